Source: an optimization exercise on an open RTL-to-GDS flow (aim: small area and a short achievable clock period). Production flows keep margins and buffers that such runs may drop. In this exercise RTL edits were held to simulation tests only and were not proved equivalent to the original. Runs are listed by start time; runs that overlapped did not see each other's results, and the first one shown may already differ from the original design. The series may have gaps, and a smaller design here may also do less where the tests do not look. Power is estimated from default activity; no workload was simulated.

--- design.v ---
module rho_pi_inv_serial #(
    parameter bit BYPASS_RHO = 1'b0
) (
    input  logic        clk,
    input  logic        rst_n,
    input  logic        s_valid,
    output logic        s_ready,
    input  logic [63:0] s_data,
    output logic        m_valid,
    input  logic        m_ready,
    output logic [63:0] m_data,
    output logic        m_last,
    output logic        busy
);
    localparam logic [0:0] FILL  = 1'b0;
    localparam logic [0:0] DRAIN = 1'b1;
    logic [0:0]  state;
    logic [4:0]  wr_cnt;
    logic [4:0]  rd_cnt;
    logic [63:0] lanes [25];
    logic        in_hs;
    logic        out_hs;
    logic [4:0]  rd_src;
    logic [5:0]  rd_rot;
    function automatic logic [4:0] src_lane(input logic [4:0] m);
        logic [4:0] s;
        case (m)
            5'd0:  s = 5'd0;   5'd1:  s = 5'd10;  5'd2:  s = 5'd20;  5'd3:  s = 5'd5;
            5'd4:  s = 5'd15;  5'd5:  s = 5'd16;  5'd6:  s = 5'd1;   5'd7:  s = 5'd11;
            5'd8:  s = 5'd21;  5'd9:  s = 5'd6;   5'd10: s = 5'd7;   5'd11: s = 5'd17;
            5'd12: s = 5'd2;   5'd13: s = 5'd12;  5'd14: s = 5'd22;  5'd15: s = 5'd23;
            5'd16: s = 5'd8;   5'd17: s = 5'd18;  5'd18: s = 5'd3;   5'd19: s = 5'd13;
            5'd20: s = 5'd14;  5'd21: s = 5'd24;  5'd22: s = 5'd9;   5'd23: s = 5'd19;
            5'd24: s = 5'd4;
            default: s = 5'd0;
        endcase
        src_lane = s;
    endfunction
    function automatic logic [5:0] rot_amt(input logic [4:0] m);
        logic [5:0] k;
        case (m)
            5'd0:  k = 6'd0;   5'd1:  k = 6'd1;   5'd2:  k = 6'd62;  5'd3:  k = 6'd28;
            5'd4:  k = 6'd27;  5'd5:  k = 6'd36;  5'd6:  k = 6'd44;  5'd7:  k = 6'd6;
            5'd8:  k = 6'd55;  5'd9:  k = 6'd20;  5'd10: k = 6'd3;   5'd11: k = 6'd10;
            5'd12: k = 6'd43;  5'd13: k = 6'd25;  5'd14: k = 6'd39;  5'd15: k = 6'd41;
            5'd16: k = 6'd45;  5'd17: k = 6'd15;  5'd18: k = 6'd21;  5'd19: k = 6'd8;
            5'd20: k = 6'd18;  5'd21: k = 6'd2;   5'd22: k = 6'd61;  5'd23: k = 6'd56;
            5'd24: k = 6'd14;
            default: k = 6'd0;
        endcase
        rot_amt = k;
    endfunction
    function automatic logic [63:0] rotr(input logic [63:0] x, input logic [5:0] k);
        logic [127:0] d;
        d = {x, x} >> k;
        rotr = d[63:0];
    endfunction
    assign s_ready = rst_n && (state == FILL);
    assign m_valid = rst_n && (state == DRAIN);
    assign m_last  = m_valid && (rd_cnt == 5'd24);
    assign busy    = rst_n && ((state == DRAIN) || (wr_cnt != 5'd0));
    assign in_hs   = s_valid && s_ready;
    assign out_hs  = m_valid && m_ready;
    always_comb begin
        rd_src = src_lane(rd_cnt);
        rd_rot = BYPASS_RHO ? 6'd0 : rot_amt(rd_cnt);
        m_data = '0;
        if (m_valid) begin
            m_data = rotr(lanes[rd_src], rd_rot);
        end
    end
    always_ff @(posedge clk) begin
        if (in_hs) begin
            lanes[wr_cnt] <= s_data;
        end
    end
    always_ff @(posedge clk) begin
        if (!rst_n) begin
            state  <= FILL;
            wr_cnt <= '0;
            rd_cnt <= '0;
        end else if (state == FILL) begin
            if (in_hs) begin
                if (wr_cnt == 5'd24) begin
                    wr_cnt <= '0;
                    rd_cnt <= '0;
                    state  <= DRAIN;
                end else begin
                    wr_cnt <= wr_cnt + 5'd1;
                end
            end
        end else begin
            if (out_hs) begin
                if (rd_cnt == 5'd24) begin
                    rd_cnt <= '0;
                    state  <= FILL;
                end else begin
                    rd_cnt <= rd_cnt + 5'd1;
                end
            end
        end
    end
endmodule
--- run.sh ---
#!/bin/bash
# synth_recipe.tcl (not shown) runs the flow's synth.tcl, then flattens the netlist and writes it again
# the make line also repeats each setting of config.mk as NAME=value (left out here)
make -C /OpenROAD-flow-scripts/flow DESIGN_CONFIG=/design/flow/config.mk WORK_HOME=/design/flow/orfs CLKGATE_MAP_FILE= SYNTH_SCRIPT=/design/flow/synth_recipe.tcl finish
--- config.mk ---
export PLATFORM = sky130hd
export DESIGN_NAME = rho_pi_inv_serial
export DESIGN_NICKNAME = rho_pi_inv_serial
export VERILOG_FILES = /design/flow/design.v
export SDC_FILE = /design/flow/constraint.sdc
export NUM_CORES = 4
export LEC_CHECK = 0
export CAP_MARGIN = 20
export CORE_MARGIN = 2
export CORE_UTILIZATION = 40
export SETUP_SLACK_MARGIN = 0.3
export SLEW_MARGIN = 20
--- constraint.sdc ---
create_clock -name core_clock -period 7.0 [get_ports {clk}]
set_input_delay 1.4000 -clock core_clock [delete_from_list [all_inputs] [get_ports {clk}]]
set_output_delay 1.4000 -clock core_clock [all_outputs]
set_load 0.01 [all_outputs]
==> results of run 1 <==
==> cells by family (layout without fill, tap and decap cells) <==
kind of cell / after synthesis / after routing / synth area share (%)
xor gates and xnor gates: 8 / 8 / 0.102
muxes: 809 / 809 / 16.7
AOI/OAI and AO/OA: 637 / 637 / 6.78
and+or+nand+nor: 537 / 537 / 3.70
other: 0 / 7 / 0
buffers and inverters: 278 / 719 / 2.08
DFF: 1622 / 1622 / 70.4
adders and majority gates: 12 / 12 / 0.218
==> worst max-delay path: stages (launching register included) <==
cell	delay [ns]
dfxtp_4	0.60
nor2b_4	0.38
buf_12	0.19
buf_4	0.23
a22oi_1	0.23
o211ai_1	0.48
nand3_1	0.26
mux4_2	0.58
mux4_2	0.54
mux2i_1	0.24
o221ai_1	0.19
clkdlybuf4s50_1	0.52
==> through the flow <==
step	setup WS [ns]	power [mW]
floorplan	1.43	11.1
global placement	0.509	11.4
detailed placement	0.501	11.4
CTS	0.277	19.9
global route	0.236	20.3
finish	0.300	19.8
==> per-layer routing <==
metal | vias to the layer above | track usage (%)
met5 | - | 0
met4 | 12 | 7.92
met3 | 396 | 4.46
met2 | 2271 | 38.1
met1 | 21600 | 34.8
li1 | 16800 | -
==> synthesized netlist by cell type, types with 7 or more instances <==
cell type,number
a211oi_1,13
a21oi_1,63
a221o_1,20
a221oi_1,57
a22o_1,8
a22oi_1,168
a2bb2oi_1,13
a31oi_1,13
a32oi_1,15
and2_1,21
and3_1,11
buf_1,22
buf_2,63
buf_4,29
buf_6,19
clkbuf_1,116
dfxtp_1,22
edfxtp_1,1600
ha_1,12
inv_1,23
mux2_2,97
mux2i_1,449
mux4_2,258
nand2_1,165
nand2b_1,12
nand3_1,99
nand3b_1,8
nand4_1,13
nor2_1,130
nor2b_1,21
nor3_1,14
o211a_1,7
o211ai_1,39
o21ai_0,58
o21ai_1,12
o221ai_1,20
o22ai_1,60
o31a_1,8
or2_2,11
==> power breakdown <==
group          internal [mW]  switching, mW
Sequential              10.7        0.00886
Clock                   4.86           3.71
Combinational          0.165          0.375
==> layout make-up <==
cell class	count	area (um^2)	area share, %
diodes	7	17.5	0.0218
clock buffers	209	4270	5.30
clock inverters	79	903	1.12
inverters	25	103	0.127
multi-input cells	2003	19600	24.3
flip-flops and latches	1622	48500	60.2
well taps	2310	2890	3.59
repair buffers	406	4240	5.26
==> worst paths after layout <==
| path | end | slack, ns | depth (start not counted) |
|---|---|---|---|
| worst min-delay path | wr_cnt[1] | 0.54 | 2 |
| worst max-delay path | m_data[25] | 0.30 | 11 |
| worst max register to register | rd_src[1] | 2.69 | 11 |
| worst min register to register | wr_cnt[1] | 0.54 | 2 |
==> sequential cells by signal, indices dropped and copies added (netlist names) <==
register / cells
rd_src: 5
lanes: 1600
rd_rot: 6
rd_cnt: 5
wr_cnt: 5
state: 1
==> timing repair <==
item / 4_1_cts / 5_1_grt
cloned: 2 / 1
setup buffers: 43 / 11
setup endpoints to repair: 64 / 58
resized for setup: 65 / 41
pin swaps: 10 / 4
==> run summary, run 1 <==
- Outcome: no timing/DRC/antenna violations
- Fmax: 149 MHz
- Post-CTS Hold Fix Bufs: 0
- Commonest non-fill, non-tap cell in the layout: edfxtp_1
- Fin. Hold Viols: 0
- 1st-pass router iterations: 7
- Clock latency (worst-skew pair): 0.83 ns
- Die W: between 400 and 500 um
- Clk_skew: 0.0262 ns
- Type of origin of the critical path: flop
- Vias per std cell: around 6.2
- WP data arrival: 5.30 ns
- Commonest cells after routing, fill and taps aside: edfxtp_1, mux2i_1, mux4_2
- RSZ-0062 raised after global routing: yes
- Core Util, Final: roughly 47%
- Worst-margin pin slew: 1.13 ns
- Post-Syn Area: ~70,000 um^2
- EDFF count, synth: ~1.6k
- Die height: 419 um
- Drt drc: 0
- Power density over the cells: between 200 and 250 nW/um^2
- Drt total wl: 218 mm
- Netlist cell types: 86
- Row count: between 150 and 200
- H-Tree Depth: 4
- Main flop type after synthesis: edfxtp_1
- Min Hold Slack: approximately 0.54 ns
- Origin of the worst min-delay path: wr_cnt[1]
- Finished Layout Cells: between 6k and 7k
- Area leader, netlist: edfxtp_1
- Register area share after synthesis: 70.4%
- Yosys warns: 1
- Initial antenna violation count: 16
- Syn Inst Count: around 3.9k
- Core area: approximately 170,000 um^2
- CTS tree: done
- Critical path class: flop to output port
- Drt initial violations: approximately 5.4k
- Layout cell share with drive strength beyond 1: approximately 23%
- Number of global-route vias before repair: 39.3k
- Wl on met1: about 90 mm
- Synth top area cells: edfxtp_1, mux4_2, mux2i_1, a22oi_1, mux2_2
- DIE AREA: 176,000 um^2
- Post-route ant nets: 0
- Global-route wire length before repair: 304 mm
- HP Class: flop to flop
- Post-synth net total: approximately 4.0k
- Final critical-path share of the clock period: a little over nine tenths
- Filler Cells Inserted: 14.4k
- Wire per inst: about 33 um
- Max Slew Vio Count: 0
- Synth top area share: 69.8%
- DR top layer: met5
- Layout area overhead: 16.9%
- # IOs: about 140
- Final setup violation count: 0
- Critical path endpoint category: output port
- Worst slew margin: 24.7%
- Gr ovfl total: 0
- Async set-reset flop share out of synthesis: 0%
- Clock sink count: 1,622
- CP startpoint: rd_src[2]
- Total GRT Usage: between 20% and 30%
- Leakage: roughly 25 nW
- FF+latch count, synth: between 1.5k and 2k
- Layout net count: around 4.3k
- Design Area, Final: between 80,000 and 90,000 um^2
- Largest net degree at the start of global routing: 65
- Clock root cell: clkbuf_16
- Worst-path clk slew: about 0.06 ns
- Number of port buffers: between 100 and 150
- Max Cap Violations: 0
- Met3 WL: roughly 19 mm
- Dpl hpwl: between 100 and 150 mm
- Area of placed instances: between 70,000 and 80,000 um^2
- Cts bufs inserted: ~160
- Starting Density: between 40% and 50%
- Post-Syn Area per Cell: about 18 um^2
- Met2 Wirelength: 100 mm
- Critical R2R Launch: wr_cnt[0]
- Total number of vias: between 40k and 50k
- Setup_tns: 0 ns
- Req. time, crit path: between 5 and 6 ns
- Longest Clk Path Bufs: 3
- Placed instance count: approximately 6.3k
- Min cycle time layout: around 6.7 ns
- Crit path max fanout: 13
- Routability congestion estimate: between 0.9 and 1
- Worst VDD drop: approximately 0.27 mV
==> inputs of run 2 (changes only) <==
==> design.v (replaced) <==
module rho_pi_inv_serial #(
    parameter bit BYPASS_RHO = 1'b0
) (
    input  logic        clk,
    input  logic        rst_n,
    input  logic        s_valid,
    output logic        s_ready,
    input  logic [63:0] s_data,
    output logic        m_valid,
    input  logic        m_ready,
    output logic [63:0] m_data,
    output logic        m_last,
    output logic        busy
);
    function automatic int src_lane(input int m);
        int s;
        case (m)
            0:  s = 0;   1:  s = 10;  2:  s = 20;  3:  s = 5;
            4:  s = 15;  5:  s = 16;  6:  s = 1;   7:  s = 11;
            8:  s = 21;  9:  s = 6;   10: s = 7;   11: s = 17;
            12: s = 2;   13: s = 12;  14: s = 22;  15: s = 23;
            16: s = 8;   17: s = 18;  18: s = 3;   19: s = 13;
            20: s = 14;  21: s = 24;  22: s = 9;   23: s = 19;
            24: s = 4;
            default: s = 0;
        endcase
        src_lane = s;
    endfunction
    function automatic int rot_amt(input int m);
        int k;
        case (m)
            0:  k = 0;   1:  k = 1;   2:  k = 62;  3:  k = 28;
            4:  k = 27;  5:  k = 36;  6:  k = 44;  7:  k = 6;
            8:  k = 55;  9:  k = 20;  10: k = 3;   11: k = 10;
            12: k = 43;  13: k = 25;  14: k = 39;  15: k = 41;
            16: k = 45;  17: k = 15;  18: k = 21;  19: k = 8;
            20: k = 18;  21: k = 2;   22: k = 61;  23: k = 56;
            24: k = 14;
            default: k = 0;
        endcase
        rot_amt = BYPASS_RHO ? 0 : k;
    endfunction
    logic        drain;      
    logic        busy_r;     
    logic [4:0]  wr_cnt;
    logic [4:0]  rd_cnt;
    logic [63:0] lanes [1:24];
    logic [63:0] out_r;
    logic [63:0] rd_next;
    assign s_ready = rst_n & ~drain;
    assign m_valid = rst_n & drain;
    assign busy    = rst_n & busy_r;
    assign m_data  = out_r;
    assign m_last  = rd_cnt[4] & rd_cnt[3];
    for (genvar i = 1; i < 25; i++) begin : g_lane
        always_ff @(posedge clk) begin
            if (!drain && wr_cnt == 5'(i)) lanes[i] <= s_data;
        end
    end
    always_comb begin
        rd_next = '0;
        for (int m = 1; m < 25; m++) begin
            if (rd_cnt == 5'(m - 1)) begin
                for (int j = 0; j < 64; j++) begin
                    rd_next[j] = rd_next[j] | lanes[src_lane(m)][(j + rot_amt(m)) % 64];
                end
            end
        end
    end
    always_ff @(posedge clk) begin
        if (drain) begin
            if (m_ready) out_r <= rd_next;
        end else if (wr_cnt == 5'd0) begin
            out_r <= s_data;
        end
    end
    always_ff @(posedge clk) begin
        if (!rst_n) begin
            drain  <= 1'b0;
            busy_r <= 1'b0;
            wr_cnt <= '0;
            rd_cnt <= '0;
        end else if (!drain) begin
            if (s_valid) begin
                busy_r <= 1'b1;
                if (wr_cnt == 5'd24) begin
                    wr_cnt <= '0;
                    rd_cnt <= '0;
                    drain  <= 1'b1;
                end else begin
                    wr_cnt <= wr_cnt + 5'd1;
                end
            end
        end else begin
            if (m_ready) begin
                if (rd_cnt == 5'd24) begin
                    rd_cnt <= '0;
                    drain  <= 1'b0;
                    busy_r <= 1'b0;
                end else begin
                    rd_cnt <= rd_cnt + 5'd1;
                end
            end
        end
    end
endmodule
==> run summary, run 2 <==
- Outcome: no timing/DRC/antenna violations (unchanged)
- Area leader, netlist: edfxtp_1 (unchanged)
- Setup WS post-layout: 2.80 ns (was 0.300 ns)
- 1st-pass router iterations: 6 (was 7)
- Top-count cell post-synth: edfxtp_1 (unchanged)
- Initial antenna violation count: 32 (was 16)
- Commonest non-fill, non-tap cell in the layout: edfxtp_1 (unchanged)
- Power density over the cells: 292 nW/um^2 (was 246 nW/um^2)
- Wire per inst: 46.1 um (was 32.7 um)
- Clock root cell: clkbuf_16 (unchanged)
- CTS tree: done (unchanged)
- Layout area overhead: 15.8% (was 16.9%)
- Post-CTS resize count: 0 (was 65)
- RSZ-0062 raised after global routing: no (was yes)
- Filler Cells Inserted: 12.2k (was 14.4k)
- Post-Syn Area per Cell: 18.6 um^2 (was 17.6 um^2)
- Top reg by flops: lanes (unchanged)
- Min cycle time layout: 4.20 ns (was 6.70 ns)
- Largest register FFs: 1,536 (was 1,600)
- Most frequent cells after synthesis: edfxtp_1, a22oi_1, nand2_1 (was edfxtp_1, mux2i_1, mux4_2)
- Fmax: 238 MHz (was 149 MHz)
- Multi-input gate area in the final layout: 10,500 um^2 (was 19,600 um^2)
- Dpl hpwl: 127 mm (was 130 mm)
- Worst slew margin: 12.0% (was 24.7%)
- Total Power: 20.1 mW (was 19.8 mW)
- Synth top area share: 80.9% (was 69.8%)
- Setup_tns: 0 ns (unchanged)
- Drt initial violations: 9,854 (was 5,384)
- WP data arrival: 4.69 ns (was 5.30 ns)
- Register area share after synthesis: 81.3% (was 70.4%)
- Pre-CTS setup slack: 2.82 ns (was 0.501 ns)
- Worst-path clk slew: 0.06 ns (about the same)
- Total GRT Usage: 33.3% (was 24.5%)
- FF+latch count, synth: 1,612 (was 1,622)
- Worst-margin pin slew: 1.32 ns (was 1.13 ns)
- Clk_skew: 0.0355 ns (was 0.0262 ns)
- Final setup violation count: 0 (unchanged)
- Layout cell share with drive strength beyond 1: 16.2% (was 22.7%)
- HP Class: flop to flop (unchanged)
- Postcts setup bufs: 0 (was 43)
- Yosys warns: 2 (was 1)
- Die height: 389 um (was 419 um)
- Core area: 148,000 um^2 (was 171,000 um^2)
- DIE AREA: 152,000 um^2 (was 176,000 um^2)
- Gr ovfl total: 0 (unchanged)
- Number of port buffers: 135 (unchanged)
- Post-route ant nets: 0 (unchanged)
- Layout net count: 3,544 (was 4,299)
- Crit path max fanout: 37 (was 13)
- Min Hold Slack: 0.493 ns (was 0.537 ns)
- Largest net degree at the start of global routing: 70 (was 65)
- Main flop type after synthesis: edfxtp_1 (unchanged)
- Clock latency (worst-skew pair): 0.78 ns (was 0.83 ns)
- Final critical-path share of the clock period: 60.1% (was 95.7%)
- Req. time, crit path: 7.49 ns (was 5.60 ns)
- Drt drc: 0 (unchanged)
- Post-CTS Hold Fix Bufs: 0 (unchanged)
- Longest Clk Path Bufs: 3 (unchanged)
- Die W: 389 um (was 419 um)
- Cts bufs inserted: 162 (was 161)
- Number of global-route vias before repair: 36.2k (was 39.3k)
- EDFF count, synth: 1,600 (unchanged)
- Worst VDD drop: 0.256 mV (was 0.267 mV)
- Type of origin of the critical path: flop (unchanged)
- Vias per std cell: 7.12 (was 6.16)
- Starting Density: 40.2% (about the same)
- Netlist cell types: 70 (was 86)
- Async set-reset flop share out of synthesis: 0% (unchanged)
- Max Cap Violations: 0 (unchanged)
- Post-Syn Area: 59,400 um^2 (was 68,900 um^2)
- Max Slew Vio Count: 0 (unchanged)
- Critical path endpoint category: flop (was output port)
- Global-route wire length before repair: 337 mm (was 304 mm)
- Synth top area cells: edfxtp_1, a22oi_1, a221oi_1, mux2i_1, a22o_1 (was edfxtp_1, mux4_2, mux2i_1, a22oi_1, mux2_2)
- Drt total wl: 257 mm (was 218 mm)
- Routability congestion estimate: 0.857 (was 0.950)
- # IOs: 136 (unchanged)
- Clock sink count: 1,612 (was 1,622)
- H-Tree Depth: 4 (unchanged)
- Leakage: 21.0 nW (was 24.9 nW)
- Total number of vias: 39.7k (was 41.0k)
- Row count: 141 (was 152)
- Syn Inst Count: 3,197 (was 3,903)
- Critical path class: flop to flop (was flop to output port)
- Sequential cell area: 48,300 um^2 (was 48,500 um^2)
- Commonest cells after routing, fill and taps aside: edfxtp_1, a22oi_1, clkbuf_16 (was edfxtp_1, mux2i_1, mux4_2)
- Fin. Hold Viols: 0 (unchanged)
- Post-synth net total: 3,275 (was 3,983)
-- run 2: cell types whose count changed after synthesis, moves of 42 or more --
cell / before / now
nand4_1: 13 / 65
a22o_1: 8 / 80
o22ai_1: 60 / 12
mux2i_1: 449 / 72
clkbuf_1: 116 / 70
a221oi_1: 57 / 109
a22oi_1: 168 / 298
a222oi_1: 2 / 44
nand3_1: 99 / 35
mux4_2: 258 / 0
-- run 2: per-layer routing --
| layer | routed length [um] | GRT usage (%) |
|---|---|---|
| met3 | 44100 | 10.7 |
| met2 | 112000 | 49.3 |
| met4 | 15600 | 18.3 |
| met1 | 85300 | 43.5 |
| met5 | 79 | 0 |
-- run 2: final timing paths --
kind         startpoint        end  slack, ns  depth (start not counted)
min reg2reg      busy_r     busy_r       0.49                          2
min              busy_r     busy_r       0.49                          2
max           rd_cnt[2]  out_r[11]       2.80                          7
max reg2reg   rd_cnt[2]  out_r[11]       2.80                          7
-- run 2: layout make-up --
cell class	count	area share, %
well taps	1930	3.51
multi-input cells	1379	15.2
diodes	47	0.171
flip-flops and latches	1612	70.2
repair buffers	303	3.38
clock inverters	83	1.10
inverters	8	0.0436
clock buffers	212	6.37
-- run 2: stage by stage --
step                cells  cell area, um^2  util (%)
finish               5574            68800      46.6
global route         5529            68700      46.5
CTS                  5527            68700      46.5
detailed placement   5232            63500      43.0
global placement     5231            63500      43.0
floorplan            3197            59400         -
-- run 2: critical path, cell delays in order, from the launching register on --
cell and delay [ns]:
dfxtp_4 0.82, buf_4 0.69, and4bb_2 0.56, buf_4 0.38, a221oi_1 0.36, nand4_1 0.16
nor3_1 0.73, a31oi_1 0.17
-- run 2: power breakdown --
part,total [mW],internal [mW],switching [mW]
registers,10.8,10.7,0.0427
clock network,8.58,4.85,3.73
logic,0.738,0.123,0.616
total,20.1,15.7,4.38
-- run 2: cells by family after synthesis --
family	after synthesis	synth area share [%]
and+or+nand+nor	447	3.78
adders and majority gates	10	0.211
buffers and inverters	206	1.74
DFF	1612	81.3
AOI/OAI and AO/OA	785	10.6
xor gates and xnor gates	3	0.0442
muxes	134	2.39
==> inputs of run 3 (changes only) <==
==> design.v (replaced) <==
module rho_pi_inv_serial #(
    parameter bit BYPASS_RHO = 1'b0
) (
    input  logic        clk,
    input  logic        rst_n,
    input  logic        s_valid,
    output logic        s_ready,
    input  logic [63:0] s_data,
    output logic        m_valid,
    input  logic        m_ready,
    output logic [63:0] m_data,
    output logic        m_last,
    output logic        busy
);
    localparam int NA = 11;
    function automatic int rot_in(input int a);
        int k;
        case (a)
            0: k = 2;   1: k = 4;   2: k = 14;  3: k = 21;  4: k = 23;  5: k = 37;
            6: k = 43;  7: k = 44;  8: k = 48;  9: k = 60;  10: k = 61;
            default: k = 0;
        endcase
        rot_in = k;
    endfunction
    function automatic int rot_out(input int c);
        int k;
        case (c)
            0: k = 0;  1: k = 24;  2: k = 4;  3: k = 13;  4: k = 18;
            default: k = 0;
        endcase
        rot_out = k;
    endfunction
    function automatic int rot_idx(input int l);
        int a;
        case (l)
            1:  a = 7;  2:  a = 6;  3:  a = 3;  4:  a = 2;
            5:  a = 1;  6:  a = 9;  7:  a = 6;  8:  a = 3;  9:  a = 5;
            10: a = 10; 11: a = 0;  12: a = 3;  13: a = 1;  14: a = 2;
            15: a = 2;  16: a = 4;  17: a = 10; 18: a = 0;  19: a = 6;
            20: a = 7;  21: a = 5;  22: a = 3;  23: a = 4;  24: a = 8;
            default: a = 0;
        endcase
        rot_idx = a;
    endfunction
    function automatic logic [4:0] lane_chain(input logic [4:0] l);
        logic [4:0] c;
        if (l == 5'd0)      c = 5'b00000;
        else if (l < 5'd5)  c = 5'b00001;
        else if (l < 5'd10) c = 5'b00010;
        else if (l < 5'd15) c = 5'b00100;
        else if (l < 5'd20) c = 5'b01000;
        else                c = 5'b10000;
        lane_chain = c;
    endfunction
    function automatic logic [4:0] src_lane(input logic [4:0] m);
        logic [4:0] s;
        case (m)
            5'd0:  s = 5'd0;   5'd1:  s = 5'd10;  5'd2:  s = 5'd20;  5'd3:  s = 5'd5;
            5'd4:  s = 5'd15;  5'd5:  s = 5'd16;  5'd6:  s = 5'd1;   5'd7:  s = 5'd11;
            5'd8:  s = 5'd21;  5'd9:  s = 5'd6;   5'd10: s = 5'd7;   5'd11: s = 5'd17;
            5'd12: s = 5'd2;   5'd13: s = 5'd12;  5'd14: s = 5'd22;  5'd15: s = 5'd23;
            5'd16: s = 5'd8;   5'd17: s = 5'd18;  5'd18: s = 5'd3;   5'd19: s = 5'd13;
            5'd20: s = 5'd14;  5'd21: s = 5'd24;  5'd22: s = 5'd9;   5'd23: s = 5'd19;
            5'd24: s = 5'd4;
            default: s = 5'd0;
        endcase
        src_lane = s;
    endfunction
    function automatic logic [63:0] rotr(input logic [63:0] x, input int k);
        rotr = BYPASS_RHO ? x : ((x >> k) | (x << ((64 - k) % 64)));
    endfunction
    logic        drain;      
    logic        fill;       
    logic        busy_r;     
    logic        w0;         
    logic [4:0]  wr_cnt;
    logic [4:0]  rd_cnt;
    logic [4:0]  csel;
    logic        hs;
    logic [4:0]  cw;         
    logic [4:0]  cr;         
    logic [4:0]  shift;      
    logic [4:0][63:0] chain0;       
    logic [3:0][4:0][63:0] chain;   
    logic [63:0] head_d;
    logic [63:0] out_d;
    logic [63:0] out_r;
    logic [NA-1:0] asel;
    logic        a_drain;
    logic        a_busy;
    logic        a_w0;
    logic [4:0]  a_wr_cnt;
    logic [4:0]  a_rd_cnt;
    logic [4:0]  a_csel;
    assign s_ready = rst_n & fill;
    assign m_valid = rst_n & drain;
    assign busy    = rst_n & busy_r;
    assign m_data  = out_r;
    assign m_last  = rd_cnt[4] & rd_cnt[3];
    assign hs = drain ? m_ready : s_valid;
    assign cw = fill ? csel : 5'b00000;
    assign cr = drain ? csel : 5'b00000;
    assign shift = (cw & {5{s_valid}}) | (cr & {5{m_ready}});
    always_comb begin
        asel = '0;
        for (int l = 1; l < 25; l++) begin
            if (wr_cnt == 5'(l)) asel[rot_idx(l)] = 1'b1;
        end
        head_d = '0;
        for (int a = 0; a < NA; a++) begin
            head_d = head_d | ({64{asel[a]}} & rotr(s_data, rot_in(a)));
        end
    end
    always_ff @(posedge clk) begin
        if (shift[0]) begin
            chain0[0] <= head_d;
            for (int p = 1; p < 4; p++) chain0[p] <= chain0[p-1];
        end
    end
    for (genvar c = 1; c < 5; c++) begin : g_chain
        always_ff @(posedge clk) begin
            if (shift[c]) begin
                chain[c-1][0] <= head_d;
                for (int p = 1; p < 5; p++) chain[c-1][p] <= chain[c-1][p-1];
            end
        end
    end
    always_comb begin
        out_d = ({64{w0}} & s_data) | ({64{csel[0]}} & rotr(chain0[3], rot_out(0)));
        for (int c = 1; c < 5; c++) begin
            out_d = out_d | ({64{csel[c]}} & rotr(chain[c-1][4], rot_out(c)));
        end
    end
    always_ff @(posedge clk) begin
        if (w0 || (drain && m_ready)) out_r <= out_d;
    end
    always_comb begin
        a_drain  = drain;
        a_wr_cnt = wr_cnt;
        a_rd_cnt = rd_cnt;
        if (!drain) begin
            if (wr_cnt == 5'd24) begin
                a_wr_cnt = '0;
                a_drain  = 1'b1;
            end else begin
                a_wr_cnt = wr_cnt + 5'd1;
            end
        end else begin
            if (rd_cnt == 5'd24) begin
                a_rd_cnt = '0;
                a_drain  = 1'b0;
            end else begin
                a_rd_cnt = rd_cnt + 5'd1;
            end
        end
        a_busy = a_drain || (a_wr_cnt != 5'd0);
        a_w0   = !a_drain && (a_wr_cnt == 5'd0);
        a_csel = 5'b00000;
        for (int i = 0; i < 25; i++) begin
            if (!drain && wr_cnt == 5'(i))
                a_csel = (i == 24) ? lane_chain(src_lane(5'd1)) : lane_chain(5'(i + 1));
            if (drain && rd_cnt == 5'(i))
                a_csel = (i >= 23) ? 5'b00000 : lane_chain(src_lane(5'(i + 2)));
        end
    end
    always_ff @(posedge clk) begin
        if (!rst_n) begin
            drain  <= 1'b0;
            fill   <= 1'b1;
            busy_r <= 1'b0;
            w0     <= 1'b1;
            wr_cnt <= '0;
            rd_cnt <= '0;
            csel   <= 5'b00000;
        end else if (hs) begin
            drain  <= a_drain;
            fill   <= !a_drain;
            wr_cnt <= a_wr_cnt;
            rd_cnt <= a_rd_cnt;
            busy_r <= a_busy;
            w0     <= a_w0;
            csel   <= a_csel;
        end
    end
endmodule
==> flow/run.sh (new file) <==
#!/bin/bash
# Own layout flow: the standard synthesis unchanged, then the standard ORFS
# steps with a few extra settings (port buffer cell, clock tree options).
set -euo pipefail
W=$PWD
bash standard.sh synth > synth_std.log 2>&1
source flow/params.sh
make -C "$FLOW_HOME" DESIGN_CONFIG="$FLOW_CONFIG" WORK_HOME="$W/orfs" CLKGATE_MAP_FILE= \
  SYNTH_SCRIPT="$W/synth_recipe.tcl" "${EXTRA[@]}" finish > layout.log 2>&1
R=$W/orfs/results/$FLOW_PLATFORM/rho_pi_inv_serial/base
: # left out here: write the final layout as DEF
==> flow/params.sh (new file) <==
EXTRA=(
  CORE_UTILIZATION=40
  SETUP_SLACK_MARGIN=3.8
  PLACE_DENSITY=0.45
  CELL_PAD_IN_SITES_DETAIL_PLACEMENT=1
  BUFFER_PORTS_ARGS="-buffer_cell sky130_fd_sc_hd__buf_2"
  CTS_ARGS="-sink_clustering_enable -repair_clock_nets -sink_clustering_size 30 -sink_clustering_max_diameter 100 -buf_list sky130_fd_sc_hd__clkbuf_16 -dont_use_dummy_load"
)
==> standard.sh (new file) <==
#!/bin/bash
# synth_recipe.tcl (not shown) runs the flow's synth.tcl, then flattens the netlist and writes it again
# the make line also repeats each setting of config.mk as NAME=value (left out here)
make -C /OpenROAD-flow-scripts/flow DESIGN_CONFIG=/design/flow/config.mk WORK_HOME=/design/flow/orfs CLKGATE_MAP_FILE= SYNTH_SCRIPT=/design/flow/synth_recipe.tcl "${@:-finish}"
removed: run.sh
==> run summary, run 3 <==
- Area leader, netlist: edfxtp_1 (unchanged)
- Top-count cell post-synth: edfxtp_1 (unchanged)
- Filler Cells Inserted: 12.8k (was 12.2k)
- Req. time, crit path: 5.60 ns (was 7.49 ns)
- Min cycle time layout: 3.19 ns (was 4.20 ns)
- Core area: 139,000 um^2 (was 148,000 um^2)
- Dpl hpwl: 102 mm (was 127 mm)
- Min Hold Slack: 0.390 ns (was 0.493 ns)
- FF+latch count, synth: 1,619 (was 1,612)
- Gr ovfl total: 0 (unchanged)
- Drt drc: 0 (unchanged)
- Post-Syn Area: 56,100 um^2 (was 59,400 um^2)
- DIE AREA: 143,000 um^2 (was 152,000 um^2)
- Drt initial violations: 5,182 (was 9,854)
- Largest register FFs: 1,280 (was 1,536)
- Worst-path clk slew: 0.11 ns (was 0.06 ns)
- Yosys warns: 1 (was 2)
- Critical path class: primary input to output port (was flop to flop)
- Top reg by flops: chain (was lanes)
- Syn Inst Count: 2,752 (was 3,197)
- Setup WS post-layout: 3.81 ns (was 2.80 ns)
- # IOs: 136 (unchanged)
- Power density over the cells: 264 nW/um^2 (was 292 nW/um^2)
- Max Slew Vio Count: 0 (unchanged)
- Post-synth net total: 2,830 (was 3,275)
- Fmax: 314 MHz (was 238 MHz)
- Type of origin of the critical path: primary input (was flop)
- Clock root cell: clkbuf_16 (unchanged)
- Layout cell share with drive strength beyond 1: 13.4% (was 16.2%)
- Crit path max fanout: 4 (was 37)
- Wire per inst: 36.5 um (was 46.1 um)
- Longest Clk Path Bufs: 3 (unchanged)
- 1st-pass router iterations: 13 (was 6)
- Critical path endpoint category: output port (was flop)
- HP Class: flop to flop (unchanged)
- RSZ-0062 raised after global routing: no (unchanged)
- Routability congestion estimate: 0.864 (was 0.857)
- Initial antenna violation count: 19 (was 32)
- Drt total wl: 171 mm (was 257 mm)
- Most frequent cells after synthesis: edfxtp_1, a22oi_1, nand2_1 (unchanged)
- Post-Syn Area per Cell: 20.4 um^2 (was 18.6 um^2)
- Synth top area share: 85.7% (was 80.9%)
- Outcome: no timing/DRC/antenna violations (unchanged)
- Clk_skew: 0.0898 ns (was 0.0355 ns)
- Fin. Hold Viols: 0 (unchanged)
- Register area share after synthesis: 86.4% (was 81.3%)
- Post-CTS Hold Fix Bufs: 0 (unchanged)
- Cts bufs inserted: 67 (was 162)
- Final critical-path share of the clock period: 45.5% (was 60.1%)
- Layout net count: 2,885 (was 3,544)
- Commonest cells after routing, fill and taps aside: edfxtp_1, a22oi_1, nand2_1 (was edfxtp_1, a22oi_1, clkbuf_16)
- Number of port buffers: 135 (unchanged)
- Global-route wire length before repair: 235 mm (was 337 mm)
- Vias per std cell: 6.02 (was 7.12)
- Clock latency (worst-skew pair): 0.72 ns (was 0.78 ns)
- Clock sink count: 1,619 (was 1,612)
- Starting Density: 40.2% (about the same)
- CTS tree: done (unchanged)
- Leakage: 18.9 nW (was 21.0 nW)
- EDFF count, synth: 1,600 (unchanged)
- Total GRT Usage: 23.7% (was 33.3%)
- Total number of vias: 28.3k (was 39.7k)
- Multi-input gate area in the final layout: 6990 um^2 (was 10,500 um^2)
- H-Tree Depth: 3 (was 4)
- Netlist cell types: 73 (was 70)
- Max Cap Violations: 0 (unchanged)
- Main flop type after synthesis: edfxtp_1 (unchanged)
- Number of global-route vias before repair: 27.8k (was 36.2k)
- Commonest non-fill, non-tap cell in the layout: edfxtp_1 (unchanged)
- Async set-reset flop share out of synthesis: 0% (unchanged)
- Largest net degree at the start of global routing: 174 (was 70)
- Post-route ant nets: 0 (unchanged)
- Worst slew margin: 15.4% (was 12.0%)
- Pre-CTS setup slack: 2.94 ns (was 2.82 ns)
- Sequential cell area: 48,500 um^2 (was 48,300 um^2)
- Synth top area cells: edfxtp_1, a22oi_1, a222oi_1, nand3_1, a221oi_2 (was edfxtp_1, a22oi_1, a221oi_1, mux2i_1, a22o_1)
- Die W: 378 um (was 389 um)
- Worst-margin pin slew: 1.27 ns (was 1.32 ns)
- Worst VDD drop: 0.191 mV (was 0.256 mV)
- Setup_tns: 0 ns (unchanged)
- WP data arrival: 1.79 ns (was 4.69 ns)
- Row count: 137 (was 141)
- Final setup violation count: 0 (unchanged)
- Layout area overhead: 8.66% (was 15.8%)
- Die height: 378 um (was 389 um)
==> run 3: cell count changes after synthesis, sizes merged, moves of 56 or more <==
cell	before	now
nor2	114	16
mux2i	72	2
mux2	62	0
buf	128	72
clkbuf	70	128
a22o	80	4
a222oi	44	128
nand3	35	136
nand4	65	3
==> run 3: logic make-up after synthesis <==
kind of cell | after synthesis | share of synthesized area [%]
AND/OR/NAND/NOR | 380 | 3.31
AO/OA/AOI/OAI | 530 | 8.32
XOR/XNOR | 1 | 0.0156
multiplexers | 2 | 0.0357
flip-flops | 1619 | 86.4
adder cells (fa/ha/maj) | 10 | 0.223
buffers and inverters | 210 | 1.70
==> run 3: what timing repair did <==
action / 4_1_cts / 5_1_grt
setup buffers: 4 / 6
resized for setup: 41 / 18
pin swaps: 2 / 7
setup endpoints to repair: 423 / 256
gates cloned: 1 / 1
==> run 3: worst max-delay path: stages <==
cell,delay (ns)
buf_16,0.12
and2_4,0.15
buf_6,0.11
==> run 3: metal layers <==
metal  track usage [%]  up-vias  share of wire, %
li1                  -    11400                 -
met1              34.0    15000                43
met2              35.4     1496                44
met3              6.12      353               9.4
met4              7.35        8               3.6
met5                 0        -             0.033
==> run 3: path summary, 6_finish.rpt <==
kind                            cells after the start  slack, ns        from    endpoint
worst max-delay path                                3       3.81       rst_n     s_ready
worst min-delay path                                0       0.39  chain[537]  chain[601]
worst max register to register                      9       3.90   wr_cnt[0]  chain[970]
worst min register to register                      0       0.39  chain[537]  chain[601]
==> run 3: final cells by class <==
cell class,instances,area share [%]
Tap cell,1876,3.85
Timing Repair Buffer,186,2.27
Inverter,10,0.0637
Multi-Input combinational cell,923,11.5
Sequential cell,1619,79.5
Clock buffer,67,2.75
Antenna cell,12,0.0493
==> run 3: per-stage QoR <==
| step | util (%) | instances | total power [mW] | instance area (um^2) |
|---|---|---|---|---|
| floorplan | - | 2752 | 11.3 | 56100 |
| detailed placement | 42.1 | 4601 | 11.7 | 58700 |
| finish | 43.7 | 4693 | 16.1 | 60900 |
| global placement | 42.1 | 4601 | 11.7 | 58700 |
| global route | 43.7 | 4682 | 16.5 | 60900 |
| CTS | 43.5 | 4673 | 16.2 | 60600 |
==> run 3: report_power, final <==
group | total (mW) | switching (mW) | internal [mW]
clock | 4.56 | 2.82 | 1.74
combinational | 0.773 | 0.608 | 0.165
sequential | 10.8 | 0.0550 | 10.7
==> inputs of run 4 (changes only) <==
--- a/design.v
+++ b/design.v
@@ -77,6 +77,5 @@
     logic [4:0]  rd_cnt;
-    logic [4:0]  csel;
+    logic [4:0]  cw;
+    logic [4:0]  cr;
     logic        hs;
-    logic [4:0]  cw;         
-    logic [4:0]  cr;         
     logic [4:0]  shift;      
@@ -100,4 +99,2 @@
     assign hs = drain ? m_ready : s_valid;
-    assign cw = fill ? csel : 5'b00000;
-    assign cr = drain ? csel : 5'b00000;
     assign shift = (cw & {5{s_valid}}) | (cr & {5{m_ready}});
@@ -128,5 +125,5 @@
     always_comb begin
-        out_d = ({64{w0}} & s_data) | ({64{csel[0]}} & rotr(chain0[3], rot_out(0)));
+        out_d = ({64{w0}} & s_data) | ({64{cr[0]}} & rotr(chain0[3], rot_out(0)));
         for (int c = 1; c < 5; c++) begin
-            out_d = out_d | ({64{csel[c]}} & rotr(chain[c-1][4], rot_out(c)));
+            out_d = out_d | ({64{cr[c]}} & rotr(chain[c-1][4], rot_out(c)));
         end
@@ -173,3 +170,4 @@
             rd_cnt <= '0;
-            csel   <= 5'b00000;
+            cw     <= 5'b00000;
+            cr     <= 5'b00000;
         end else if (hs) begin
@@ -181,3 +179,4 @@
             w0     <= a_w0;
-            csel   <= a_csel;
+            cw     <= a_drain ? 5'b00000 : a_csel;
+            cr     <= a_drain ? a_csel : 5'b00000;
         end
==> run summary, run 4 <==
- Outcome: no timing/DRC/antenna violations (unchanged)
- FF+latch count, synth: 1,624 (was 1,619)
- HP Class: flop to flop (unchanged)
- Drt total wl: 166 mm (was 171 mm)
- Fraction of the mapped netlist area in adder cells: 0.224% (was 0.223%)
- Xor/xnor cell area share of the yosys netlist: 0.0157% (was 0.0156%)
- Starting Density: 40.2% (about the same)
- Setup_tns: 0 ns (unchanged)
- Critical path depth: 3 (unchanged)
- Commonest cells after routing, fill and taps aside: edfxtp_1, a22oi_1, nand2_1 (unchanged)
- Sw Ratio: 21.4% (was 21.7%)
- CP Buf/Inv Count: 2 (unchanged)
- Critical path endpoint category: output port (unchanged)
- WP data arrival: 1.79 ns (about the same)
- Dpl hpwl: 97.0 mm (was 102 mm)
- Min-Delay Endpoint: chain0[82] (was chain[601])
- Final setup violation count: 0 (unchanged)
- Layout area overhead: 10.4% (was 8.66%)
- Layout cell share with drive strength beyond 1: 13.5% (was 13.4%)
- Multi-input gate area in the final layout: 7300 um^2 (was 6990 um^2)
- Max Slew Vio Count: 0 (unchanged)
- EDFF count, synth: 1,600 (unchanged)
- Post-synthesis compound-gate area fraction: 7.86% (was 8.32%)
- Register area share after synthesis: 86.7% (was 86.4%)
- Core Util, Final: 44.4% (was 43.7%)
- Layout net count: 2,943 (was 2,885)
- CP max stage delay: 0.15 ns (about the same)
- Setup WS post-layout: 3.81 ns (about the same)
- Area leader, netlist: edfxtp_1 (unchanged)
- Top-count cell post-synth: edfxtp_1 (unchanged)
- FF-to-FF path depth: 9 (unchanged)
- Multiplexer share of the synthesized area: 0.127% (was 0.0357%)
- Seq pwr share: 66.9% (about the same)
- Clock share of power: 28.1% (was 28.3%)
- Min Hold Slack: 0.352 ns (was 0.390 ns)
- Placed instance count: 4,632 (was 4,601)
- Post-Syn Area per Cell: 20.0 um^2 (was 20.4 um^2)
- Top reg by flops: chain (unchanged)
- Pre-CTS setup slack: 3.03 ns (was 2.94 ns)
- Filler Cells Inserted: 12.8k (about the same)
- DIE AREA: 143,000 um^2 (about the same)
- Largest register FFs: 1,280 (unchanged)
- Netlist cell types: 71 (was 73)
- Worst-margin pin slew: 1.03 ns (was 1.27 ns)
- Post-Syn Area: 56,000 um^2 (was 56,100 um^2)
- WHS Path Cells: 0 (unchanged)
- Fmax: 314 MHz (about the same)
- Yosys warns: 1 (unchanged)
- Post-CTS Hold Fix Bufs: 0 (unchanged)
- Worst-path clk slew: 0.11 ns (about the same)
- Post-synth net total: 2,873 (was 2,830)
- Simple-gate portion of the synthesized area: 3.44% (was 3.31%)
- Final critical-path share of the clock period: 45.5% (about the same)
- Total number of vias: 28.5k (was 28.3k)
- Clk_skew: 0.0929 ns (was 0.0898 ns)
- Clock latency (worst-skew pair): 0.69 ns (was 0.72 ns)
- Crit path max fanout: 12 (was 4)
- Synth top area cells: edfxtp_1, a22oi_1, a222oi_1, nand3_1, clkbuf_1 (was edfxtp_1, a22oi_1, a222oi_1, nand3_1, a221oi_2)
- Clock root cell: clkbuf_16 (unchanged)
- Cts bufs inserted: 67 (unchanged)
- CP startpoint: rst_n (unchanged)
- Commonest non-fill, non-tap cell in the layout: edfxtp_1 (unchanged)
- Synth top area share: 85.9% (was 85.7%)
- Gr ovfl total: 0 (unchanged)
- Wire per inst: 34.8 um (was 36.5 um)
- Worst slew margin: 31.3% (was 15.4%)
- Origin of the worst min-delay path: chain0[18] (was chain[537])
- Max Cap Violations: 0 (unchanged)
- Power density over the cells: 261 nW/um^2 (was 264 nW/um^2)
- Most frequent cells after synthesis: edfxtp_1, a22oi_1, clkbuf_1 (was edfxtp_1, a22oi_1, nand2_1)
- Net switching power: 3.44 mW (was 3.48 mW)
- RSZ-0062 raised after global routing: yes (was no)
- Initial antenna violation count: 31 (was 19)
- Total GRT Usage: 23.0% (was 23.7%)
- Leakage: 19.3 nW (was 18.9 nW)
- Crit-path cells: buf_12 > and2_4 > buf_6 (was buf_16 > and2_4 > buf_6)
- Req. time, crit path: 5.60 ns (about the same)
- Main combinational cell family by area after synthesis: compound AO/OA/AOI/OAI gates (unchanged)
- Critical R2R Launch: wr_cnt[0] (unchanged)
- Drt initial violations: 5,087 (was 5,182)
- Top delay family on crit path: buffers and inverters (unchanged)
- Setup slack, reg-to-reg: 3.82 ns (was 3.90 ns)
- Type of origin of the critical path: primary input (unchanged)
- Critical path class: primary input to output port (unchanged)
- 1st-pass router iterations: 13 (unchanged)
- Fin. Hold Viols: 0 (unchanged)
- H-Tree Depth: 3 (unchanged)
- Global-route wire length before repair: 230 mm (was 235 mm)
- Largest net degree at the start of global routing: 165 (was 174)
- Pint: 12.6 mW (about the same)
- Vias per std cell: 5.98 (was 6.02)
- Sequential cell area: 48,600 um^2 (was 48,500 um^2)
- Number of port buffers: 135 (unchanged)
- Slowest CP cell: and2_4 (unchanged)
- Syn Inst Count: 2,795 (was 2,752)
- Min cycle time layout: 3.19 ns (about the same)
- Drt drc: 0 (unchanged)
- Clock sink count: 1,624 (was 1,619)
- Die height: 378 um (about the same)
- Number of global-route vias before repair: 28.0k (was 27.8k)
- Worst r2r dst: chain0[45] (was chain[970])
- Core area: 139,000 um^2 (about the same)
- Longest Clk Path Bufs: 3 (unchanged)
- Power share of the combinational group: 5.1% (was 4.8%)
- # IOs: 136 (unchanged)
- Routability congestion estimate: 0.894 (was 0.864)
- Finished Layout Cells: 4,765 (was 4,693)
- Async set-reset flop share out of synthesis: 0% (unchanged)
- CTS tree: done (unchanged)
- Main flop type after synthesis: edfxtp_1 (unchanged)
- Row count: 137 (unchanged)
- Post-route ant nets: 0 (unchanged)
- Worst VDD drop: 0.180 mV (was 0.191 mV)
- Die W: 378 um (about the same)
-- run 4: changes by cell type after synthesis, sizes merged, moves of 4 or more --
cell and delta:
clkbuf +42, buf -34, nor2b -11, nor2 +9
a21oi +8, nand3 +8, dfxtp +5, o22ai -4
o31ai +4
-- run 4: worst max path at each step --
stage	slack, ns	to
floorplan	2.87	chain[0]
global placement	2.95	chain[1016]
detailed placement	3.03	chain[1016]
CTS	3.80	m_valid
global route	3.78	chain[24]
finish	3.81	s_ready
-- run 4: cells by family after synthesis --
| kind of cell | count (synthesis) |
|---|---|
| flops | 1624 |
| buf+inv | 220 |
| simple gates | 398 |
| mux | 6 |
| compound gates | 536 |
| xor+xnor | 1 |
| fa+ha+maj | 10 |
-- run 4: worst reg2reg max path, delay by kind of cell, from the launching register on --
kind	cells	cell delay [ns]
buffers and inverters	3	0.63
AOI/OAI and AO/OA	2	0.99
adders and majority gates	1	0.35
and+or+nand+nor	3	0.57
DFF	1	0.45
-- run 4: metal layers --
layer,part of all wire [%],GRT usage [%],vias up
li1,-,-,11600
met1,43,32.7,15100
met2,45,34.8,1399
met3,8.8,5.95,399
met4,3.9,7.34,8
met5,0.019,0,-
-- run 4: power by group through the flow --
stage               sequential (mW)  clock [mW]  combinational [mW]
floorplan                      11.0           0               0.231
global route                   10.8        4.94               0.830
finish                         10.8        4.51               0.817
detailed placement             11.0           0               0.689
CTS                            10.8        4.69               0.733
global placement               11.0           0               0.683
-- run 4: repair_timing --
item	in CTS	in global routing
pin swaps	9	37
setup endpoints to repair	270	266
resized for setup	80	47
gates cloned	0	0
setup buffers	10	27
-- run 4: stage by stage --
stage | cell area [um^2] | total power [mW]
6_report | 61700 | 16.1
3_5_place_dp | 58600 | 11.7
3_3_place_gp | 58600 | 11.7
5_1_grt | 61700 | 16.5
2_1_floorplan | 56000 | 11.2
4_1_cts | 60900 | 16.2
-- run 4: cell type report --
cell class	count	share of cell area [%]
antenna	26	0.105
clock buffer	67	2.72
inverter	12	0.0750
multi-input combinational	951	11.8
sequential	1624	78.6
tap	1876	3.80
timing repair buffer	209	2.86
==> inputs of run 5 (changes only) <==
==> flow/params.sh (replaced) <==
EXTRA=(
  CORE_UTILIZATION=40
  SETUP_SLACK_MARGIN=3.8
  PLACE_DENSITY=0.45
  CELL_PAD_IN_SITES_DETAIL_PLACEMENT=1
  BUFFER_PORTS_ARGS="-buffer_cell sky130_fd_sc_hd__buf_1"
  CTS_ARGS="-sink_clustering_enable -repair_clock_nets -sink_clustering_size 30 -sink_clustering_max_diameter 100 -buf_list sky130_fd_sc_hd__clkbuf_16 -dont_use_dummy_load"
)
==> run summary, run 5 <==
- Outcome: no timing/DRC/antenna violations (unchanged)
- CP max stage delay: 0.15 ns (about the same)
- Met2 Wirelength: 76.8 mm (was 74.0 mm)
- Post-Syn Area: 56,000 um^2 (unchanged)
- Setup_tns: 0 ns (unchanged)
- Top-count cell post-synth: edfxtp_1 (unchanged)
- Final setup violation count: 0 (unchanged)
- Drt total wl: 171 mm (was 166 mm)
- RSZ-0062 raised after global routing: yes (unchanged)
- Register area share after synthesis: 86.7% (unchanged)
- Commonest non-fill, non-tap cell in the layout: edfxtp_1 (unchanged)
- Met3 WL: 14.7 mm (was 14.6 mm)
- Core area: 139,000 um^2 (unchanged)
- Min Hold Slack: 0.348 ns (was 0.352 ns)
- CTS tree: done (unchanged)
- Routability congestion estimate: 0.901 (was 0.894)
- Layout area overhead: 10.2% (was 10.4%)
- H-Tree Depth: 3 (unchanged)
- Commonest cells after routing, fill and taps aside: edfxtp_1, a22oi_1, nand2_1 (unchanged)
- Most frequent cells after synthesis: edfxtp_1, a22oi_1, clkbuf_1 (unchanged)
- HP Class: flop to flop (unchanged)
- Core Util, Final: 44.3% (was 44.4%)
- Dpl hpwl: 99.8 mm (was 97.0 mm)
- Fmax: 314 MHz (about the same)
- Fin. Hold Viols: 0 (unchanged)
- Main flop type after synthesis: edfxtp_1 (unchanged)
- Starting Density: 40.2% (unchanged)
- Setup WS post-layout: 3.82 ns (was 3.81 ns)
- Total Power: 16.1 mW (about the same)
- CP Buf/Inv Count: 2 (unchanged)
- Clock sink count: 1,624 (unchanged)
- Crit-path cells: buf_12 > and2_4 > buf_6 (unchanged)
- Post-route ant nets: 0 (unchanged)
- Largest net degree at the start of global routing: 154 (was 165)
- Row count: 137 (unchanged)
- Async set-reset flop share out of synthesis: 0% (unchanged)
- WHS Path Cells: 0 (unchanged)
- Cts bufs inserted: 66 (was 67)
- Slowest CP cell: and2_4 (unchanged)
- Total number of vias: 28.7k (was 28.5k)
- 1st-pass router iterations: 17 (was 13)
- Synth top area share: 85.9% (unchanged)
- Type of origin of the critical path: primary input (unchanged)
- Number of global-route vias before repair: 28.7k (was 28.0k)
- Post-Syn Area per Cell: 20.0 um^2 (unchanged)
- Clock latency (worst-skew pair): 0.72 ns (was 0.69 ns)
- Die height: 378 um (unchanged)
- Syn Inst Count: 2,795 (unchanged)
- Pre-CTS setup slack: 2.97 ns (was 3.03 ns)
- Netlist cell types: 71 (unchanged)
- Number of port buffers: 135 (unchanged)
- Post-CTS Hold Fix Bufs: 0 (unchanged)
- Post-synth net total: 2,873 (unchanged)
- Layout cell share with drive strength beyond 1: 10.3% (was 13.5%)
- Vias per std cell: 5.99 (was 5.98)
- Crit path max fanout: 12 (unchanged)
- Origin of the worst min-delay path: chain[73] (was chain0[18])
- Wire per inst: 35.6 um (was 34.8 um)
- EDFF count, synth: 1,600 (unchanged)
- Area leader, netlist: edfxtp_1 (unchanged)
- Critical R2R Launch: wr_cnt[1] (was wr_cnt[0])
- FF-to-FF path depth: 9 (unchanged)
- Longest Clk Path Bufs: 3 (unchanged)
- Critical path class: primary input to output port (unchanged)
- Setup slack, reg-to-reg: 3.87 ns (was 3.82 ns)
- Yosys warns: 1 (unchanged)
- Drt initial violations: 4,627 (was 5,087)
- Req. time, crit path: 5.60 ns (about the same)
- Synth top area cells: edfxtp_1, a22oi_1, a222oi_1, nand3_1, clkbuf_1 (unchanged)
- Critical path endpoint category: output port (unchanged)
- Layout net count: 2,988 (was 2,943)
- Top delay family on crit path: buffers and inverters (unchanged)
- Max Cap Violations: 0 (unchanged)
- Die W: 378 um (unchanged)
- Global-route wire length before repair: 234 mm (was 230 mm)
- Largest register FFs: 1,280 (unchanged)
- Clock root cell: clkbuf_16 (unchanged)
- # IOs: 136 (unchanged)
- Gr ovfl total: 0 (unchanged)
- Worst-path clk slew: 0.11 ns (about the same)
- Initial antenna violation count: 31 (unchanged)
- Total GRT Usage: 23.7% (was 23.0%)
- Min-Delay Endpoint: chain[137] (was chain0[82])
- Worst-margin pin slew: 1.35 ns (was 1.03 ns)
- Worst VDD drop: 0.168 mV (was 0.180 mV)
- Final critical-path share of the clock period: 45.5% (about the same)
- Top reg by flops: chain (unchanged)
- Leakage: 19.1 nW (was 19.3 nW)
- Drt drc: 0 (unchanged)
- DR top layer: met5 (unchanged)
- Worst r2r dst: chain[324] (was chain0[45])
- Worst slew margin: 10.2% (was 31.3%)
- Max Slew Vio Count: 0 (unchanged)
- Min cycle time layout: 3.18 ns (was 3.19 ns)
- Clk_skew: 0.100 ns (was 0.0929 ns)
- WP data arrival: 1.78 ns (was 1.79 ns)
- Filler Cells Inserted: 12.9k (was 12.8k)
- DIE AREA: 143,000 um^2 (unchanged)
- FF+latch count, synth: 1,624 (unchanged)
- Power density over the cells: 260 nW/um^2 (was 261 nW/um^2)
- Wl on met1: 72.5 mm (was 70.4 mm)
## run 5: repair_timing
action | 4_1_cts | 5_1_grt
pin swaps | 18 | 21
gates cloned | 2 | 1
resized for setup | 88 | 36
setup endpoints to repair | 315 | 520
setup buffers | 13 | 17
## run 5: worst max path at each step
stage / start / end / cells after the start
6_report: rst_n / s_ready / 3
5_1_grt: wr_cnt[0] / chain[1004] / 9
4_1_cts: wr_cnt[0] / chain[2] / 8
3_5_place_dp: m_ready / out_r[61] / 4
3_3_place_gp: s_data[29] / chain[25] / 5
2_1_floorplan: m_ready / chain[0] / 2
## run 5: metrics by stage
step,cells,area (um^2)
5_1_grt,4786,61600
3_3_place_gp,4683,58800
6_report,4799,61600
4_1_cts,4765,61200
3_5_place_dp,4684,58900
2_1_floorplan,2795,56000
## run 5: cell families after synthesis
kind of cell | Yosys count | share of synthesized area [%]
adders and majority gates | 10 | 0.224
and+or+nand+nor | 398 | 3.44
muxes | 6 | 0.127
buffers and inverters | 220 | 1.61
DFF | 1624 | 86.7
xor gates and xnor gates | 1 | 0.0157
AOI/OAI and AO/OA | 536 | 7.86
## run 5: layout make-up
cell class	count	area [um^2]	area share [%]
sequential	1624	48600	78.8
multi-input combinational	954	7180	11.6
tap	1876	2350	3.81
timing repair buffer	252	1830	2.96
clock buffer	66	1650	2.68
inverter	12	50.0	0.0812
antenna	15	37.5	0.0609
## run 5: metal layers
layer	vias up	track usage, %
met5	-	0.137
met4	14	8.68
met3	351	6.19
met2	1363	35.9
li1	11700	-
met1	15300	33.0
## run 5: where the power goes
group	internal, mW	switching, mW
combinational	0.178	0.623
sequential	10.7	0.0452
clock	1.71	2.78
total	12.6	3.45
==> inputs of run 6 (changes only) <==
--- a/design.v
+++ b/design.v
@@ -77,5 +77,6 @@
     logic [4:0]  rd_cnt;
-    logic [4:0]  cw;
-    logic [4:0]  cr;
+    logic [4:0]  csel;
     logic        hs;
+    logic [4:0]  cw;         
+    logic [4:0]  cr;         
     logic [4:0]  shift;      
@@ -99,2 +100,4 @@
     assign hs = drain ? m_ready : s_valid;
+    assign cw = fill ? csel : 5'b00000;
+    assign cr = drain ? csel : 5'b00000;
     assign shift = (cw & {5{s_valid}}) | (cr & {5{m_ready}});
@@ -125,5 +128,5 @@
     always_comb begin
-        out_d = ({64{w0}} & s_data) | ({64{cr[0]}} & rotr(chain0[3], rot_out(0)));
+        out_d = ({64{w0}} & s_data) | ({64{csel[0]}} & rotr(chain0[3], rot_out(0)));
         for (int c = 1; c < 5; c++) begin
-            out_d = out_d | ({64{cr[c]}} & rotr(chain[c-1][4], rot_out(c)));
+            out_d = out_d | ({64{csel[c]}} & rotr(chain[c-1][4], rot_out(c)));
         end
@@ -170,4 +173,3 @@
             rd_cnt <= '0;
-            cw     <= 5'b00000;
-            cr     <= 5'b00000;
+            csel   <= 5'b00000;
         end else if (hs) begin
@@ -179,4 +181,3 @@
             w0     <= a_w0;
-            cw     <= a_drain ? 5'b00000 : a_csel;
-            cr     <= a_drain ? a_csel : 5'b00000;
+            csel   <= a_csel;
         end
==> flow/params.sh (replaced) <==
EXTRA=(
  CORE_UTILIZATION=40
  SETUP_SLACK_MARGIN=3.7
  PLACE_DENSITY=0.45
  CELL_PAD_IN_SITES_DETAIL_PLACEMENT=1
  BUFFER_PORTS_ARGS="-buffer_cell sky130_fd_sc_hd__buf_2"
  CTS_ARGS="-sink_clustering_enable -repair_clock_nets -sink_clustering_size 30 -sink_clustering_max_diameter 100 -buf_list sky130_fd_sc_hd__clkbuf_16 -dont_use_dummy_load"
)
==> run summary, run 6 <==
- Outcome: no timing/DRC/antenna violations (unchanged)
- Critical R2R Launch: wr_cnt[0] (was wr_cnt[1])
- Top-count cell post-synth: edfxtp_1 (unchanged)
- Global-route wire length before repair: 234 mm (about the same)
- Dpl hpwl: 102 mm (was 99.8 mm)
- Fmax: 306 MHz (was 314 MHz)
- Worst slew margin: 15.5% (was 10.2%)
- Layout area overhead: 8.33% (was 10.2%)
- Worst-margin pin slew: 1.27 ns (was 1.35 ns)
- Number of port buffers: 135 (unchanged)
- Post-Syn Area: 56,100 um^2 (was 56,000 um^2)
- Sw Ratio: 21.6% (was 21.5%)
- Met1 Use GR: 34.0% (was 33.0%)
- WP data arrival: 1.87 ns (was 1.78 ns)
- Worst-path clk slew: 0.11 ns (about the same)
- Gr ovfl total: 0 (unchanged)
- Clock share of power: 28.3% (was 28.0%)
- Synth top area cells: edfxtp_1, a22oi_1, a222oi_1, nand3_1, a221oi_2 (was edfxtp_1, a22oi_1, a222oi_1, nand3_1, clkbuf_1)
- Post-CTS Hold Fix Bufs: 0 (unchanged)
- Min cycle time layout: 3.27 ns (was 3.18 ns)
- Setup slack, reg-to-reg: 3.78 ns (was 3.87 ns)
- Leakage: 18.8 nW (was 19.1 nW)
- Syn Inst Count: 2,752 (was 2,795)
- EDFF count, synth: 1,600 (unchanged)
- Crit path max fanout: 22 (was 12)
- GR Util met2: 35.0% (was 35.9%)
- Yosys warns: 1 (unchanged)
- Die height: 378 um (about the same)
- HP Class: flop to flop (unchanged)
- Drt total wl: 170 mm (was 171 mm)
- Async set-reset flop share out of synthesis: 0% (unchanged)
- Post-synth net total: 2,830 (was 2,873)
- 1st-pass router iterations: 12 (was 17)
- Number of global-route vias before repair: 27.8k (was 28.7k)
- Worst VDD drop: 0.191 mV (was 0.168 mV)
- # IOs: 136 (unchanged)
- Clock latency (worst-skew pair): 0.72 ns (about the same)
- Synth top area share: 85.7% (was 85.9%)
- Seq pwr share: 67.0% (about the same)
- Fin. Hold Viols: 0 (unchanged)
- Most frequent cells after synthesis: edfxtp_1, a22oi_1, nand2_1 (was edfxtp_1, a22oi_1, clkbuf_1)
- Vias per std cell: 6.02 (was 5.99)
- Clock sink count: 1,619 (was 1,624)
- Wire per inst: 36.3 um (was 35.6 um)
- Power density over the cells: 265 nW/um^2 (was 260 nW/um^2)
- Post-Syn Area per Cell: 20.4 um^2 (was 20.0 um^2)
- FF+latch count, synth: 1,619 (was 1,624)
- DIE AREA: 143,000 um^2 (about the same)
- Initial antenna violation count: 18 (was 31)
- Setup_tns: 0 ns (unchanged)
- RSZ-0062 raised after global routing: no (was yes)
- Critical path endpoint category: output port (unchanged)
- Layout cell share with drive strength beyond 1: 13.0% (was 10.3%)
- Total number of vias: 28.2k (was 28.7k)
- Min Hold Slack: 0.387 ns (was 0.348 ns)
- Critical path class: primary input to output port (unchanged)
- Area leader, netlist: edfxtp_1 (unchanged)
- Max Slew Vio Count: 0 (unchanged)
- Req. time, crit path: 5.60 ns (about the same)
- Core area: 139,000 um^2 (about the same)
- Worst r2r dst: chain[372] (was chain[324])
- Power share of the combinational group: 4.7% (was 5.0%)
- Commonest cells after routing, fill and taps aside: edfxtp_1, a22oi_1, nand2_1 (unchanged)
- Area of placed instances: 58,700 um^2 (was 58,900 um^2)
- Die W: 378 um (about the same)
- Max Cap Violations: 0 (unchanged)
- Grt peak-use layer: met2 (unchanged)
- Design Area, Final: 60,700 um^2 (was 61,600 um^2)
- Total Power: 16.1 mW (about the same)
- Post-route ant nets: 0 (unchanged)
- Register area share after synthesis: 86.4% (was 86.7%)
- Starting Density: 40.2% (about the same)
- GR Util met3: 6.26% (was 6.19%)
- Largest register FFs: 1,280 (unchanged)
- H-Tree Depth: 3 (unchanged)
- Drt drc: 0 (unchanged)
- Drt initial violations: 5,078 (was 4,627)
- Layout net count: 2,880 (was 2,988)
- CP startpoint: rst_n (unchanged)
- Final critical-path share of the clock period: 46.7% (was 45.5%)
- Commonest non-fill, non-tap cell in the layout: edfxtp_1 (unchanged)
- Largest net degree at the start of global routing: 174 (was 154)
- Type of origin of the critical path: primary input (unchanged)
- Filler Cells Inserted: 12.8k (was 12.9k)
- Main flop type after synthesis: edfxtp_1 (unchanged)
- Net switching power: 3.47 mW (was 3.45 mW)
- CTS tree: done (unchanged)
- Netlist cell types: 73 (was 71)
- Top reg by flops: chain (unchanged)
- Row count: 137 (unchanged)
- Cts bufs inserted: 67 (was 66)
- Clk_skew: 0.0911 ns (was 0.100 ns)
- Total GRT Usage: 23.6% (was 23.7%)
- Clock root cell: clkbuf_16 (unchanged)
- Worst Setup EP: busy (was s_ready)
- Final setup violation count: 0 (unchanged)
- FF-to-FF path depth: 9 (unchanged)
- Routability congestion estimate: 0.864 (was 0.901)
- Longest Clk Path Bufs: 3 (unchanged)
- Pint: 12.6 mW (about the same)
[run 6: power groups by stage]
| stage | logic [mW] | clock network (mW) | registers [mW] |
|---|---|---|---|
| floorplan | 0.270 | 0 | 11.0 |
| global placement | 0.721 | 0 | 11.0 |
| detailed placement | 0.730 | 0 | 11.0 |
| CTS | 0.738 | 4.70 | 10.8 |
| global route | 0.772 | 4.97 | 10.8 |
| finish | 0.756 | 4.55 | 10.8 |
[run 6: routing by layer]
metal,share of wire (%),vias up
li1,-,11400
met1,43,15000
met2,44,1446
met3,9.2,369
met4,3.6,10
met5,0.036,-
[run 6: cell families after synthesis]
kind of cell | after synthesis | synth area share (%)
flops | 1619 | 86.4
compound gates | 530 | 8.32
mux | 2 | 0.0357
xor+xnor | 1 | 0.0156
fa+ha+maj | 10 | 0.223
simple gates | 380 | 3.31
buf+inv | 210 | 1.70
[run 6: repair_timing]
action	4_1_cts	5_1_grt
pin swaps	0	3
endpoints found under the setup margin	319	122
resized for setup	23	18
setup buffers	3	3
[run 6: cell type report]
cell class / instances / area (um^2) / share of cell area, %
Antenna cell: 8 / 20.0 / 0.0330
Clock buffer: 67 / 1680 / 2.76
Inverter: 10 / 38.8 / 0.0639
Multi-Input combinational cell: 923 / 6940 / 11.4
Sequential cell: 1619 / 48500 / 79.8
Tap cell: 1876 / 2350 / 3.87
Timing Repair Buffer: 181 / 1250 / 2.06
[run 6: worst max-delay path, stage by stage]
cell and delay, ns:
buf_8 0.15, and2_4 0.17, buf_2 0.14
[run 6: stage by stage]
stage / setup slack (ns) / util, % / std cells
CTS: 3.70 / 43.4 / 4671
finish: 3.73 / 43.6 / 4684
global placement: 3.11 / 42.1 / 4601
detailed placement: 2.94 / 42.1 / 4601
global route: 3.69 / 43.6 / 4676
floorplan: 0.0778 / - / 2752
[run 6: worst min path at each step]
stage	cells past startpoint	to	start
floorplan	0	chain0[100]	chain0[36]
global placement	0	chain[897]	chain[833]
detailed placement	0	chain0[244]	chain0[180]
CTS	0	chain[575]	chain[511]
global route	0	chain[1071]	chain[1007]
finish	0	chain[468]	chain[404]
==> inputs of run 7 (changes only) <==
--- a/flow/params.sh
+++ b/flow/params.sh
@@ -2,3 +2,3 @@
   CORE_UTILIZATION=40
-  SETUP_SLACK_MARGIN=3.7
+  SETUP_SLACK_MARGIN=3.9
   PLACE_DENSITY=0.45
==> run summary, run 7 <==
- Post-Syn Area per Cell: 20.4 um^2 (unchanged)
- Syn Inst Count: 2,752 (unchanged)
- Core area: 139,000 um^2 (unchanged)
- FF-to-FF path depth: 7 (was 9)
- Die height: 378 um (unchanged)
- Drt total wl: 171 mm (was 170 mm)
- Pre-CTS setup slack: 2.94 ns (unchanged)
- Row count: 137 (unchanged)
- Worst-path clk slew: 0.12 ns (was 0.11 ns)
- CP Buf/Inv Count: 2 (unchanged)
- Total number of vias: 28.3k (was 28.2k)
- Wire per inst: 36.5 um (was 36.3 um)
- Outcome: no timing/DRC/antenna violations (unchanged)
- Top-count cell post-synth: edfxtp_1 (unchanged)
- Post-Syn Area: 56,100 um^2 (unchanged)
- Critical path class: primary input to output port (unchanged)
- Vias per std cell: 6.04 (was 6.02)
- Post-CTS Hold Fix Bufs: 0 (unchanged)
- Routability congestion estimate: 0.864 (unchanged)
- H-Tree Depth: 3 (unchanged)
- GR Util met2: 35.4% (was 35.0%)
- Post-route ant nets: 0 (unchanged)
- Layout net count: 2,885 (was 2,880)
- DIE AREA: 143,000 um^2 (unchanged)
- Total Power: 16.1 mW (about the same)
- Top delay family on crit path: buffers and inverters (unchanged)
- CP max stage delay: 0.15 ns (was 0.17 ns)
- Synth top area share: 85.7% (unchanged)
- Main flop type after synthesis: edfxtp_1 (unchanged)
- Area of placed instances: 58,700 um^2 (unchanged)
- Starting Density: 40.2% (unchanged)
- Async set-reset flop share out of synthesis: 0% (unchanged)
- GR Util met3: 5.88% (was 6.26%)
- 1st-pass router iterations: 12 (unchanged)
- Multi-input gate area in the final layout: 6990 um^2 (was 6940 um^2)
- Layout cell share with drive strength beyond 1: 13.4% (was 13.0%)
- Setup_tns: 0 ns (unchanged)
- Cts bufs inserted: 67 (unchanged)
- Final critical-path share of the clock period: 45.6% (was 46.7%)
- Commonest non-fill, non-tap cell in the layout: edfxtp_1 (unchanged)
- Filler Cells Inserted: 12.8k (about the same)
- Leakage: 18.9 nW (was 18.8 nW)
- Min cycle time layout: 3.19 ns (was 3.27 ns)
- Critical path depth: 3 (unchanged)
- CTS tree: done (unchanged)
- Dpl hpwl: 102 mm (unchanged)
- Top reg by flops: chain (unchanged)
- RSZ-0062 raised after global routing: yes (was no)
- Clock root cell: clkbuf_16 (unchanged)
- Total GRT Usage: 23.7% (was 23.6%)
- Core Util, Final: 43.7% (was 43.6%)
- Initial antenna violation count: 17 (was 18)
- Longest Clk Path Bufs: 3 (unchanged)
- Gr ovfl total: 0 (unchanged)
- Fmax: 314 MHz (was 306 MHz)
- Critical path endpoint category: output port (unchanged)
- Slowest CP cell: and2_4 (unchanged)
- Final setup violation count: 0 (unchanged)
- Power density over the cells: 264 nW/um^2 (was 265 nW/um^2)
- Setup WS post-layout: 3.81 ns (was 3.73 ns)
- Netlist cell types: 73 (unchanged)
- Number of port buffers: 135 (unchanged)
- Worst slew margin: 19.8% (was 15.5%)
- Crit-path cells: buf_16 > and2_4 > buf_6 (was buf_8 > and2_4 > buf_2)
- Met1 Use GR: 34.3% (was 34.0%)
- Worst VDD drop: 0.190 mV (was 0.191 mV)
- Area leader, netlist: edfxtp_1 (unchanged)
- Clock sink count: 1,619 (unchanged)
- Fin. Hold Viols: 0 (unchanged)
- Design Area, Final: 60,900 um^2 (was 60,700 um^2)
- Drt initial violations: 5,286 (was 5,078)
- Clk_skew: 0.0848 ns (was 0.0911 ns)
- Max Cap Violations: 0 (unchanged)
- Most frequent cells after synthesis: edfxtp_1, a22oi_1, nand2_1 (unchanged)
- WHS Path Cells: 0 (unchanged)
- Drt drc: 0 (unchanged)
- # IOs: 136 (unchanged)
- HP Class: flop to flop (unchanged)
- Max Slew Vio Count: 0 (unchanged)
- Largest net degree at the start of global routing: 174 (unchanged)
- Clock latency (worst-skew pair): 0.72 ns (about the same)
- Grt peak-use layer: met2 (unchanged)
- Worst-margin pin slew: 1.20 ns (was 1.27 ns)
- Layout area overhead: 8.68% (was 8.33%)
- Type of origin of the critical path: primary input (unchanged)
- Largest register FFs: 1,280 (unchanged)
- Die W: 378 um (unchanged)
- Commonest cells after routing, fill and taps aside: edfxtp_1, a22oi_1, nand2_1 (unchanged)
- Post-synth net total: 2,830 (unchanged)
- Number of global-route vias before repair: 27.7k (was 27.8k)
- FF+latch count, synth: 1,619 (unchanged)
- WP data arrival: 1.79 ns (was 1.87 ns)
- Synth top area cells: edfxtp_1, a22oi_1, a222oi_1, nand3_1, a221oi_2 (unchanged)
- Register area share after synthesis: 86.4% (unchanged)
- Sequential cell area: 48,500 um^2 (unchanged)
- Req. time, crit path: 5.60 ns (about the same)
- Global-route wire length before repair: 235 mm (was 234 mm)
- Yosys warns: 1 (unchanged)
- Crit path max fanout: 4 (was 22)
- EDFF count, synth: 1,600 (unchanged)
-- run 7: cell counts after synthesis --
No cell type changed its count.
-- run 7: layout make-up --
| type | instances | area share, % |
|---|---|---|
| Sequential cell | 1619 | 79.5 |
| Multi-Input combinational cell | 924 | 11.5 |
| Tap cell | 1876 | 3.85 |
| Clock buffer | 67 | 2.75 |
| Timing Repair Buffer | 185 | 2.29 |
| Inverter | 10 | 0.0637 |
| Antenna cell | 8 | 0.0329 |
-- run 7: layer usage --
layer	part of all wire, %	routed length [um]
met1	43	73400
met2	45	76700
met3	9.0	15400
met4	3.3	5710
met5	0.030	52
-- run 7: worst reg2reg max path: cells and delay by family, from the launching register on --
family                     cells  cell delay, ns
adders and majority gates      2            0.63
DFF                            1            0.38
buffers and inverters          1            0.24
AOI/OAI and AO/OA              2            0.73
and+or+nand+nor                2            0.68
-- run 7: metrics by stage --
step / hold WS (ns) / std cells
floorplan: 0.400 / 2752
global placement: 0.400 / 4601
detailed placement: 0.405 / 4601
CTS: 0.395 / 4673
global route: 0.393 / 4681
finish: 0.389 / 4689
-- run 7: final timing paths --
check	from	to	slack (ns)
setup reg to reg	wr_cnt[0]	chain0[12]	3.98
hold reg to reg	chain[404]	chain[468]	0.39
hold / removal	chain[404]	chain[468]	0.39
setup / recovery	rst_n	s_ready	3.81
-- run 7: logic make-up (layout without fill, tap and decap cells) --
| group | after synthesis | in the layout | share of synthesized area, % |
|---|---|---|---|
| flip-flops | 1619 | 1619 | 86.4 |
| AO/OA/AOI/OAI | 530 | 530 | 8.32 |
| AND/OR/NAND/NOR | 380 | 381 | 3.31 |
| buffers and inverters | 210 | 262 | 1.70 |
| adder cells (fa/ha/maj) | 10 | 10 | 0.223 |
| multiplexers | 2 | 2 | 0.0357 |
| XOR/XNOR | 1 | 1 | 0.0156 |
| other | 0 | 8 | 0 |
-- run 7: repair_timing --
| item | 4_1_cts | 5_1_grt |
|---|---|---|
| setup buffers | 4 | 5 |
| setup endpoints to repair | 941 | 309 |
| gates resized for setup | 47 | 18 |
| pin swaps | 5 | 7 |
| gates cloned | 1 | 2 |
-- run 7: report_power, final --
group,internal (mW),switching [mW]
Combinational,0.164,0.607
Sequential,10.7,0.0549
Clock,1.74,2.82
Total,12.6,3.49
==> inputs of run 8 (changes only) <==
--- a/flow/params.sh
+++ b/flow/params.sh
@@ -2,3 +2,3 @@
   CORE_UTILIZATION=40
-  SETUP_SLACK_MARGIN=3.9
+  SETUP_SLACK_MARGIN=4.0
   PLACE_DENSITY=0.45
==> run summary, run 8 <==
- Top-count cell post-synth: edfxtp_1 (unchanged)
- Clk_skew: 0.0951 ns (was 0.0848 ns)
- Commonest non-fill, non-tap cell in the layout: edfxtp_1 (unchanged)
- Number of global-route vias before repair: 27.8k (was 27.7k)
- Worst-margin pin slew: 1.23 ns (was 1.20 ns)
- Largest register FFs: 1,280 (unchanged)
- # IOs: 136 (unchanged)
- Register area share after synthesis: 86.4% (unchanged)
- Setup_tns: 0 ns (unchanged)
- Power density over the cells: 263 nW/um^2 (was 264 nW/um^2)
- Wire per inst: 36.6 um (was 36.5 um)
- Leakage: 19.0 nW (was 18.9 nW)
- Final setup violation count: 0 (unchanged)
- Req. time, crit path: 5.60 ns (about the same)
- Row count: 137 (unchanged)
- Core Util, Final: 43.9% (was 43.7%)
- Netlist cell types: 73 (unchanged)
- EDFF count, synth: 1,600 (unchanged)
- Total GRT Usage: 23.8% (was 23.7%)
- H-Tree Depth: 3 (unchanged)
- FF+latch count, synth: 1,619 (unchanged)
- Clock latency (worst-skew pair): 0.72 ns (about the same)
- Outcome: no timing/DRC/antenna violations (unchanged)
- Critical path class: primary input to output port (unchanged)
- Total number of vias: 28.4k (was 28.3k)
- Worst-path clk slew: 0.12 ns (about the same)
- Vias per std cell: 6.03 (was 6.04)
- Layout area overhead: 9.05% (was 8.68%)
- Drt total wl: 172 mm (was 171 mm)
- Yosys warns: 1 (unchanged)
- Gr ovfl total: 0 (unchanged)
- Post-synth net total: 2,830 (unchanged)
- CP max stage delay: 0.15 ns (about the same)
- Area leader, netlist: edfxtp_1 (unchanged)
- Die W: 378 um (unchanged)
- Worst slew margin: 18.2% (was 19.8%)
- Most frequent cells after synthesis: edfxtp_1, a22oi_1, nand2_1 (unchanged)
- Core area: 139,000 um^2 (unchanged)
- Crit-path cells: buf_16 > and2_4 > buf_6 (unchanged)
- Filler Cells Inserted: 12.8k (about the same)
- Cts bufs inserted: 67 (unchanged)
- Crit path max fanout: 4 (unchanged)
- Largest net degree at the start of global routing: 174 (unchanged)
- HP Class: flop to flop (unchanged)
- Top reg by flops: chain (unchanged)
- Drt drc: 0 (unchanged)
- Number of port buffers: 135 (unchanged)
- Main flop type after synthesis: edfxtp_1 (unchanged)
- Synth top area cells: edfxtp_1, a22oi_1, a222oi_1, nand3_1, a221oi_2 (unchanged)
- Post-route ant nets: 0 (unchanged)
- Type of origin of the critical path: primary input (unchanged)
- Dpl hpwl: 102 mm (unchanged)
- Async set-reset flop share out of synthesis: 0% (unchanged)
- Clock root cell: clkbuf_16 (unchanged)
- Max Slew Vio Count: 0 (unchanged)
- Commonest cells after routing, fill and taps aside: edfxtp_1, a22oi_1, nand2_1 (unchanged)
- Fin. Hold Viols: 0 (unchanged)
- Clock sink count: 1,619 (unchanged)
- Layout cell share with drive strength beyond 1: 13.9% (was 13.4%)
- Routability congestion estimate: 0.864 (unchanged)
- Worst VDD drop: 0.190 mV (about the same)
- Post-Syn Area: 56,100 um^2 (unchanged)
- Slowest CP cell: and2_4 (unchanged)
- CTS tree: done (unchanged)
- Layout net count: 2,895 (was 2,885)
- 1st-pass router iterations: 14 (was 12)
- Min Hold Slack: 0.383 ns (was 0.389 ns)
- DIE AREA: 143,000 um^2 (unchanged)
- Final critical-path share of the clock period: 45.5% (was 45.6%)
- Longest Clk Path Bufs: 3 (unchanged)
- Drt initial violations: 5,299 (was 5,286)
- WP data arrival: 1.79 ns (about the same)
- Synth top area share: 85.7% (unchanged)
- Die height: 378 um (unchanged)
- Initial antenna violation count: 18 (was 17)
- Min cycle time layout: 3.19 ns (about the same)
- Total Power: 16.1 mW (about the same)
- Post-Syn Area per Cell: 20.4 um^2 (unchanged)
- Fmax: 314 MHz (about the same)
- RSZ-0062 raised after global routing: yes (unchanged)
- Finished Layout Cells: 4,705 (was 4,689)
- Max Cap Violations: 0 (unchanged)
- Critical path endpoint category: output port (unchanged)
- Placed instance count: 4,601 (unchanged)
- Starting Density: 40.2% (unchanged)
- Syn Inst Count: 2,752 (unchanged)
- Global-route wire length before repair: 236 mm (was 235 mm)
-- run 8: path summary, 6_finish.rpt --
| check | cells past startpoint | start | endpoint | slack, ns |
|---|---|---|---|---|
| max reg2reg | 7 | wr_cnt[2] | chain[340] | 4.09 |
| max | 3 | rst_n | s_ready | 3.81 |
| min | 0 | chain[404] | chain[468] | 0.38 |
| min reg2reg | 0 | chain[404] | chain[468] | 0.38 |
-- run 8: timing repair --
action                                  4_1_cts  5_1_grt
hold buffers                                  0        0
endpoints found under the setup margin     1039      525
resized for setup                            70       10
setup buffers                                10        7
pin swaps                                     6        8
cloned                                        1        4
-- run 8: layer usage --
layer  wire length [um]  track usage [%]  vias to the layer above
met4               6250             7.16                        8
met3              16200             6.47                      371
met5                 55                0                        -
met2              76300             35.6                     1542
met1              73400             34.1                    15100
li1                   -                -                    11400
-- run 8: cell type report --
| cell class | instances | area, um^2 | share of cell area (%) |
|---|---|---|---|
| Sequential cell | 1619 | 48500 | 79.3 |
| Multi-Input combinational cell | 924 | 7010 | 11.5 |
| Clock buffer | 67 | 1680 | 2.74 |
| Inverter | 10 | 40.0 | 0.0655 |
| Timing Repair Buffer | 195 | 1560 | 2.56 |
| Tap cell | 1876 | 2350 | 3.84 |
| Antenna cell | 14 | 35.0 | 0.0573 |
-- run 8: power breakdown --
group | internal [mW] | switching (mW) | leakage (nW)
clock network | 1.74 | 2.82 | 0.826
logic | 0.171 | 0.611 | 3.39
registers | 10.7 | 0.0553 | 14.7
-- run 8: cell families (layout without fill, tap and decap cells) --
kind of cell / after synthesis / count (layout) / share of synthesized area, %
other: 0 / 14 / 0
xor gates and xnor gates: 1 / 1 / 0.0156
AOI/OAI and AO/OA: 530 / 530 / 8.32
adders and majority gates: 10 / 10 / 0.223
and+or+nand+nor: 380 / 381 / 3.31
DFF: 1619 / 1619 / 86.4
muxes: 2 / 2 / 0.0357
buffers and inverters: 210 / 272 / 1.70
-- run 8: stage by stage --
step,cell area [um^2],setup WS [ns]
2_1_floorplan,56100,0.0778
3_3_place_gp,58700,3.11
3_5_place_dp,58700,2.94
4_1_cts,60900,3.81
5_1_grt,61100,3.81
6_report,61100,3.81
-- run 8: worst max-delay path: cells and delay by family --
family / cells / cell delay [ns]
buf+inv: 2 / 0.23
simple gates: 1 / 0.15

## port drivers added, routing unchanged
The results above use ideal ports. As a check the final layouts listed here were re-extracted and re-timed, cells and wires unchanged. Step 1 (the two cells are an assumption about what drives the block):
set clk [get_ports {clk}]
set_driving_cell -lib_cell sky130_fd_sc_hd__clkbuf_16 $clk
set_driving_cell -lib_cell sky130_fd_sc_hd__buf_2 [delete_from_list [all_inputs] $clk]
Step 2 adds t to the input delays and takes it off the output delays; t is the mean of the earliest and latest rising clock arrival at the registers after step 1. Input paths then give back, and output paths get back, about the clock's delay inside the block. Three values: no drivers, after step 1, after step 2; two values: the first two.
run	t, ns	slack for setup (ns)	worst setup path after step 2	worst register clock-pin slew, ns
run 1	0.891	0.300 / 0.217 / 0.881	input to output	0.07 / 0.07
run 2	0.843	2.795 / 2.794 / 2.794	input to output	0.07 / 0.07
run 3	0.754	3.812 / 3.662 / 3.130	input to register	0.12 / 0.12
run 4	0.730	3.814 / 3.768 / 3.306	input to register	0.12 / 0.12
run 5	0.744	3.818 / 3.771 / 3.320	input to register	0.12 / 0.12
run 6	0.750	3.733 / 3.651 / 3.111	input to register	0.12 / 0.12
run 7	0.757	3.810 / 3.669 / 3.172	input to register	0.12 / 0.12
run 8	0.754	3.812 / 3.669 / 3.304	input to register	0.12 / 0.12
After both steps setup and hold are still met in every run listed. For run 3, which loses most, drivers alone change the setup slack by -0.150 ns; drivers and shift together by -0.682 ns.
